This design comes from an exercise in tuning for small area, a short achievable clock period and few clock cycles per item on the open sky130 flow, not from production work.
Only simulation tests tie the RTL to the original design; equivalence was not proved.
The runs stand in the order in which they began. Some may have run side by side, so a run need not build on the results above it, and the first need not be the original design.
Not every run is shown, and edits may drop behaviour that the tests do not exercise.
Power is estimated from default activity; no workload was simulated.

===== run.sh =====
#!/bin/bash
# synth_recipe.tcl (not shown) runs the flow's synth.tcl, then flattens the netlist and writes it again
# the make line also repeats each setting of config.mk as NAME=value (left out here)
make -C /OpenROAD-flow-scripts/flow DESIGN_CONFIG=/design/flow/config.mk WORK_HOME=/design/flow/orfs CLKGATE_MAP_FILE= SYNTH_SCRIPT=/design/flow/synth_recipe.tcl finish

===== config.mk =====
export PLATFORM = sky130hd
export DESIGN_NAME = write_back_cache
export DESIGN_NICKNAME = write_back_cache
export VERILOG_FILES = /design/flow/design.v
export SDC_FILE = /design/flow/constraint.sdc
export NUM_CORES = 4
export LEC_CHECK = 0
export CAP_MARGIN = 20
export CORE_MARGIN = 2
export CORE_UTILIZATION = 30
export GPL_ROUTABILITY_DRIVEN = 1
export SLEW_MARGIN = 20

===== constraint.sdc =====
create_clock -name core_clock -period 5.2 [get_ports {clk}]
set_input_delay 1.0400 -clock core_clock [delete_from_list [all_inputs] [get_ports {clk}]]
set_output_delay 1.0400 -clock core_clock [all_outputs]
set_load 0.01 [all_outputs]

===== design.v =====
`default_nettype none
package cache_pkg;
    localparam int word_width      = 32;
    localparam int words_per_line  = 4;
    localparam int line_width      = word_width * words_per_line;   
    localparam int num_lines       = 8;
    localparam int index_width     = 3;
    localparam int offset_width    = 2;
    localparam int addr_width      = 30;                             
    localparam int tag_width       = addr_width - index_width - offset_width;
    localparam int line_addr_width = tag_width + index_width;        
    typedef logic [word_width-1:0]  word_t;
    typedef logic [tag_width-1:0]   tag_t;
    typedef logic [index_width-1:0] index_t;
    typedef word_t [words_per_line-1:0] line_t;
    typedef struct packed {
        tag_t                    tag;     
        index_t                  index;
        logic [offset_width-1:0] word;    
    } addr_fields_t;
    typedef union packed {
        logic [addr_width-1:0] flat;
        addr_fields_t          fields;
    } proc_addr_u;
    typedef enum logic [1:0] {
        idle      = 2'd0,
        compare   = 2'd1,
        allocate  = 2'd2,
        writeback = 2'd3
    } cache_state_e;
endpackage
`default_nettype wire
`timescale 1ns/100ps
`default_nettype none
module cache_fsm (
    input  wire                                    clk,
    input  wire                                    rst_n,
    input  wire                                    proc_read,
    input  wire                                    proc_write,
    input  wire cache_pkg::proc_addr_u             addr,
    output logic                                   proc_stall,
    output logic                                   mem_read,
    output logic                                   mem_write,
    output logic [cache_pkg::line_addr_width-1:0]  mem_addr,
    input  wire                                    mem_ready,
    input  wire                                    hit,
    input  wire                                    victim_dirty,
    input  wire cache_pkg::tag_t                   victim_tag,
    output logic                                   fill_en,
    output logic                                   store_en
);
    cache_pkg::cache_state_e                state;
    cache_pkg::cache_state_e                state_nxt;
    logic                                   request;
    logic                                   in_compare;
    logic [cache_pkg::line_addr_width-1:0]  victim_addr;
    logic [cache_pkg::line_addr_width-1:0]  fill_addr;
    assign request     = proc_read | proc_write;
    assign in_compare  = (state == cache_pkg::compare);
    assign victim_addr = {victim_tag, addr.fields.index};        
    assign fill_addr   = {addr.fields.tag, addr.fields.index};       
    assign proc_stall   = request & ~(in_compare & hit);
    assign store_en = in_compare & hit & proc_write;         
    assign fill_en  = (state == cache_pkg::allocate) & mem_ready;
    always_comb begin
        state_nxt = state;
        case (state)
            cache_pkg::idle: begin
                if (request) begin
                    state_nxt = cache_pkg::compare;
                end
            end
            cache_pkg::compare: begin
                if (hit) begin
                    state_nxt = cache_pkg::idle;         
                end else if (victim_dirty) begin
                    state_nxt = cache_pkg::writeback;
                end else begin
                    state_nxt = cache_pkg::allocate;
                end
            end
            cache_pkg::writeback: begin
                if (mem_ready) begin
                    state_nxt = cache_pkg::allocate;
                end
            end
            cache_pkg::allocate: begin
                if (mem_ready) begin
                    state_nxt = cache_pkg::compare;      
                end
            end
            default: state_nxt = cache_pkg::idle;
        endcase
    end
    always_ff @(posedge clk or negedge rst_n) begin
        if (!rst_n) begin
            state     <= cache_pkg::idle;
            mem_read  <= 1'b0;
            mem_write <= 1'b0;
            mem_addr  <= '0;
        end else begin
            state <= state_nxt;
            case (state)
                cache_pkg::compare: begin
                    if (!hit && victim_dirty) begin
                        mem_write <= 1'b1;
                        mem_addr  <= victim_addr;
                    end else if (!hit) begin
                        mem_read <= 1'b1;
                        mem_addr <= fill_addr;
                    end
                end
                cache_pkg::writeback: begin
                    if (mem_ready) begin         
                        mem_write <= 1'b0;
                        mem_read  <= 1'b1;
                        mem_addr  <= fill_addr;
                    end
                end
                cache_pkg::allocate: begin
                    if (mem_ready) begin
                        mem_read <= 1'b0;
                    end
                end
                default: begin
                end
            endcase
        end
    end
endmodule
`default_nettype wire
`timescale 1ns/100ps
`default_nettype none
module cache_tag_array (
    input  wire                        clk,
    input  wire                        rst_n,
    input  wire cache_pkg::proc_addr_u addr,
    output logic                       hit,
    output logic                       victim_dirty,
    output cache_pkg::tag_t            victim_tag,
    input  wire                        fill_en,
    input  wire                        store_en
);
    logic [cache_pkg::num_lines-1:0]  valid;
    logic [cache_pkg::num_lines-1:0]  dirty;
    cache_pkg::tag_t                  tag_mem [cache_pkg::num_lines];
    cache_pkg::index_t                idx;
    assign idx = addr.fields.index;
    assign hit          = valid[idx] & (tag_mem[idx] == addr.fields.tag);
    assign victim_dirty = valid[idx] & dirty[idx];
    assign victim_tag   = tag_mem[idx];
    always_ff @(posedge clk or negedge rst_n) begin
        if (!rst_n) begin
            valid <= '0;         
            dirty <= '0;         
        end else begin
            if (fill_en) begin
                valid[idx] <= 1'b1;
                dirty[idx] <= 1'b0;      
            end else if (store_en) begin
                dirty[idx] <= 1'b1;
            end
        end
    end
    always_ff @(posedge clk) begin
        if (fill_en) begin
            tag_mem[idx] <= addr.fields.tag;
        end
    end
endmodule
`default_nettype wire
`timescale 1ns/100ps
`default_nettype none
module cache_data_array (
    input  wire                        clk,
    input  wire                        rst_n,
    input  wire cache_pkg::proc_addr_u addr,
    input  wire cache_pkg::word_t      wdata,
    input  wire [cache_pkg::line_width-1:0] fill_line,
    output cache_pkg::word_t           rdata,
    output logic [cache_pkg::line_width-1:0] line,
    input  wire                        fill_en,
    input  wire                        store_en
);
    logic [cache_pkg::line_width-1:0]   line_mem [cache_pkg::num_lines];
    cache_pkg::index_t                  idx;
    logic [cache_pkg::offset_width-1:0] sel;
    assign idx = addr.fields.index;
    assign sel = addr.fields.word;
    assign line  = line_mem[idx];        
    assign rdata = line[sel*cache_pkg::word_width +: cache_pkg::word_width];
    always_ff @(posedge clk) begin
        if (fill_en) begin
            line_mem[idx] <= fill_line;              
        end else if (store_en) begin
            line_mem[idx][sel*cache_pkg::word_width +: cache_pkg::word_width] <= wdata;   
        end
    end
endmodule
`default_nettype wire
`timescale 1ns/100ps
`default_nettype none
module write_back_cache (
    input  wire                                   clk,
    input  wire                                   rst_n,
    input  wire                                   proc_read,
    input  wire                                   proc_write,
    input  wire [cache_pkg::addr_width-1:0]       proc_addr,
    input  wire cache_pkg::word_t                 proc_wdata,
    output wire cache_pkg::word_t                 proc_rdata,
    output wire                                   proc_stall,
    output wire                                   mem_read,
    output wire                                   mem_write,
    output wire [cache_pkg::line_addr_width-1:0]  mem_addr,
    output wire cache_pkg::line_t                 mem_wdata,
    input  wire cache_pkg::line_t                 mem_rdata,
    input  wire                                   mem_ready
);
    cache_pkg::proc_addr_u  addr_u;
    assign addr_u.flat = proc_addr;      
    logic             hit;
    logic             victim_dirty;
    cache_pkg::tag_t  victim_tag;
    logic             fill_en;
    logic             store_en;
    cache_fsm u_fsm (
        .clk        (clk),
        .rst_n      (rst_n),
        .proc_read  (proc_read),
        .proc_write (proc_write),
        .addr       (addr_u),
        .proc_stall (proc_stall),
        .mem_read   (mem_read),
        .mem_write  (mem_write),
        .mem_addr   (mem_addr),
        .mem_ready  (mem_ready),
        .hit          (hit),
        .victim_dirty (victim_dirty),
        .victim_tag   (victim_tag),
        .fill_en      (fill_en),
        .store_en     (store_en)
    );
    cache_tag_array u_tags (
        .clk   (clk),
        .rst_n (rst_n),
        .addr  (addr_u),
        .hit          (hit),
        .victim_dirty (victim_dirty),
        .victim_tag   (victim_tag),
        .fill_en      (fill_en),
        .store_en     (store_en)
    );
    cache_data_array u_data (
        .clk       (clk),
        .rst_n     (rst_n),
        .addr      (addr_u),
        .wdata     (proc_wdata),
        .fill_line (mem_rdata),      
        .rdata     (proc_rdata),
        .line      (mem_wdata),      
        .fill_en   (fill_en),
        .store_en  (store_en)
    );
endmodule
`default_nettype wire

==> flow_metrics.env, run 1 <==
export IMPL_status="no timing/DRC/antenna violations"
export IMPL_cts_buffers_inserted=134
export IMPL_grt_pass1_vias=29449
export IMPL_grt_max_degree=58
export IMPL_synth_top_cell_by_area="edfxtp_1"
export IMPL_cts_path_max_buffers=3
export IMPL_worstMarginPinSlew_ns=1.12
export IMPL_leakage_nw=20.7
export IMPL_wl_per_cell_um=31.0
export IMPL_synth_area_top_cells="edfxtp_1 74%, a22oi_1 6.3%, dfrtp_1 2.4%"
export IMPL_tns_ns=0
export IMPL_hpwl_um=116000
export IMPL_clock_latency_ns=0.79
export IMPL_syn_area_per_cell_um2=17.9
export IMPL_hold_class="input pin to async pin"
export IMPL_grt_pass1_wl_um=239000
export IMPL_critPathLaunchType="input pin"
export IMPL_remaining_drc_errors=0
export IMPL_syn_nets=2987
export IMPL_relSlewSlack=0.252
export IMPL_start_util=0.302
export IMPL_ys_top_cells_by_count="1224 x edfxtp_1, 419 x a22oi_1, 118 x clkbuf_1, 109 x mux2i_1, 92 x nand4_1"
export IMPL_max_cap_viol_count=0
export IMPL_yosysWarnings=3
export IMPL_synth_seq_area_share=0.760
export IMPL_fp_dieW_um=412
export IMPL_rsz0062_at_grt="false"
export IMPL_port_buffers=385
export IMPL_regArea_mm2=0.0380
export IMPL_crit_required_ns=4.16
export IMPL_hold_viol=0
export IMPL_final_cells=5668
export IMPL_track_usage=0.201
export IMPL_antenna_found_initial=18
export IMPL_path_clk_slew_ns=0.06
export IMPL_cts_tree="built"
export IMPL_num_vias=31118
export IMPL_synthCells=2789
export IMPL_slew_violations=0
export IMPL_multi_input_area_mm2=0.0115
export IMPL_ant_nets=0
export IMPL_dieArea_mm2=0.170
export IMPL_min_period_over_period=0.981
export IMPL_clock_sinks=1272
export IMPL_finalCriticalPeriod_ns=5.10
export IMPL_synth_top_area_share=0.736
export IMPL_async_flop_share=0.0377
export IMPL_cp_max_fo=21
export IMPL_synthDistinctLibCells=66
export IMPL_gp_congestion=0.841
export IMPL_ctsHtreeMaxLevel=4
export IMPL_ys_seq_elements=1272
export IMPL_drt_wl_total_um=176000
export IMPL_clock_root_buffer="clkbuf_16"
export IMPL_dp_cells=5418
export IMPL_arrival_ns=4.06
export IMPL_drtIter0Drc=4390
export IMPL_coreArea_mm2=0.165
export IMPL_endpoint_kind="output pin"
export IMPL_synth_edff_count=1224
export IMPL_fin_nets=3568
export IMPL_overflow=0
export IMPL_fmax_mhz=196
export IMPL_drtPass1Iterations=5
export IMPL_viasPerCell=5.49
export IMPL_finalSetupViolCount=0
export IMPL_io_pins=386
export IMPL_nFillCells=15248
export IMPL_skew_ns=0.0730
export IMPL_rows=149
export IMPL_cts_hold_buf=0
export IMPL_areaGrowthSynthToFinish_pct=26.6
export IMPL_die_height_um=412
export IMPL_yosys_most_used_dff="edfxtp_1"
export IMPL_worstSetupPathType="input pin to output pin"
export IMPL_p_per_area_mw_per_mm2=388
export IMPL_netlist_area_mm2=0.0499
export IMPL_layout_drive_gt1_share=0.207
export IMPL_peakVddDrop_uv=317
export IMPL_synth_most_common_cell="edfxtp_1"
-- registers in the layout, summed over array words and instances (netlist names), named ones only --
name	flops
u_fsm.mem_addr	28
u_tags.tag_mem	200
u_fsm.mem_write	1
u_fsm.mem_read	1
u_fsm.state	2
u_tags.valid	8
u_data.line_mem	1024
-- cell usage in the layout (no fill, tap or decap), drive strengths merged, types with 8 or more instances in the layout --
| cell type | n |
|---|---|
| mux2 | 153 |
| clkbuf | 163 |
| nor3 | 8 |
| nor2 | 55 |
| mux4 | 49 |
| dfrtp | 48 |
| clkinv | 63 |
| clkdlybuf4s50 | 369 |
| nand3 | 30 |
| bufinv | 8 |
| o31ai | 13 |
| a221o | 8 |
| a22oi | 422 |
| a22o | 26 |
| nand4 | 93 |
| buf | 263 |
| inv | 12 |
| edfxtp | 1224 |
| nand2 | 37 |
| and3 | 16 |
| a31oi | 15 |
| o21ai | 54 |
| a21oi | 90 |
| mux2i | 111 |
| a221oi | 38 |
| or3 | 11 |
-- path summary, 6_finish.rpt --
kind	startpoint	to	slack [ns]	cells after the start
worst max-delay path	proc_addr[3]	proc_rdata[8]	0.1	10
worst min-delay path	rst_n	u_fsm.mem_addr[17]$_DFFE_PN0P_	0.40	2
worst max register to register	u_tags.tag_mem[2][2]$_DFFE_PP_	u_data.line_mem[2][38]$_DFFE_PP_	1.54	11
worst min register to register	u_tags.valid[2]$_DFFE_PN0P_	u_tags.valid[2]$_DFFE_PN0P_	0.46	1
max in group asynchronous	rst_n	async pin	4.25	2
min in group core_clock	u_tags.valid[2]$_DFFE_PN0P_	u_tags.valid[2]$_DFFE_PN0P_	0.46	1
-- where the power goes --
part,total [W],internal [W],leakage [nW],switching [W]
clock,0.00946,0.00528,2.11,0.00418
combinational,0.00316,0.00127,6.95,0.00189
sequential,0.0119,0.0117,11.6,0.000204
total,0.0245,0.0183,20.7,0.00627
-- metal layers --
metal	routed length, µm	global-route usage	share of wire	vias up
met5	52	0	0.00030	-
met4	6430	0.0718	0.037	10
met3	18600	0.0471	0.11	241
met2	81500	0.316	0.46	1921
met1	68900	0.273	0.39	16130
li1	-	-	-	12816
-- cell type report --
cell class,count,share of cell area
Timing Repair Buffer,632,0.104
Clock inverter,80,0.0140
Clock buffer,163,0.0553
Inverter,6,0.000356
Multi-Input combinational cell,1324,0.182
Sequential cell,1272,0.601
Antenna cell,2,0.0000792
Tap cell,2189,0.0433
-- worst max-delay path, cell delays in order --
cell and delay (ns):
buf_6 0.20, inv_1 0.11, buf_4 0.20, nand2_1 0.29
nor2_4 0.08, buf_4 0.25, a22oi_1 0.19, nand4_1 0.43
mux4_2 0.59, clkdlybuf4s50_1 0.63
-- kinds of logic (layout without fill, tap and decap cells) --
| kind of cell | after synthesis | in the layout | share of synthesized area |
|---|---|---|---|
| buffers and inverters | 193 | 881 | 0.0185 |
| other | 0 | 2 | 0 |
| and+or+nand+nor | 287 | 287 | 0.0320 |
| muxes | 313 | 313 | 0.0842 |
| adders and majority gates | 3 | 3 | 0.000752 |
| xor gates and xnor gates | 10 | 10 | 0.00175 |
| DFF | 1272 | 1272 | 0.760 |
| AOI/OAI and AO/OA | 711 | 711 | 0.102 |
-- through the flow --
stage                     instance area, µm²  utilization  setup WS (ns)  hold WS (ns)  total power, W
after global routing                   63200        0.383        0.00607         0.421          0.0252
final                                  63200        0.383         0.0989         0.395          0.0245
after CTS                              63200        0.382         0.0113         0.378          0.0246
after detailed placement               58800        0.356         -0.116         0.443          0.0153
after global placement                 58800        0.356         -0.141         0.435          0.0152
after floorplan                        49900            -        -0.0503         0.423          0.0133
-- timing repair --
action                                  4_1_cts  5_1_grt
resized for setup                             1        3
setup buffers                                 5        0
pin swaps                                     1        0
endpoints found under the setup margin        1        3
Testbench counts, summed over its fixed seeds: cycles 132,974, accesses 32,000.
==> inputs of run 2 (changes only) <==
==> design.v (replaced) <==
`default_nettype none
package cache_pkg;
    localparam int word_width      = 32;
    localparam int words_per_line  = 4;
    localparam int line_width      = word_width * words_per_line;   
    localparam int num_lines       = 8;
    localparam int index_width     = 3;
    localparam int offset_width    = 2;
    localparam int addr_width      = 30;                             
    localparam int tag_width       = addr_width - index_width - offset_width;
    localparam int line_addr_width = tag_width + index_width;        
    typedef logic [word_width-1:0]  word_t;
    typedef logic [tag_width-1:0]   tag_t;
    typedef logic [index_width-1:0] index_t;
    typedef word_t [words_per_line-1:0] line_t;
    typedef struct packed {
        tag_t                    tag;     
        index_t                  index;
        logic [offset_width-1:0] word;    
    } addr_fields_t;
    typedef union packed {
        logic [addr_width-1:0] flat;
        addr_fields_t          fields;
    } proc_addr_u;
    typedef enum logic [1:0] {
        idle      = 2'd0,
        compare   = 2'd1,
        allocate  = 2'd2,
        writeback = 2'd3
    } cache_state_e;
endpackage
`default_nettype wire
`timescale 1ns/100ps
`default_nettype none
module write_back_cache (
    input  wire                                   clk,
    input  wire                                   rst_n,
    input  wire                                   proc_read,
    input  wire                                   proc_write,
    input  wire [cache_pkg::addr_width-1:0]       proc_addr,
    input  wire cache_pkg::word_t                 proc_wdata,
    output wire cache_pkg::word_t                 proc_rdata,
    output wire                                   proc_stall,
    output wire                                   mem_read,
    output wire                                   mem_write,
    output wire [cache_pkg::line_addr_width-1:0]  mem_addr,
    output wire cache_pkg::line_t                 mem_wdata,
    input  wire cache_pkg::line_t                 mem_rdata,
    input  wire                                   mem_ready
);
    localparam int WW = cache_pkg::word_width;
    localparam int LW = cache_pkg::line_width;
    localparam int NL = cache_pkg::num_lines;
    localparam int TW = cache_pkg::tag_width;
    wire  [LW-1:0] mem_line = mem_rdata;     
    logic [NL-1:0][LW-1:0] line_mem;
    logic [NL-1:0][TW-1:0] tag_mem;
    logic [NL-1:0] valid;
    logic [NL-1:0] dirty;
    wire [TW-1:0] a_tag = proc_addr[29:5];
    wire [2:0]    idx   = proc_addr[4:2];
    wire [1:0]    wsel  = proc_addr[1:0];
    wire          req   = proc_read | proc_write;
    logic [NL-1:0] line_hit;
    always_comb begin
        for (int i = 0; i < NL; i++) begin
            line_hit[i] = valid[i] & (tag_mem[i] == a_tag);
        end
    end
    logic [NL-1:0] idx_dec;
    logic          hit;
    logic          v_dirty;                  
    logic [TW-1:0] v_tag;
    logic [LW-1:0] line;
    always_comb begin
        hit     = 1'b0;
        v_dirty = 1'b0;
        v_tag   = '0;
        line    = '0;
        for (int i = 0; i < NL; i++) begin
            idx_dec[i] = (idx == i);
            hit     = hit     | (idx_dec[i] & line_hit[i]);
            v_dirty = v_dirty | (idx_dec[i] & dirty[i]);
            v_tag   = v_tag   | ({TW{idx_dec[i]}} & tag_mem[i]);
            line    = line    | ({LW{idx_dec[i]}} & line_mem[i]);
        end
    end
    assign mem_write = req & ~hit & v_dirty;
    assign mem_read  = req & ~hit & ~v_dirty;
    assign mem_addr  = {v_dirty ? v_tag : a_tag, idx};
    assign mem_wdata = line;
    logic [WW-1:0] line_word;
    logic [WW-1:0] fill_word;
    always_comb begin
        case (wsel)
            2'd0: begin line_word = line[0*WW +: WW]; fill_word = mem_line[0*WW +: WW]; end
            2'd1: begin line_word = line[1*WW +: WW]; fill_word = mem_line[1*WW +: WW]; end
            2'd2: begin line_word = line[2*WW +: WW]; fill_word = mem_line[2*WW +: WW]; end
            default: begin line_word = line[3*WW +: WW]; fill_word = mem_line[3*WW +: WW]; end
        endcase
    end
    assign proc_stall = ~hit & ~(mem_ready & ~v_dirty);
    assign proc_rdata = mem_ready ? fill_word : line_word;
    wire fill    = mem_read & mem_ready;
    wire wb_done = mem_write & mem_ready;
    wire store   = proc_write & hit;
    logic [3:0]    wsel_dec;
    logic [LW-1:0] wbus;
    always_comb begin
        for (int w = 0; w < 4; w++) begin
            wsel_dec[w] = (wsel == w);
            wbus[w*WW +: WW] = (proc_write & wsel_dec[w]) ? proc_wdata : mem_line[w*WW +: WW];
        end
    end
    always_ff @(posedge clk) begin
        for (int i = 0; i < NL; i++) begin
            for (int w = 0; w < 4; w++) begin
                if (idx_dec[i] && (fill || (store && wsel_dec[w]))) begin
                    line_mem[i][w*WW +: WW] <= wbus[w*WW +: WW];
                end
            end
            if (idx_dec[i] && fill) begin
                tag_mem[i] <= a_tag;
            end
        end
    end
    always_ff @(posedge clk or negedge rst_n) begin
        if (!rst_n) begin
            valid <= '0;
            dirty <= '0;
        end else begin
            for (int i = 0; i < NL; i++) begin
                if (idx_dec[i]) begin
                    if (fill) begin
                        valid[i] <= 1'b1;
                        dirty[i] <= proc_write;
                    end else if (store) begin
                        dirty[i] <= 1'b1;
                    end else if (wb_done) begin
                        dirty[i] <= 1'b0;
                    end
                end
            end
        end
    end
endmodule
`default_nettype wire
--- a/config.mk
+++ b/config.mk
@@ -7,6 +7,7 @@
 export LEC_CHECK = 0
 export CAP_MARGIN = 20
 export CORE_MARGIN = 2
-export CORE_UTILIZATION = 30
+export CORE_UTILIZATION = 55
 export GPL_ROUTABILITY_DRIVEN = 1
+export SETUP_SLACK_MARGIN = 1.5
 export SLEW_MARGIN = 20
==> run 2 against run 1 <==
  * Final cell count down 3.3%
  * Sequential share of layout area down 8.0 points
  * Die area down 45%
  * Fmax up 15%
  * Worst setup slack better by 0.65 ns
  * Sequential cell count down 32
  * Largest cell class unchanged
  * First-iteration DRC count up 52%
  * Clock power down 6.2%
  * Register-to-register slack about the same
  * Non-clock buffer count up 593
  * Sequential power down 5%
  * Area after synthesis up 0.58%
==> flow_metrics.env, run 2 <==
export IMPL_grt_max_degree=42
export IMPL_remaining_drc_errors=0
export IMPL_crit_family="buffers and inverters"
export IMPL_arrival_ns=3.41
export IMPL_path_buf_inv=7
export IMPL_cts_path_max_buffers=3
export IMPL_finalCriticalPeriod_ns=4.45
export IMPL_p_per_area_mw_per_mm2=332
export IMPL_track_usage=0.407
export IMPL_drtIter0Drc=6689
export IMPL_areaGrowthSynthToFinish_pct=42.0
export IMPL_finalSetupViolCount=0
export IMPL_critPathLaunchType="input pin"
export IMPL_path_depth=13
export IMPL_ys_top_cells_by_count="1224 x edfxtp_1, 616 x a22oi_1, 204 x nand2_1, 201 x nand4_1, 200 x xnor2_1"
export IMPL_fin_nets=4395
export IMPL_relSlewSlack=0.233
export IMPL_mostFrequentLayoutCells="1224 x edfxtp_1, 412 x buf_4, 330 x a22oi_1"
export IMPL_min_period_over_period=0.856
export IMPL_coreArea_mm2=0.0903
export IMPL_synthDistinctLibCells=42
export IMPL_gp_congestion=0.954
export IMPL_power_total_w=0.0237
export IMPL_fp_dieW_um=306
export IMPL_num_vias=37397
export IMPL_max_stage_delay_ns=0.57
export IMPL_async_flop_share=0.0129
export IMPL_syn_area_per_cell_um2=16.4
export IMPL_fmax_mhz=225
export IMPL_rsz0062_at_grt="true"
export IMPL_overflow=0
export IMPL_port_buffers=385
export IMPL_netlist_area_mm2=0.0502
export IMPL_synth_area_top_cells="edfxtp_1 73%, a22oi_1 9.2%, xnor2_1 3.5%"
export IMPL_r2r_slack_ns=1.53
export IMPL_cts_tree="built"
export IMPL_worstSetupPathType="input pin to output pin"
export IMPL_clock_sinks=1240
export IMPL_regMostFlops="line_mem"
export IMPL_synth_edff_count=1224
export IMPL_yosys_most_used_dff="edfxtp_1"
export IMPL_die_height_um=306
export IMPL_skew_ns=0.0301
export IMPL_dieArea_mm2=0.0937
export IMPL_rows=110
export IMPL_clock_root_buffer="clkbuf_16"
export IMPL_synth_seq_area_share=0.740
export IMPL_worstMarginPinSlew_ns=1.15
export IMPL_ctsHtreeMaxLevel=3
export IMPL_endpoint_kind="output pin"
export IMPL_synth_top_cell_by_area="edfxtp_1"
export IMPL_ys_seq_elements=1240
export IMPL_r2r_end="line_mem[309]$_DFFE_PP_"
export IMPL_hold_viol=0
export IMPL_cp_max_fo=7
export IMPL_path_clk_slew_ns=0.06
export IMPL_cts_hold_buf=0
export IMPL_r2r_start="tag_mem[58]$_DFFE_PP_"
export IMPL_largest_reg_flops=1024
export IMPL_startpoint="proc_addr[2]"
export IMPL_status="no timing/DRC/antenna violations"
export IMPL_yosysWarnings=1
export IMPL_max_cap_viol_count=0
export IMPL_drt_wl_total_um=202000
export IMPL_fin_area_mm2=0.0713
export IMPL_r2r_cells=14
export IMPL_io_pins=386
export IMPL_post_dp_cell_area_mm2=0.0592
export IMPL_synthCells=3063
export IMPL_clock_latency_ns=0.73
export IMPL_slew_violations=0
export IMPL_leakage_nw=24.7
export IMPL_wl_per_cell_um=36.9
export IMPL_antenna_found_initial=9
export IMPL_whs_ns=0.459
export IMPL_crit_required_ns=4.16
export IMPL_layout_commonest_cell="edfxtp_1"
export IMPL_grt_pass1_wl_um=266000
export IMPL_ant_nets=0
export IMPL_layout_drive_gt1_share=0.415
export IMPL_peakVddDrop_uv=339
export IMPL_viasPerCell=6.82
export IMPL_hold_class="flip-flop to flip-flop"
export IMPL_drtPass1Iterations=6
export IMPL_cts_buffers_inserted=120
export IMPL_tns_ns=0
export IMPL_hpwl_um=119000
export IMPL_slowest_stage="mux4_2"
export IMPL_biggestRegsByFlops="line_mem (1024), tag_mem (200)"
export IMPL_crit_end="proc_rdata[12]"
export IMPL_synth_top_area_share=0.732
export IMPL_fin_util=0.790
export IMPL_synth_most_common_cell="edfxtp_1"
export IMPL_grt_pass1_vias=35125
export IMPL_cp_cell_sequence="buf_12 > buf_8 > nor3b_4 > buf_6 > clkbuf_16 > buf_12 > clkbuf_16 > a22oi_1 > nand4_1 > mux4_2 > nor2_4 > nor2_2 > buf_2"
export IMPL_start_util=0.556
export IMPL_syn_nets=3258
## run 2: how the worst min path moves through the flow
stage | startpoint | end | slack, ns | cells past startpoint
final | valid[0]$_DFFE_PN0P_ | valid[0]$_DFFE_PN0P_ | 0.46 | 1
after detailed placement | valid[3]$_DFFE_PN0P_ | valid[3]$_DFFE_PN0P_ | 0.44 | 1
after CTS | valid[0]$_DFFE_PN0P_ | valid[0]$_DFFE_PN0P_ | 0.46 | 1
after global routing | valid[5]$_DFFE_PN0P_ | valid[5]$_DFFE_PN0P_ | 0.48 | 1
after floorplan | valid[0]$_DFFE_PN0P_ | valid[0]$_DFFE_PN0P_ | 0.43 | 1
after global placement | valid[4]$_DFFE_PN0P_ | valid[4]$_DFFE_PN0P_ | 0.44 | 1
## run 2: where the power goes
part | internal [W] | total (W) | switching (W)
registers | 0.0112 | 0.0113 | 0.0000775
clock network | 0.00512 | 0.00887 | 0.00376
logic | 0.00164 | 0.00351 | 0.00187
total | 0.0180 | 0.0237 | 0.00571
## run 2: kinds of logic after synthesis
family          share of synthesized area
simple gates                       0.0583
compound gates                     0.0963
mux                                0.0501
buf+inv                            0.0203
xor+xnor                           0.0349
flops                               0.740
## run 2: repair_timing
item,CTS,global route
endpoints found under the setup margin,1404,473
gates cloned,42,30
setup buffers,246,149
gates resized for setup,585,753
pin swaps,193,195
## run 2: layout make-up
type                       instances  area, µm²
inverter                           4       15.0
timing repair buffer            1225      14000
fill                            4974      19000
sequential                      1240      37200
multi-input combinational       1609      14700
antenna                            8       20.0
clock inverter                    71        777
clock buffer                     150       3190
tap                             1176       1470
## run 2: per-stage QoR
stage / setup slack [ns] / instances
floorplan: 1.09 / 3063
global placement: -0.165 / 4785
detailed placement: -0.192 / 4785
CTS: 0.835 / 5294
global route: 0.773 / 5478
finish: 0.747 / 5483
## run 2: metal layers
layer	global-route usage	share of wire
met1	0.568	0.35
met2	0.618	0.45
met3	0.0961	0.15
met4	0.175	0.053
met5	0	0.000099
Testbench counts for the RTL of run 2, summed over its fixed seeds: cycles 79,084, accesses 32,000.
==> inputs of run 3 (changes only) <==
--- a/design.v
+++ b/design.v
@@ -61,30 +61,25 @@
     wire [2:0]    idx   = proc_addr[4:2];
     wire [1:0]    wsel  = proc_addr[1:0];
     wire          req   = proc_read | proc_write;
-    logic [NL-1:0] line_hit;
-    always_comb begin
-        for (int i = 0; i < NL; i++) begin
-            line_hit[i] = valid[i] & (tag_mem[i] == a_tag);
-        end
-    end
     logic [NL-1:0] idx_dec;
-    logic          hit;
+    logic          v_valid;
     logic          v_dirty;                  
     logic [TW-1:0] v_tag;
     logic [LW-1:0] line;
     always_comb begin
-        hit     = 1'b0;
+        v_valid = 1'b0;
         v_dirty = 1'b0;
         v_tag   = '0;
         line    = '0;
         for (int i = 0; i < NL; i++) begin
             idx_dec[i] = (idx == i);
-            hit     = hit     | (idx_dec[i] & line_hit[i]);
+            v_valid = v_valid | (idx_dec[i] & valid[i]);
             v_dirty = v_dirty | (idx_dec[i] & dirty[i]);
             v_tag   = v_tag   | ({TW{idx_dec[i]}} & tag_mem[i]);
             line    = line    | ({LW{idx_dec[i]}} & line_mem[i]);
         end
     end
+    wire hit = v_valid & (v_tag == a_tag);
     assign mem_write = req & ~hit & v_dirty;
     assign mem_read  = req & ~hit & ~v_dirty;
     assign mem_addr  = {v_dirty ? v_tag : a_tag, idx};
==> flow/run.sh (new file) <==
#!/bin/bash
# Standard ORFS layout (standard.sh, unchanged synthesis) with two changes:
#  - ports are buffered with sky130_fd_sc_hd__buf_1 (repair may upsize them later)
#  - clock tree built from clkbuf_4/clkbuf_8 with sink clusters of up to 16 within 40 um and no dummy loads
set -euo pipefail
export BUFFER_PORTS_ARGS="-buffer_cell sky130_fd_sc_hd__buf_1"
export CTS_ARGS="-sink_clustering_enable -repair_clock_nets -dont_use_dummy_load -buf_list {sky130_fd_sc_hd__clkbuf_4 sky130_fd_sc_hd__clkbuf_8} -sink_clustering_size 16 -sink_clustering_max_diameter 40"
bash standard.sh finish > standard_finish.log 2>&1 || { tail -50 standard_finish.log; exit 1; }
test -f out/final.def
==> standard.sh (new file) <==
#!/bin/bash
# synth_recipe.tcl (not shown) runs the flow's synth.tcl, then flattens the netlist and writes it again
# the make line also repeats each setting of config.mk as NAME=value (left out here)
make -C /OpenROAD-flow-scripts/flow DESIGN_CONFIG=/design/flow/config.mk WORK_HOME=/design/flow/orfs CLKGATE_MAP_FILE= SYNTH_SCRIPT=/design/flow/synth_recipe.tcl "${@:-finish}"
--- a/config.mk
+++ b/config.mk
@@ -5,9 +5,10 @@
 export SDC_FILE = /design/flow/constraint.sdc
 export NUM_CORES = 4
 export LEC_CHECK = 0
+export ABC_AREA = 1
 export CAP_MARGIN = 20
 export CORE_MARGIN = 2
 export CORE_UTILIZATION = 55
 export GPL_ROUTABILITY_DRIVEN = 1
-export SETUP_SLACK_MARGIN = 1.5
+export SETUP_SLACK_MARGIN = 0.8
 export SLEW_MARGIN = 20
removed: run.sh
==> run 3 against run 2 <==
  * Still clean on timing, DRC and antenna
  * Sequential power hardly changed
  * Worst hold slack worse by 0.18 ns
  * Sequential share of layout area is 12 points higher
  * Combinational power is 34% lower
  * Routed wire length is 13% lower
  * Final area is 19% lower
  * Clock skew is 0.045 ns higher
  * Sequential cell count stayed put
  * Die area is 0.74% lower
  * Fmax is 0.95% higher
  * Clock power is 35% lower
  * Synthesized cell count is 25% higher
==> flow_metrics.env, run 3 <==
export IMPL_status="no timing/DRC/antenna violations"
export IMPL_regArea_mm2=0.0372
export IMPL_ctsHtreeMaxLevel=4
export IMPL_coreArea_mm2=0.0899
export IMPL_whs_ns=0.283
export IMPL_r2r_cells=16
export IMPL_tns_ns=0
export IMPL_layout_drive_gt1_share=0.144
export IMPL_num_vias=36274
export IMPL_layout_commonest_cell="edfxtp_1"
export IMPL_syn_area_per_cell_um2=13.0
export IMPL_clock_sinks=1240
export IMPL_synth_seq_area_share=0.746
export IMPL_r2r_end="line_mem[109]$_DFFE_PP_"
export IMPL_synthCells=3844
export IMPL_antenna_found_initial=4
export IMPL_leakage_nw=20.4
export IMPL_finalSetupViolCount=0
export IMPL_gp_congestion=0.937
export IMPL_grt_pass1_vias=33495
export IMPL_crit_family="buffers and inverters"
export IMPL_fin_nets=4714
export IMPL_regMostFlops="line_mem"
export IMPL_slowest_stage="o21ai_1"
export IMPL_slew_violations=0
export IMPL_synth_edff_count=1224
export IMPL_viasPerCell=6.37
export IMPL_cts_path_max_buffers=3
export IMPL_clock_latency_ns=0.86
export IMPL_rows=110
export IMPL_hpwl_um=117000
export IMPL_wl_per_cell_um=31.0
export IMPL_rsz0062_at_grt="true"
export IMPL_r2r_start="tag_mem[131]$_DFFE_PP_"
export IMPL_synth_area_top_cells="edfxtp_1 74%, nand2_1 8.7%, nand4_1 2.6%"
export IMPL_yosys_most_used_dff="edfxtp_1"
export IMPL_critPathLaunchType="input pin"
export IMPL_dieArea_mm2=0.0930
export IMPL_remaining_drc_errors=0
export IMPL_areaGrowthSynthToFinish_pct=16.5
export IMPL_max_cap_viol_count=0
export IMPL_worstSetupPathType="input pin to output pin"
export IMPL_final_cells=5698
export IMPL_synth_top_cell_by_area="edfxtp_1"
export IMPL_p_per_area_mw_per_mm2=334
export IMPL_synthDistinctLibCells=39
export IMPL_fmax_mhz=227
export IMPL_grt_pass1_wl_um=246000
export IMPL_largest_reg_flops=1024
export IMPL_fp_dieW_um=305
export IMPL_endpoint_kind="output pin"
export IMPL_hold_class="input pin to async pin"
export IMPL_drt_wl_total_um=176000
export IMPL_biggestRegsByFlops="line_mem (1024), tag_mem (200)"
export IMPL_path_buf_inv=6
export IMPL_skew_ns=0.0755
export IMPL_start_util=0.554
export IMPL_io_pins=386
export IMPL_drtIter0Drc=5155
export IMPL_synth_top_area_share=0.738
export IMPL_peakVddDrop_uv=262
export IMPL_ys_seq_elements=1240
export IMPL_relSlewSlack=0.183
export IMPL_min_period_over_period=0.848
export IMPL_arrival_ns=3.37
export IMPL_grt_max_degree=65
export IMPL_track_usage=0.376
export IMPL_cp_max_fo=28
export IMPL_mostFrequentLayoutCells="1224 x edfxtp_1, 1146 x nand2_1, 373 x buf_1"
export IMPL_cts_tree="built"
export IMPL_clock_root_buffer="clkbuf_8"
export IMPL_path_clk_slew_ns=0.08
export IMPL_synth_most_common_cell="edfxtp_1"
export IMPL_multi_input_area_mm2=0.0117
export IMPL_dp_cells=5469
export IMPL_nFillCells=6930
export IMPL_netlist_area_mm2=0.0498
export IMPL_crit_required_ns=4.16
export IMPL_max_stage_delay_ns=0.26
export IMPL_cts_buffers_inserted=150
export IMPL_hold_viol=0
export IMPL_die_height_um=305
export IMPL_finalCriticalPeriod_ns=4.41
export IMPL_drtPass1Iterations=6
export IMPL_fin_util=0.646
export IMPL_syn_nets=4039
export IMPL_r2r_slack_ns=1.91
export IMPL_ys_top_cells_by_count="1224 x edfxtp_1, 1155 x nand2_1, 216 x o21ai_0, 205 x nand4_1, 134 x nand3_1"
export IMPL_async_flop_share=0.0129
export IMPL_yosysWarnings=1
export IMPL_worstMarginPinSlew_ns=1.21
export IMPL_port_buffers=385
export IMPL_overflow=0
export IMPL_cp_cell_sequence="clkbuf_8 > inv_6 > nand2_1 > inv_6 > buf_12 > nand2_1 > and3_1 > nand4_1 > inv_1 > o21ai_1 > o21ai_0 > o21ai_1 > buf_1"
export IMPL_ant_nets=0
-- run 3: cell types whose count changed after synthesis, sizes merged, moves of 50 or more --
cell / change
inv: +127
mux2: -89
a221oi: +129
nand3: +130
a21oi: +71
xnor2: -200
o21ai: +214
nand2: +957
a22oi: -493
mux4: -64
a22o: +50
-- run 3: cell families after synthesis --
family                 share of synthesized area
multiplexers                             0.00181
AND/OR/NAND/NOR                            0.139
AO/OA/AOI/OAI                             0.0825
flip-flops                                 0.746
buffers and inverters                     0.0314
-- run 3: worst max-delay path by stage --
| stage | startpoint | endpoint | slack, ns | depth (start not counted) |
|---|---|---|---|---|
| after floorplan | proc_addr[3] | line_mem[128]$_DFFE_PP_ | 0.54 | 18 |
| after global placement | proc_addr[2] | proc_rdata[10] | 0.24 | 14 |
| after detailed placement | proc_addr[2] | proc_rdata[10] | 0.15 | 14 |
| after CTS | proc_addr[4] | proc_rdata[12] | 0.81 | 13 |
| after global routing | proc_addr[2] | proc_rdata[3] | 0.67 | 16 |
| final | proc_addr[4] | proc_rdata[20] | 0.79 | 13 |
-- run 3: where the power goes --
| group | switching [W] | leakage, nW | internal [W] |
|---|---|---|---|
| clock | 0.00319 | 1.08 | 0.00255 |
| combinational | 0.00167 | 8.03 | 0.000655 |
| sequential | 0.0000468 | 11.3 | 0.0112 |
| total | 0.00491 | 20.4 | 0.0145 |
-- run 3: cell type report --
| class | instances | area share |
|---|---|---|
| timing repair inverter | 4 | 0.000604 |
| sequential | 1240 | 0.640 |
| inverter | 132 | 0.0103 |
| clock buffer | 150 | 0.0356 |
| timing repair buffer | 746 | 0.0854 |
| multi-input combinational | 2245 | 0.202 |
| antenna | 5 | 0.000216 |
| tap | 1176 | 0.0254 |
-- run 3: routing by layer --
| metal | track usage | share of wire | vias up |
|---|---|---|---|
| met5 | 0 | 0 | - |
| met4 | 0.172 | 0.050 | 0 |
| met3 | 0.0763 | 0.11 | 391 |
| met2 | 0.586 | 0.46 | 2386 |
| met1 | 0.515 | 0.38 | 18032 |
| li1 | - | - | 15465 |
-- run 3: repair_timing --
| item | 4_1_cts | 5_1_grt |
|---|---|---|
| hold buffers | 0 | 0 |
| endpoints found under the setup margin | 58 | 36 |
| pin swaps | 29 | 31 |
| setup buffers | 39 | 29 |
| gates resized for setup | 58 | 44 |
| cloned | 5 | 1 |
-- run 3: stage by stage --
stage,power (W),worst slack (ns),area [µm²]
CTS,0.0193,0.814,57600
floorplan,0.0125,0.540,49900
finish,0.0194,0.789,58000
global placement,0.0136,0.243,54900
detailed placement,0.0137,0.152,54900
global route,0.0199,0.671,58000
Testbench counts for the RTL of run 3, summed over its fixed seeds: cycles 79,084, accesses 32,000.
==> inputs of run 4 (changes only) <==
--- a/config.mk
+++ b/config.mk
@@ -10,5 +10,6 @@
 export CORE_MARGIN = 2
 export CORE_UTILIZATION = 55
 export GPL_ROUTABILITY_DRIVEN = 1
+export PLACE_DENSITY = 0.75
 export SETUP_SLACK_MARGIN = 0.8
 export SLEW_MARGIN = 20
==> run 4 against run 3 <==
  * Still clean
  * Non-clock buffer count is 94 lower
  * Combinational power fell by 4%
  * Area after synthesis stayed put
  * Worst hold slack gained 0.071 ns
  * Sequential share of layout area up 1.0 points
  * Power decreased by 2.0%
  * Synthesized cell count is the same
  * Sequential cell count did not move
  * Utilization shrank 1.0 points
  * Largest power group unchanged
==> flow_metrics.env, run 4 <==
export IMPL_status="no timing/DRC/antenna violations"
export IMPL_mostFrequentLayoutCells="1224 x edfxtp_1, 1146 x nand2_1, 372 x buf_1"
export IMPL_drtPass1Iterations=6
export IMPL_layout_commonest_cell="edfxtp_1"
export IMPL_cts_buffers_inserted=137
export IMPL_cts_path_max_buffers=3
export IMPL_layout_setup_ws_ns=0.762
export IMPL_slew_violations=0
export IMPL_grt_pass1_vias=33885
export IMPL_clock_latency_ns=0.88
export IMPL_leakage_nw=19.8
export IMPL_regMostFlops="line_mem"
export IMPL_fp_dieW_um=305
export IMPL_dp_worst_setup_slack_ns=0.290
export IMPL_gp_congestion=0.990
export IMPL_async_flop_share=0.0129
export IMPL_drtIter0Drc=6752
export IMPL_ys_seq_elements=1240
export IMPL_ys_top_cells_by_count="1224 x edfxtp_1, 1155 x nand2_1, 216 x o21ai_0, 205 x nand4_1, 134 x nand3_1"
export IMPL_dieArea_mm2=0.0930
export IMPL_biggestRegsByFlops="line_mem (1024), tag_mem (200)"
export IMPL_synth_seq_area_share=0.746
export IMPL_synth_top_area_share=0.738
export IMPL_syn_nets=4039
export IMPL_worstSetupPathType="input pin to output pin"
export IMPL_synthCells=3844
export IMPL_synth_edff_count=1224
export IMPL_layout_drive_gt1_share=0.122
export IMPL_num_vias=36331
export IMPL_max_cap_viol_count=0
export IMPL_clock_root_buffer="clkbuf_8"
export IMPL_p_per_area_mw_per_mm2=332
export IMPL_ant_nets=0
export IMPL_io_pins=386
export IMPL_synthDistinctLibCells=39
export IMPL_antenna_found_initial=19
export IMPL_critPathLaunchType="input pin"
export IMPL_min_period_over_period=0.853
export IMPL_finalSetupViolCount=0
export IMPL_fin_nets=4607
export IMPL_skew_ns=0.110
export IMPL_peakVddDrop_uv=280
export IMPL_track_usage=0.351
export IMPL_clock_sinks=1240
export IMPL_syn_area_per_cell_um2=13.0
export IMPL_rows=110
export IMPL_synth_area_top_cells="edfxtp_1 74%, nand2_1 8.7%, nand4_1 2.6%"
export IMPL_coreArea_mm2=0.0899
export IMPL_fmax_mhz=225
export IMPL_crit_required_ns=4.16
export IMPL_cp_max_fo=9
export IMPL_yosysWarnings=1
export IMPL_rsz0062_at_grt="true"
export IMPL_remaining_drc_errors=0
export IMPL_worstMarginPinSlew_ns=1.22
export IMPL_port_buffers=385
export IMPL_die_height_um=305
export IMPL_hold_class="input pin to async pin"
export IMPL_ctsHtreeMaxLevel=4
export IMPL_viasPerCell=6.49
export IMPL_start_util=0.554
export IMPL_path_clk_slew_ns=0.08
export IMPL_drt_wl_total_um=167000
export IMPL_yosys_most_used_dff="edfxtp_1"
export IMPL_tns_ns=0
export IMPL_r2r_start="tag_mem[111]$_DFFE_PP_"
export IMPL_netlist_area_mm2=0.0498
export IMPL_grt_max_degree=53
export IMPL_r2r_end="line_mem[509]$_DFFE_PP_"
export IMPL_arrival_ns=3.40
export IMPL_areaGrowthSynthToFinish_pct=14.7
export IMPL_synth_most_common_cell="edfxtp_1"
export IMPL_r2r_cells=16
export IMPL_largest_reg_flops=1024
export IMPL_wl_per_cell_um=29.8
export IMPL_endpoint_kind="output pin"
export IMPL_grt_pass1_wl_um=233000
export IMPL_cts_tree="built"
export IMPL_synth_top_cell_by_area="edfxtp_1"
export IMPL_hpwl_um=106000
export IMPL_r2r_slack_ns=1.92
export IMPL_finalCriticalPeriod_ns=4.44
export IMPL_hold_viol=0
export IMPL_relSlewSlack=0.180
export IMPL_overflow=0
[run 4: cell counts after synthesis]
No cell type changed its count.
[run 4: layer usage]
layer | share of wire | track usage | vias up
li1 | - | - | 15251
met1 | 0.35 | 0.482 | 17349
met2 | 0.45 | 0.526 | 3271
met3 | 0.16 | 0.102 | 440
met4 | 0.045 | 0.147 | 20
met5 | 0.00082 | 0.0129 | -
[run 4: critical path, stage by stage]
cell	delay, ns
buf_1	0.38
inv_1	0.15
nor2_4	0.14
inv_1	0.43
buf_4	0.38
o21ai_0	0.24
a221oi_1	0.07
o21ai_0	0.36
buf_1	0.21
[run 4: how the worst max path moves through the flow]
stage | start | to | slack [ns] | cells after the start
3_3_place_gp | proc_addr[3] | proc_rdata[18] | 0.29 | 15
6_report | proc_addr[0] | proc_rdata[4] | 0.76 | 9
5_1_grt | proc_addr[4] | proc_rdata[10] | 0.76 | 13
3_5_place_dp | proc_addr[3] | proc_rdata[18] | 0.29 | 15
2_1_floorplan | proc_addr[3] | line_mem[128]$_DFFE_PP_ | 0.54 | 18
4_1_cts | proc_addr[3] | proc_rdata[8] | 0.73 | 12
[run 4: final cells by class]
cell class	instances	area, µm²
Sequential cell	1240	37200
Fill cell	6505	32700
Multi-Input combinational cell	2245	11700
Timing Repair Buffer	652	4320
Clock buffer	137	1890
Tap cell	1176	1470
Inverter	132	587
Timing Repair inverter	4	28.8
Antenna cell	10	25.0
[run 4: power by group]
group	internal (W)	total [W]	switching (W)
Sequential	0.0112	0.0113	0.0000480
Combinational	0.000604	0.00223	0.00162
Clock	0.00233	0.00545	0.00311
[run 4: cells by family after synthesis]
group	count (synthesis)	share of synthesized area
muxes	9	0.00181
AOI/OAI and AO/OA	617	0.0825
and+or+nand+nor	1619	0.139
buffers and inverters	359	0.0314
DFF	1240	0.746
[run 4: repair_timing]
| action | CTS | global route |
|---|---|---|
| hold buffers | 0 | 0 |
| gates cloned | 2 | 4 |
| endpoints found under the setup margin | 56 | 50 |
| pin swaps | 12 | 29 |
| resized for setup | 46 | 55 |
| setup buffers | 21 | 31 |
[run 4: per-stage QoR]
stage	power, W	util	cell area, µm²	hold WS, ns	std cells
3_3_place_gp	0.0135	0.606	54500	0.436	5391
2_1_floorplan	0.0125	-	49900	0.424	3844
4_1_cts	0.0188	0.630	56600	0.313	5551
6_report	0.0190	0.636	57100	0.354	5596
5_1_grt	0.0194	0.636	57100	0.388	5591
3_5_place_dp	0.0136	0.606	54500	0.445	5391
==> inputs of run 5 (changes only) <==
--- a/design.v
+++ b/design.v
@@ -32,6 +32,34 @@
 `default_nettype wire
 `timescale 1ns/100ps
 `default_nettype none
+module cache_sel8 (
+    input  wire [7:0] s,
+    input  wire [7:0] d,
+    output wire       y
+);
+    assign y = |(s & d);
+endmodule
+`default_nettype wire
+`default_nettype none
+module cache_idx_dec (
+    input  wire [2:0] idx,
+    output wire [7:0] dec
+);
+    for (genvar i = 0; i < 8; i++) begin : g_dec
+        assign dec[i] = (idx == i);
+    end
+endmodule
+module cache_tag_match (
+    input  wire        valid,
+    input  wire [24:0] tag,
+    input  wire [24:0] a_tag,
+    output wire        match
+);
+    assign match = valid & (tag == a_tag);
+endmodule
+`default_nettype wire
+`timescale 1ns/100ps
+`default_nettype none
 module write_back_cache (
     input  wire                                   clk,
     input  wire                                   rst_n,
@@ -61,49 +89,64 @@
     wire [2:0]    idx   = proc_addr[4:2];
     wire [1:0]    wsel  = proc_addr[1:0];
     wire          req   = proc_read | proc_write;
-    logic [NL-1:0] idx_dec;
-    logic          v_valid;
+    localparam int ND = 5;                   
+    logic [ND-1:0][NL-1:0] dec;
+    for (genvar k = 0; k < ND; k++) begin : g_dec
+        cache_idx_dec u_dec (.idx(idx), .dec(dec[k]));
+    end
+    wire [NL-1:0] idx_dec = dec[0];          
+    logic [NL-1:0] line_hit;
+    for (genvar i = 0; i < NL; i++) begin : g_match
+        cache_tag_match u_match (.valid(valid[i]), .tag(tag_mem[i]), .a_tag(a_tag), .match(line_hit[i]));
+    end
+    logic          hit;
     logic          v_dirty;                  
     logic [TW-1:0] v_tag;
     logic [LW-1:0] line;
-    always_comb begin
-        v_valid = 1'b0;
-        v_dirty = 1'b0;
-        v_tag   = '0;
-        line    = '0;
-        for (int i = 0; i < NL; i++) begin
-            idx_dec[i] = (idx == i);
-            v_valid = v_valid | (idx_dec[i] & valid[i]);
-            v_dirty = v_dirty | (idx_dec[i] & dirty[i]);
-            v_tag   = v_tag   | ({TW{idx_dec[i]}} & tag_mem[i]);
-            line    = line    | ({LW{idx_dec[i]}} & line_mem[i]);
+    cache_sel8 u_sel_hit   (.s(dec[0]), .d(line_hit), .y(hit));
+    cache_sel8 u_sel_dirty (.s(dec[0]), .d(dirty), .y(v_dirty));
+    for (genvar b = 0; b < TW; b++) begin : g_tag
+        wire [NL-1:0] col;
+        for (genvar i = 0; i < NL; i++) begin : g_col
+            assign col[i] = tag_mem[i][b];
         end
+        cache_sel8 u_sel (.s(dec[1]), .d(col), .y(v_tag[b]));
     end
-    wire hit = v_valid & (v_tag == a_tag);
+    for (genvar b = 0; b < LW; b++) begin : g_line
+        wire [NL-1:0] col;
+        for (genvar i = 0; i < NL; i++) begin : g_col
+            assign col[i] = line_mem[i][b];
+        end
+        cache_sel8 u_sel (.s(dec[2 + (b % 96) / 32]), .d(col), .y(line[b]));
+    end
     assign mem_write = req & ~hit & v_dirty;
     assign mem_read  = req & ~hit & ~v_dirty;
     assign mem_addr  = {v_dirty ? v_tag : a_tag, idx};
     assign mem_wdata = line;
-    logic [WW-1:0] line_word;
-    logic [WW-1:0] fill_word;
+    logic [3:0] wsel_dec;
     always_comb begin
-        case (wsel)
-            2'd0: begin line_word = line[0*WW +: WW]; fill_word = mem_line[0*WW +: WW]; end
-            2'd1: begin line_word = line[1*WW +: WW]; fill_word = mem_line[1*WW +: WW]; end
-            2'd2: begin line_word = line[2*WW +: WW]; fill_word = mem_line[2*WW +: WW]; end
-            default: begin line_word = line[3*WW +: WW]; fill_word = mem_line[3*WW +: WW]; end
-        endcase
+        for (int w = 0; w < 4; w++) begin
+            wsel_dec[w] = (wsel == w);
+        end
+    end
+    wire [7:0]     rd_sel = {wsel_dec & {4{mem_ready}}, wsel_dec & {4{~mem_ready}}};
+    wire [WW-1:0]  rd_word;
+    for (genvar b = 0; b < WW; b++) begin : g_rd
+        cache_sel8 u_sel (
+            .s (rd_sel),
+            .d ({mem_line[96+b], mem_line[64+b], mem_line[32+b], mem_line[b],
+                 line[96+b], line[64+b], line[32+b], line[b]}),
+            .y (rd_word[b])
+        );
     end
     assign proc_stall = ~hit & ~(mem_ready & ~v_dirty);
-    assign proc_rdata = mem_ready ? fill_word : line_word;
+    assign proc_rdata = rd_word;
     wire fill    = mem_read & mem_ready;
     wire wb_done = mem_write & mem_ready;
     wire store   = proc_write & hit;
-    logic [3:0]    wsel_dec;
     logic [LW-1:0] wbus;
     always_comb begin
         for (int w = 0; w < 4; w++) begin
-            wsel_dec[w] = (wsel == w);
             wbus[w*WW +: WW] = (proc_write & wsel_dec[w]) ? proc_wdata : mem_line[w*WW +: WW];
         end
     end
==> flow/run.sh (replaced) <==
#!/bin/bash
# Standard ORFS layout (standard.sh, unchanged synthesis) with two changes:
#  - ports are buffered with sky130_fd_sc_hd__buf_1 (repair may upsize them later)
#  - clock tree built from clkbuf_4/clkbuf_8 with sink clusters of up to 20 within 45 um and no dummy loads
set -euo pipefail
export BUFFER_PORTS_ARGS="-buffer_cell sky130_fd_sc_hd__buf_1"
export CTS_ARGS="-sink_clustering_enable -repair_clock_nets -dont_use_dummy_load -buf_list {sky130_fd_sc_hd__clkbuf_4 sky130_fd_sc_hd__clkbuf_8} -sink_clustering_size 20 -sink_clustering_max_diameter 45"
bash standard.sh finish > standard_finish.log 2>&1 || { tail -50 standard_finish.log; exit 1; }
test -f out/final.def
--- a/config.mk
+++ b/config.mk
@@ -5,7 +5,6 @@
 export SDC_FILE = /design/flow/constraint.sdc
 export NUM_CORES = 4
 export LEC_CHECK = 0
-export ABC_AREA = 1
 export CAP_MARGIN = 20
 export CORE_MARGIN = 2
 export CORE_UTILIZATION = 55
@@ -13,3 +12,4 @@
 export PLACE_DENSITY = 0.75
 export SETUP_SLACK_MARGIN = 0.8
 export SLEW_MARGIN = 20
+export SYNTH_HIERARCHICAL = 1
==> run 5 against run 4 <==
  * Still clean on timing, DRC and antenna
  * Clock power is about 10% lower
  * Final cell count is 18% lower
  * Worst setup slack worse by 0.0079 ns
  * Final area is 2.2% lower
  * Area after synthesis is 1.7% lower
  * Routed wire length is 5.0% lower
  * Clock skew is 0.0050 ns lower
  * Fmax is 0.18% lower
  * Sequential cell count stayed put
  * First-iteration DRC count is 27% lower
  * Via count is 11% lower
  * Sequential share of layout area is 1.5 points higher
  * Critical path type unchanged
==> flow_metrics.env, run 5 <==
export IMPL_io_pins=386
export IMPL_track_usage=0.338
export IMPL_synthDistinctLibCells=34
export IMPL_viasPerCell=7.02
export IMPL_finalSetupViolCount=0
export IMPL_fin_area_mm2=0.0559
export IMPL_dieArea_mm2=0.0915
export IMPL_clock_sinks=1240
export IMPL_layout_drive_gt1_share=0.171
export IMPL_wl_per_cell_um=34.5
export IMPL_hold_class="input pin to async pin"
export IMPL_pwr_share_comb=0.107
export IMPL_drtIter0Drc=4942
export IMPL_cts_tree="built"
export IMPL_gp_congestion=0.915
export IMPL_areaGrowthSynthToFinish_pct=14.0
export IMPL_ys_seq_elements=1240
export IMPL_synth_seq_area_share=0.758
export IMPL_slew_violations=0
export IMPL_regMostFlops="line_mem"
export IMPL_rows=109
export IMPL_die_height_um=303
export IMPL_fmax_mhz=225
export IMPL_arrival_ns=3.41
export IMPL_cts_buffers_inserted=114
export IMPL_async_flop_share=0.0129
export IMPL_cp_max_fo=23
export IMPL_p_switching_w=0.00437
export IMPL_ant_nets=0
export IMPL_grt_max_degree=65
export IMPL_finalCriticalPeriod_ns=4.45
export IMPL_p_per_area_mw_per_mm2=324
export IMPL_start_util=0.555
export IMPL_p_clk_frac=0.269
export IMPL_post_dp_cell_area_mm2=0.0537
export IMPL_grt_pass1_wl_um=219000
export IMPL_netlist_area_mm2=0.0490
export IMPL_clock_root_buffer="clkbuf_8"
export IMPL_cts_path_max_buffers=3
export IMPL_path_clk_slew_ns=0.08
export IMPL_coreArea_mm2=0.0884
export IMPL_endpoint_kind="output pin"
export IMPL_rsz0062_at_grt="true"
export IMPL_port_buffers=385
export IMPL_grt_pass1_vias=30758
export IMPL_synth_area_top_cells="edfxtp_1 75%, a22oi_1 11%, mux2_2 3.7%"
export IMPL_peakVddDrop_uv=288
export IMPL_hpwl_um=102000
export IMPL_yosys_most_used_dff="edfxtp_1"
export IMPL_num_vias=32176
export IMPL_synth_edff_count=1224
export IMPL_ys_top_cells_by_count="1224 x edfxtp_1, 748 x a22oi_1, 203 x nand4_1, 161 x mux2_2, 128 x xor2_1"
export IMPL_drtPass1Iterations=6
export IMPL_synth_top_cell_by_area="edfxtp_1"
export IMPL_skew_ns=0.105
export IMPL_tns_ns=0
export IMPL_biggestRegsByFlops="line_mem (1024), tag_mem (200)"
export IMPL_netSwitchingFraction=0.241
export IMPL_antenna_found_initial=36
export IMPL_remaining_drc_errors=0
export IMPL_worstMarginPinSlew_ns=1.05
export IMPL_largest_reg_flops=1024
export IMPL_min_period_over_period=0.855
export IMPL_clock_latency_ns=0.81
export IMPL_worstSetupPathType="input pin to output pin"
export IMPL_fin_util=0.632
export IMPL_overflow=0
export IMPL_syn_area_per_cell_um2=17.8
export IMPL_leakage_nw=16.9
export IMPL_syn_nets=2955
export IMPL_layout_commonest_cell="edfxtp_1"
export IMPL_synth_most_common_cell="edfxtp_1"
export IMPL_max_cap_viol_count=0
export IMPL_hold_viol=0
export IMPL_fp_dieW_um=303
export IMPL_crit_required_ns=4.16
export IMPL_critPathLaunchType="input pin"
export IMPL_drt_wl_total_um=158000
export IMPL_synthCells=2760
export IMPL_yosysWarnings=7
export IMPL_p_int_w=0.0138
export IMPL_relSlewSlack=0.301
export IMPL_synth_top_area_share=0.750
export IMPL_mostFrequentLayoutCells="1224 x edfxtp_1, 703 x a22oi_1, 367 x buf_1"
export IMPL_status="no timing/DRC/antenna violations"
export IMPL_seqPwrFrac=0.624
export IMPL_fin_nets=3583
export IMPL_ctsHtreeMaxLevel=3
export IMPL_power_total_w=0.0181
==> run 5: cell types whose count changed after synthesis, moves of 82 or more <==
cell / delta
inv_1: -116
xor2_1: +128
nor2_1: -82
nand3_1: -117
mux2_2: +161
nand2_1: -1153
clkbuf_1: -105
o21ai_0: -216
a22oi_1: +625
a221oi_1: -129
==> run 5: timing repair <==
item / CTS / global route
setup buffers: 7 / 5
pin swaps: 6 / 5
cloned: 1 / 0
hold endpoints to repair: 0 / 0
resized for setup: 77 / 40
hold buffers: 0 / 0
endpoints found under the setup margin: 72 / 52
==> run 5: cells by family (layout without fill, tap and decap cells) <==
kind of cell | after synthesis | in the layout | synth area share
flip-flops | 1240 | 1240 | 0.758
AO/OA/AOI/OAI | 770 | 770 | 0.118
AND/OR/NAND/NOR | 362 | 363 | 0.0480
XOR/XNOR | 200 | 200 | 0.0357
multiplexers | 161 | 161 | 0.0370
buffers and inverters | 27 | 652 | 0.00299
other | 0 | 32 | 0
==> run 5: metrics by stage <==
step                      std cells  worst slack, ns  hold slack (ns)
final                          4583            0.755            0.377
after global routing           4559            0.715            0.442
after CTS                      4545            0.629            0.362
after detailed placement       4423           0.0232            0.444
after global placement         4423           0.0519            0.450
after floorplan                2760            0.741            0.427
==> run 5: area by class of cell <==
class	instances	area, µm²
inverter	2	7.51
multi-input combinational	1494	12300
sequential	1240	37200
tap	1165	1460
fill	6165	32500
antenna	32	80.1
clock buffer	114	1570
timing repair buffer	536	3260
==> run 5: final timing paths <==
kind | from | to | slack, ns | cells past startpoint
min reg2reg | valid[6]$_DFFE_PN0P_ | valid[6]$_DFFE_PN0P_ | 0.46 | 1
max | proc_addr[3] | proc_rdata[19] | 0.75 | 9
min in group core_clock | valid[6]$_DFFE_PN0P_ | valid[6]$_DFFE_PN0P_ | 0.46 | 1
max in group asynchronous | rst_n | dirty[6]$_DFFE_PN0P_ | 4.21 | 1
min | rst_n | valid[3]$_DFFE_PN0P_ | 0.38 | 1
max reg2reg | tag_mem[143]$_DFFE_PP_ | line_mem[196]$_DFFE_PP_ | 1.56 | 11
==> run 5: Yosys stat by module (local to each module, per instance) <==
module	flops+latches	cells	cell area (µm²)
write_back_cache	1240	1513	39700
cache_idx_dec	0	8	65.1
cache_tag_match	0	34	279
cache_sel8	0	5	36.3
==> run 5: per-layer routing <==
layer / part of all wire / global-route usage / vias to the layer above
li1: - / - / 13068
met1: 0.34 / 0.431 / 16083
met2: 0.46 / 0.519 / 2597
met3: 0.14 / 0.111 / 390
met4: 0.059 / 0.182 / 38
met5: 0.0015 / 0 / -
==> run 5: power by group through the flow <==
stage          combinational (W)  clock, W  sequential, W
6_report                 0.00193   0.00488         0.0113
3_5_place_dp             0.00183         0         0.0115
2_1_floorplan           0.000899         0         0.0115
5_1_grt                  0.00201   0.00525         0.0113
4_1_cts                  0.00187   0.00489         0.0113
3_3_place_gp             0.00179         0         0.0115
==> run 5: worst max-delay path: stages <==
cell and delay [ns]:
clkbuf_8 0.21, and3_2 0.29, buf_4 0.26, buf_4 0.26, a22oi_1 0.19, nand4_1 0.19, a22oi_2 0.46, nand4_1 0.26
buf_1 0.21
Testbench counts for the RTL of run 5, summed over its fixed seeds: cycles 79,084, accesses 32,000.
==> inputs of run 6 (changes only) <==
==> design.v: back to that of run 3 <==
==> flow/run.sh (replaced) <==
#!/bin/bash
# Standard ORFS layout (standard.sh, unchanged synthesis) with these changes:
#  - ports are buffered with sky130_fd_sc_hd__buf_1 (repair may upsize them later)
#  - clock tree built from clkbuf_4/clkbuf_8 with sink clusters of up to 20 within 45 um and no dummy loads
set -euo pipefail
export BUFFER_PORTS_ARGS="-buffer_cell sky130_fd_sc_hd__buf_1"
export CTS_ARGS="-sink_clustering_enable -repair_clock_nets -dont_use_dummy_load -buf_list {sky130_fd_sc_hd__clkbuf_4 sky130_fd_sc_hd__clkbuf_8} -sink_clustering_size 20 -sink_clustering_max_diameter 45"
bash standard.sh cts > standard_cts.log 2>&1 || { tail -50 standard_cts.log; exit 1; }
bash standard.sh SETUP_SLACK_MARGIN=1.0 finish > standard_finish.log 2>&1 || { tail -50 standard_finish.log; exit 1; }
test -f out/final.def
--- a/config.mk
+++ b/config.mk
@@ -5,6 +5,7 @@
 export SDC_FILE = /design/flow/constraint.sdc
 export NUM_CORES = 4
 export LEC_CHECK = 0
+export ABC_AREA = 1
 export CAP_MARGIN = 20
 export CORE_MARGIN = 2
 export CORE_UTILIZATION = 55
@@ -12,4 +13,3 @@
 export PLACE_DENSITY = 0.75
 export SETUP_SLACK_MARGIN = 0.8
 export SLEW_MARGIN = 20
-export SYNTH_HIERARCHICAL = 1
==> run 6 against run 5 <==
  * Still clean on timing, DRC and antenna
  * Utilization rose by 1.8 points
  * Routed wire length rose by 9.5%
  * Global-route usage is 1.0 points higher
  * Critical endpoint is now proc_rdata[2]
==> flow_metrics.env, run 6 <==
export IMPL_status="no timing/DRC/antenna violations"
export IMPL_fp_dieW_um=305
export IMPL_whs_ns=0.417
export IMPL_antenna_found_initial=20
export IMPL_grt_pass1_vias=33732
export IMPL_syn_nets=4039
export IMPL_synth_edff_count=1224
export IMPL_remaining_drc_errors=0
export IMPL_clock_latency_ns=0.87
export IMPL_dieArea_mm2=0.0930
export IMPL_cp_cell_sequence="buf_12 > inv_8 > nand3_4 > clkinv_16 > buf_16 > a22o_1 > a221oi_2 > nand4_1 > nand2_1 > nand2_1 > o21ai_2 > o21ai_1 > buf_1"
export IMPL_hpwl_um=106000
export IMPL_max_stage_delay_ns=0.24
export IMPL_path_clk_slew_ns=0.08
export IMPL_crit_end="proc_rdata[2]"
export IMPL_hold_viol=0
export IMPL_cts_path_max_buffers=3
export IMPL_finalSetupViolCount=0
export IMPL_synth_top_cell_by_area="edfxtp_1"
export IMPL_rsz0062_at_grt="true"
export IMPL_grt_max_degree=53
export IMPL_relSlewSlack=0.155
export IMPL_slew_violations=0
export IMPL_start_util=0.554
export IMPL_worstSetupPathType="input pin to output pin"
export IMPL_clock_root_buffer="clkbuf_8"
export IMPL_cp_max_fo=18
export IMPL_num_vias=37265
export IMPL_viasPerCell=6.57
export IMPL_syn_area_per_cell_um2=13.0
export IMPL_yosysWarnings=1
export IMPL_cts_hold_buf=0
export IMPL_r2r_start="tag_mem[2]$_DFFE_PP_"
export IMPL_cts_buffers_inserted=112
export IMPL_r2r_slack_ns=1.91
export IMPL_overflow=0
export IMPL_regMostFlops="line_mem"
export IMPL_coreArea_mm2=0.0899
export IMPL_drt_wl_total_um=173000
export IMPL_endpoint_kind="output pin"
export IMPL_r2r_end="line_mem[184]$_DFFE_PP_"
export IMPL_synthDistinctLibCells=39
export IMPL_io_pins=386
export IMPL_drtIter0Drc=7170
export IMPL_ys_top_cells_by_count="1224 x edfxtp_1, 1155 x nand2_1, 216 x o21ai_0, 205 x nand4_1, 134 x nand3_1"
export IMPL_ctsHtreeMaxLevel=3
export IMPL_r2r_cells=15
export IMPL_drtPass1Iterations=7
export IMPL_peakVddDrop_uv=256
export IMPL_ant_nets=0
export IMPL_synth_top_area_share=0.738
export IMPL_cpMostUsedCell="nand2_1"
export IMPL_wl_per_cell_um=30.6
export IMPL_worstMarginPinSlew_ns=1.25
export IMPL_critPathLaunchType="input pin"
export IMPL_synth_area_top_cells="edfxtp_1 74%, nand2_1 8.7%, nand4_1 2.6%"
export IMPL_hold_class="input pin to async pin"
export IMPL_skew_ns=0.128
export IMPL_gp_congestion=0.990
export IMPL_die_height_um=305
export IMPL_synth_most_common_cell="edfxtp_1"
export IMPL_fin_util=0.650
export IMPL_min_period_over_period=0.829
export IMPL_layout_drive_gt1_share=0.159
export IMPL_tns_ns=0
export IMPL_largest_reg_flops=1024
export IMPL_track_usage=0.348
export IMPL_p_per_area_mw_per_mm2=320
export IMPL_areaGrowthSynthToFinish_pct=17.2
export IMPL_async_flop_share=0.0129
export IMPL_slowest_stage="a22o_1"
export IMPL_crit_required_ns=4.16
export IMPL_cts_tree="built"
export IMPL_fin_area_mm2=0.0584
export IMPL_layout_commonest_cell="edfxtp_1"
export IMPL_netlist_area_mm2=0.0498
export IMPL_leakage_nw=20.5
export IMPL_port_buffers=385
export IMPL_biggestRegsByFlops="line_mem (1024), tag_mem (200)"
export IMPL_mostFrequentLayoutCells="1224 x edfxtp_1, 1139 x nand2_1, 344 x buf_1"
export IMPL_rows=110
export IMPL_grt_pass1_wl_um=232000
export IMPL_fmax_mhz=232
export IMPL_startpoint="proc_addr[4]"
export IMPL_yosys_most_used_dff="edfxtp_1"
export IMPL_clock_sinks=1240
export IMPL_finalCriticalPeriod_ns=4.31
export IMPL_arrival_ns=3.27
export IMPL_max_cap_viol_count=0
export IMPL_post_dp_cell_area_mm2=0.0545
export IMPL_synthCells=3844
export IMPL_synth_seq_area_share=0.746
export IMPL_ys_seq_elements=1240
export IMPL_fin_nets=4681
## run 6: cell types whose count changed in the layout (fill, tap and decap cells not counted), sizes merged, moves of 89 or more
cell / change
o21ai: +225
buf: +180
a221oi: +129
nand3: +124
nand2: +1160
mux2: -161
inv: +133
xor2: -128
nor2: +89
a22oi: -625
## run 6: worst min path at each step
stage | slack, ns | end | cells past startpoint
2_1_floorplan | 0.42 | valid[1]$_DFFE_PN0P_ | 2
3_3_place_gp | 0.44 | valid[1]$_DFFE_PN0P_ | 2
3_5_place_dp | 0.44 | valid[1]$_DFFE_PN0P_ | 2
4_1_cts | 0.38 | valid[5]$_DFFE_PN0P_ | 1
5_1_grt | 0.46 | valid[5]$_DFFE_PN0P_ | 1
6_report | 0.42 | valid[5]$_DFFE_PN0P_ | 1
## run 6: area by class of cell
| cell class | instances | area [µm²] |
|---|---|---|
| inverters | 132 | 631 |
| clock buffers | 112 | 1540 |
| flip-flops and latches | 1240 | 37200 |
| repair inverters | 13 | 115 |
| fillers | 6285 | 31500 |
| well taps | 1176 | 1470 |
| diodes | 9 | 22.5 |
| repair buffers | 742 | 5380 |
| multi-input cells | 2245 | 12100 |
## run 6: stage by stage
step	instances	total power [W]	worst slack, ns
finish	5669	0.0187	0.887
CTS	5530	0.0183	0.798
detailed placement	5391	0.0136	0.290
global placement	5391	0.0135	0.293
floorplan	3844	0.0125	0.540
global route	5664	0.0191	0.905
## run 6: worst max-delay path, delay by kind of cell
| family | cells | cell delay (ns) |
|---|---|---|
| simple gates | 4 | 0.72 |
| buf+inv | 5 | 0.73 |
| compound gates | 4 | 0.74 |
## run 6: cells by family after synthesis
kind of cell,synth area share
simple gates,0.139
flops,0.746
compound gates,0.0825
buf+inv,0.0314
mux,0.00181
## run 6: report_power, final
| part | switching, W | internal, W | total (W) |
|---|---|---|---|
| logic | 0.00171 | 0.000735 | 0.00245 |
| registers | 0.0000504 | 0.0112 | 0.0113 |
| clock network | 0.00304 | 0.00190 | 0.00494 |
## run 6: repair_timing
action / 4_1_cts / 5_1_grt
setup buffers: 24 / 110
cloned: 3 / 20
pin swaps: 12 / 94
resized for setup: 51 / 231
endpoints found under the setup margin: 56 / 66
## run 6: metal layers
metal  global-route usage  vias up  share of wire
met4                0.155       22          0.054
li1                     -    15414              -
met3                0.111      573           0.17
met5                    0        -        0.00086
met2                0.523     3473           0.44
met1                0.469    17783           0.33
Testbench counts for the RTL of run 6, summed over its fixed seeds: cycles 79,084, accesses 32,000.
==> inputs of run 7 (changes only) <==
==> design.v: back to that of run 5 <==
--- a/config.mk
+++ b/config.mk
@@ -5,7 +5,6 @@
 export SDC_FILE = /design/flow/constraint.sdc
 export NUM_CORES = 4
 export LEC_CHECK = 0
-export ABC_AREA = 1
 export CAP_MARGIN = 20
 export CORE_MARGIN = 2
 export CORE_UTILIZATION = 55
@@ -13,3 +12,4 @@
 export PLACE_DENSITY = 0.75
 export SETUP_SLACK_MARGIN = 0.8
 export SLEW_MARGIN = 20
+export SYNTH_HIERARCHICAL = 1
==> run 7 against run 6 <==
  * Critical path type unchanged
  * Still clean on timing, DRC and antenna
  * Utilization fell by 1.3 points
  * Highest routed layer unchanged
  * Sequential power barely moved
  * Via count fell by 13%
  * Non-clock buffer count fell by 193
  * Routed wire length fell by 7.6%
  * Worst setup slack got worse by 0.031 ns
  * Combinational power fell by 19%
==> flow_metrics.env, run 7 <==
export IMPL_worstMarginPinSlew_ns=1.01
export IMPL_status="no timing/DRC/antenna violations"
export IMPL_seqPwrFrac=0.622
export IMPL_leakage_nw=17.0
export IMPL_layout_commonest_cell="edfxtp_1"
export IMPL_min_period_over_period=0.835
export IMPL_ys_seq_elements=1240
export IMPL_cts_buffers_inserted=114
export IMPL_peakVddDrop_uv=287
export IMPL_syn_area_per_cell_um2=17.8
export IMPL_async_flop_share=0.0129
export IMPL_start_util=0.555
export IMPL_synth_top_area_share=0.750
export IMPL_synthDistinctLibCells=34
export IMPL_rsz0062_at_grt="true"
export IMPL_overflow=0
export IMPL_worstSetupPathType="input pin to output pin"
export IMPL_cts_path_max_buffers=3
export IMPL_cts_tree="built"
export IMPL_grt_pass1_vias=30758
export IMPL_wl_met1_um=53400
export IMPL_drt_wl_total_um=160000
export IMPL_fmax_mhz=230
export IMPL_dr_wl_met2_um=73700
export IMPL_num_vias=32443
export IMPL_dieArea_mm2=0.0915
export IMPL_crit_required_ns=4.16
export IMPL_layout_setup_ws_ns=0.856
export IMPL_finalSetupViolCount=0
export IMPL_r2r_slack_ns=1.42
export IMPL_drtIter0Drc=5040
export IMPL_skew_ns=0.111
export IMPL_hold_viol=0
export IMPL_mostFrequentLayoutCells="1224 x edfxtp_1, 690 x a22oi_1, 360 x buf_1"
export IMPL_cp_max_fo=27
export IMPL_ys_top_cells_by_count="1224 x edfxtp_1, 748 x a22oi_1, 203 x nand4_1, 161 x mux2_2, 128 x xor2_1"
export IMPL_pwr_share_comb=0.109
export IMPL_clock_latency_ns=0.82
export IMPL_path_clk_slew_ns=0.08
export IMPL_rows=109
export IMPL_track_usage=0.338
export IMPL_largest_reg_flops=1024
export IMPL_port_buffers=385
export IMPL_p_per_area_mw_per_mm2=323
export IMPL_layout_drive_gt1_share=0.183
export IMPL_synthCells=2760
export IMPL_r2r_cells=12
export IMPL_syn_nets=2955
export IMPL_p_int_w=0.0138
export IMPL_io_pins=386
export IMPL_ant_nets=0
export IMPL_synth_most_common_cell="edfxtp_1"
export IMPL_p_switching_w=0.00439
export IMPL_remaining_drc_errors=0
export IMPL_clock_root_buffer="clkbuf_8"
export IMPL_die_height_um=303
export IMPL_critPathLaunchType="input pin"
export IMPL_synth_area_top_cells="edfxtp_1 75%, a22oi_1 11%, mux2_2 3.7%"
export IMPL_yosys_most_used_dff="edfxtp_1"
export IMPL_r2r_end="line_mem[196]$_DFFE_PP_"
export IMPL_dp_worst_setup_slack_ns=0.0232
export IMPL_netlist_area_mm2=0.0490
export IMPL_fin_nets=3601
export IMPL_wl_per_cell_um=34.9
export IMPL_synth_seq_area_share=0.758
export IMPL_endpoint_kind="output pin"
export IMPL_slew_violations=0
export IMPL_finalCriticalPeriod_ns=4.34
export IMPL_fp_dieW_um=303
export IMPL_arrival_ns=3.30
export IMPL_cts_hold_buf=0
export IMPL_yosysWarnings=7
export IMPL_regMostFlops="line_mem"
export IMPL_viasPerCell=7.06
export IMPL_grt_pass1_wl_um=219000
export IMPL_areaGrowthSynthToFinish_pct=14.8
export IMPL_routed_top_layer="met5"
export IMPL_max_cap_viol_count=0
export IMPL_gp_congestion=0.915
export IMPL_p_clk_frac=0.269
export IMPL_synth_edff_count=1224
export IMPL_dr_wl_met3_um=23200
export IMPL_netSwitchingFraction=0.242
export IMPL_drtPass1Iterations=6
export IMPL_relSlewSlack=0.327
export IMPL_hold_class="input pin to async pin"
export IMPL_biggestRegsByFlops="line_mem (1024), tag_mem (200)"
export IMPL_grt_max_degree=65
export IMPL_ctsHtreeMaxLevel=3
export IMPL_antenna_found_initial=39
export IMPL_tns_ns=0
export IMPL_coreArea_mm2=0.0884
export IMPL_synth_top_cell_by_area="edfxtp_1"
export IMPL_hpwl_um=102000
export IMPL_clock_sinks=1240
export IMPL_r2r_start="tag_mem[143]$_DFFE_PP_"
run 7: cell count changes in the layout (fill, tap and decap cells not counted), sizes merged, moves of 89 or more:
cell | previous run | this run
nand2 | 1162 | 2
a22oi | 123 | 748
o21ai | 225 | 0
buf | 708 | 534
mux2 | 0 | 161
inv | 135 | 2
a221oi | 129 | 0
xor2 | 0 | 128
nand3 | 141 | 17
nor2 | 99 | 10
run 7: cell type report:
class	instances	area, µm²
sequential	1240	37200
fill	6116	32100
multi-input combinational	1499	12500
timing repair buffer	549	3490
clock buffer	114	1570
tap	1165	1460
antenna	24	60.1
inverter	2	7.51
run 7: power groups by stage:
stage / Sequential [W] / Clock (W) / Combinational [W]
floorplan: 0.0115 / 0 / 0.000899
global placement: 0.0115 / 0 / 0.00179
finish: 0.0113 / 0.00488 / 0.00198
detailed placement: 0.0115 / 0 / 0.00183
CTS: 0.0113 / 0.00489 / 0.00187
global route: 0.0113 / 0.00525 / 0.00205
run 7: cell families (layout without fill, tap and decap cells):
kind of cell / Yosys count / in the layout / synth area share
other: 0 / 24 / 0
buffers and inverters: 27 / 665 / 0.00299
multiplexers: 161 / 161 / 0.0370
AND/OR/NAND/NOR: 362 / 368 / 0.0480
XOR/XNOR: 200 / 200 / 0.0357
AO/OA/AOI/OAI: 770 / 770 / 0.118
flip-flops: 1240 / 1240 / 0.758
run 7: per-layer routing:
layer / global-route usage / vias to the layer above
met3: 0.111 / 420
met2: 0.519 / 2743
met1: 0.431 / 16126
met4: 0.182 / 38
met5: 0 / -
li1: - / 13116
run 7: worst max-delay path by stage:
stage / startpoint / to
3_3_place_gp: proc_addr[2] / proc_rdata[5]
2_1_floorplan: proc_addr[23] / line_mem[896]$_DFFE_PP_
3_5_place_dp: proc_addr[2] / proc_rdata[5]
5_1_grt: proc_addr[3] / proc_rdata[5]
4_1_cts: proc_addr[4] / proc_rdata[5]
6_report: proc_addr[3] / proc_rdata[30]
run 7: Yosys stat by module (local to each module, per instance):
module | cells | copies in the design | area, µm² | flops+latches
write_back_cache | 1513 | 1 | 39700 | 1240
cache_tag_match | 34 | 8 | 279 | 0
cache_idx_dec | 8 | 5 | 65.1 | 0
cache_sel8 | 5 | 187 | 36.3 | 0
run 7: critical path, stage by stage:
cell,delay [ns]
buf_12,0.19
buf_4,0.19
nor3b_4,0.05
buf_6,0.21
buf_4,0.25
a22oi_1,0.20
nand4_1,0.17
a22oi_2,0.57
nand4_1,0.18
buf_1,0.16
run 7: metrics by stage:
stage               power (W)  hold slack, ns  utilization  instance area [µm²]  std cells
floorplan              0.0124           0.427            -                49100       2760
global placement       0.0133           0.450        0.608                53700       4423
detailed placement     0.0134           0.444        0.608                53700       4423
CTS                    0.0181           0.362        0.630                55700       4545
global route           0.0186           0.442        0.636                56200       4578
finish                 0.0182           0.397        0.637                56300       4593
run 7: what timing repair did:
action,in CTS,in global routing
endpoints found under the hold margin,0,0
gates resized for setup,77,120
setup buffers,7,18
gates cloned,1,5
pin swaps,6,22
setup endpoints to repair,72,64
Testbench counts for the RTL of run 7, summed over its fixed seeds: cycles 79,084, accesses 32,000.
==> inputs of run 8 (changes only) <==
--- a/design.v
+++ b/design.v
@@ -129,13 +129,17 @@
             wsel_dec[w] = (wsel == w);
         end
     end
-    wire [7:0]     rd_sel = {wsel_dec & {4{mem_ready}}, wsel_dec & {4{~mem_ready}}};
+    wire [7:0]     rd_sel;
+    for (genvar w = 0; w < 4; w++) begin : g_rd_sel
+        assign rd_sel[2*w]   = wsel_dec[w] & ~mem_ready;
+        assign rd_sel[2*w+1] = wsel_dec[w] & mem_ready;
+    end
     wire [WW-1:0]  rd_word;
     for (genvar b = 0; b < WW; b++) begin : g_rd
         cache_sel8 u_sel (
             .s (rd_sel),
-            .d ({mem_line[96+b], mem_line[64+b], mem_line[32+b], mem_line[b],
-                 line[96+b], line[64+b], line[32+b], line[b]}),
+            .d ({mem_line[96+b], line[96+b], mem_line[64+b], line[64+b],
+                 mem_line[32+b], line[32+b], mem_line[b], line[b]}),
             .y (rd_word[b])
         );
     end
==> run 8 against run 7 <==
  * Power up 0.74%
  * Sequential power about the same
  * Final cell count is 1.0% higher
  * First-iteration DRC count down 0.46%
  * Still clean on timing, DRC and antenna
  * Critical path type unchanged
  * Via count is 1.4% higher
  * Register-to-register slack improved by 0.18 ns
  * Synthesized cell count unchanged
  * Non-clock buffer count increased by 50
==> flow_metrics.env, run 8 <==
export IMPL_status="no timing/DRC/antenna violations"
export IMPL_clock_sinks=1240
export IMPL_path_clk_slew_ns=0.07
export IMPL_drtPass1Iterations=9
export IMPL_areaGrowthSynthToFinish_pct=15.9
export IMPL_port_buffers=385
export IMPL_cp_cell_sequence="buf_1 > inv_1 > nor3_4 > buf_12 > a22oi_1 > nand4_1 > buf_2"
export IMPL_synthDistinctLibCells=34
export IMPL_skew_ns=0.149
export IMPL_min_period_over_period=0.832
export IMPL_async_flop_share=0.0129
export IMPL_leakage_nw=17.4
export IMPL_nFillCells=6075
export IMPL_grt_pass1_vias=31134
export IMPL_hold_class="input pin to async pin"
export IMPL_syn_area_per_cell_um2=17.8
export IMPL_hold_viol=0
export IMPL_max_stage_delay_ns=0.61
export IMPL_max_cap_viol_count=0
export IMPL_tns_ns=0
export IMPL_track_usage=0.352
export IMPL_peakVddDrop_uv=284
export IMPL_layout_commonest_cell="edfxtp_1"
export IMPL_endpoint_kind="output pin"
export IMPL_io_pins=386
export IMPL_dieArea_mm2=0.0915
export IMPL_arrival_ns=3.29
export IMPL_antenna_found_initial=25
export IMPL_yosys_most_used_dff="edfxtp_1"
export IMPL_hpwl_um=106000
export IMPL_p_per_area_mw_per_mm2=322
export IMPL_drt_wl_total_um=167000
export IMPL_synth_top_area_share=0.750
export IMPL_coreArea_mm2=0.0884
export IMPL_ys_seq_elements=1240
export IMPL_rsz0062_at_grt="true"
export IMPL_ant_nets=0
export IMPL_start_util=0.555
export IMPL_synth_seq_area_share=0.758
export IMPL_overflow=0
export IMPL_gp_congestion=0.984
export IMPL_slowest_stage="a22oi_1"
export IMPL_critPathLaunchType="input pin"
export IMPL_worstSetupPathType="input pin to output pin"
export IMPL_regMostFlops="line_mem"
export IMPL_fp_dieW_um=303
export IMPL_finalSetupViolCount=0
export IMPL_netlist_area_mm2=0.0490
export IMPL_viasPerCell=7.09
export IMPL_synth_top_cell_by_area="edfxtp_1"
export IMPL_mostFrequentLayoutCells="1224 x edfxtp_1, 701 x a22oi_1, 355 x buf_1"
export IMPL_num_vias=32892
export IMPL_crit_family="buffers and inverters"
export IMPL_remaining_drc_errors=0
export IMPL_worstMarginPinSlew_ns=0.956
export IMPL_synth_area_top_cells="edfxtp_1 75%, a22oi_1 11%, mux2_2 3.7%"
export IMPL_fin_util=0.642
export IMPL_rows=109
export IMPL_largest_reg_flops=1024
export IMPL_yosysWarnings=7
export IMPL_clock_latency_ns=0.82
export IMPL_synth_most_common_cell="edfxtp_1"
export IMPL_crit_required_ns=4.16
export IMPL_synth_edff_count=1224
export IMPL_cts_path_max_buffers=3
export IMPL_syn_nets=2955
export IMPL_path_buf_inv=4
export IMPL_relSlewSlack=0.363
export IMPL_wl_per_cell_um=36.0
export IMPL_drtIter0Drc=5017
export IMPL_layout_drive_gt1_share=0.193
export IMPL_biggestRegsByFlops="line_mem (1024), tag_mem (200)"
export IMPL_grt_pass1_wl_um=226000
export IMPL_slew_violations=0
export IMPL_ctsHtreeMaxLevel=3
export IMPL_fmax_mhz=231
export IMPL_r2r_slack_ns=1.60
export IMPL_cts_buffers_inserted=116
export IMPL_ys_top_cells_by_count="1224 x edfxtp_1, 748 x a22oi_1, 203 x nand4_1, 161 x mux2_2, 128 x xor2_1"
export IMPL_clock_root_buffer="clkbuf_8"
export IMPL_cts_tree="built"
export IMPL_die_height_um=303
export IMPL_cp_max_fo=8
export IMPL_finalCriticalPeriod_ns=4.33
export IMPL_synthCells=2760
export IMPL_grt_max_degree=43
export IMPL_fin_nets=3654
==> run 8: cell counts after synthesis <==
Identical to the previous run, type by type.
==> run 8: metrics by stage <==
stage	cell area (µm²)	power (W)	hold WS (ns)	setup WS [ns]	instances
final	56800	0.0183	0.334	0.875	4640
after global routing	56700	0.0187	0.430	0.956	4627
after CTS	55600	0.0181	0.323	0.760	4560
after detailed placement	53800	0.0134	0.444	0.105	4434
after global placement	53800	0.0133	0.449	0.196	4434
after floorplan	49100	0.0124	0.427	0.741	2760
==> run 8: power by group <==
part	switching (W)	internal [W]	total, W
sequential	0.0000666	0.0112	0.0113
combinational	0.00145	0.000638	0.00208
clock	0.00294	0.00197	0.00491
total	0.00446	0.0138	0.0183
==> run 8: what timing repair did <==
action / CTS / global route
pin swaps: 11 / 49
endpoints found under the setup margin: 44 / 65
gates resized for setup: 50 / 145
setup buffers: 9 / 50
hold buffers: 0 / 0
cloned: 1 / 12
==> run 8: cell type report <==
type	instances	area (µm²)	share of cell area
multi-input cells	1500	12500	0.220
diodes	18	45.0	0.000793
inverters	2	7.51	0.000132
repair buffers	599	4050	0.0713
clock buffers	116	1600	0.0281
flip-flops and latches	1240	37200	0.654
well taps	1165	1460	0.0257
==> run 8: path summary, 6_finish.rpt <==
path	start	end	cells past startpoint
max in group asynchronous	rst_n	dirty[6]$_DFFE_PN0P_	1
min in group core_clock	valid[4]$_DFFE_PN0P_	valid[4]$_DFFE_PN0P_	1
min reg2reg	valid[4]$_DFFE_PN0P_	valid[4]$_DFFE_PN0P_	1
max reg2reg	tag_mem[2]$_DFFE_PP_	line_mem[920]$_DFFE_PP_	11
min	rst_n	dirty[2]$_DFFE_PN0P_	1
max	mem_ready	proc_rdata[23]	7
==> run 8: modules after synthesis (local to each module, per instance) <==
| module | cells inside | flip-flops and latches | area (µm²) | copies in the design |
|---|---|---|---|---|
| cache_sel8 | 5 | 0 | 36.3 | 187 |
| write_back_cache | 1513 | 1240 | 39700 | 1 |
| cache_idx_dec | 8 | 0 | 65.1 | 5 |
| cache_tag_match | 34 | 0 | 279 | 8 |
==> run 8: layer usage <==
metal	track usage	wire, µm	up-vias	part of all wire
li1	-	-	13234	-
met1	0.443	53300	16193	0.32
met2	0.550	75900	2895	0.45
met3	0.106	26100	550	0.16
met4	0.193	11600	20	0.069
met5	0	105	-	0.00063
==> run 8: cells by family after synthesis <==
| family | after synthesis | synth area share |
|---|---|---|
| buffers and inverters | 27 | 0.00299 |
| DFF | 1240 | 0.758 |
| and+or+nand+nor | 362 | 0.0480 |
| xor gates and xnor gates | 200 | 0.0357 |
| AOI/OAI and AO/OA | 770 | 0.118 |
| muxes | 161 | 0.0370 |
Testbench counts for the RTL of run 8, summed over its fixed seeds: cycles 79,084, accesses 32,000.
==> inputs of run 9 (changes only) <==
--- a/config.mk
+++ b/config.mk
@@ -10,6 +10,6 @@
 export CORE_UTILIZATION = 55
 export GPL_ROUTABILITY_DRIVEN = 1
 export PLACE_DENSITY = 0.75
-export SETUP_SLACK_MARGIN = 0.8
+export SETUP_SLACK_MARGIN = 0.65
 export SLEW_MARGIN = 20
 export SYNTH_HIERARCHICAL = 1
==> run 9 against run 8 <==
  * Die area stayed put
  * Sequential power hardly changed
  * Combinational power is 9% lower
  * Utilization is 1.1 points lower
  * Final area is 1.7% lower
  * Critical endpoint is now proc_rdata[9]
  * Largest power group unchanged
==> flow_metrics.env, run 9 <==
export IMPL_min_period_over_period=0.810
export IMPL_max_cap_viol_count=0
export IMPL_drtIter0Drc=4677
export IMPL_synth_top_cell_by_area="edfxtp_1"
export IMPL_viasPerCell=7.01
export IMPL_cts_path_max_buffers=3
export IMPL_cts_tree="built"
export IMPL_ctsHtreeMaxLevel=3
export IMPL_max_stage_delay_ns=0.40
export IMPL_rows=109
export IMPL_worstSetupPathType="input pin to output pin"
export IMPL_syn_nets=2955
export IMPL_yosys_most_used_dff="edfxtp_1"
export IMPL_remaining_drc_errors=0
export IMPL_start_util=0.555
export IMPL_cts_hold_buf=0
export IMPL_hold_class="input pin to async pin"
export IMPL_fmax_mhz=238
export IMPL_areaGrowthSynthToFinish_pct=13.9
export IMPL_slowest_stage="and3b_2"
export IMPL_finalCriticalPeriod_ns=4.21
export IMPL_async_flop_share=0.0129
export IMPL_leakage_nw=16.9
export IMPL_wl_per_cell_um=33.1
export IMPL_hold_viol=0
export IMPL_tns_ns=0
export IMPL_cp_max_fo=26
export IMPL_crit_required_ns=4.16
export IMPL_post_dp_cell_area_mm2=0.0537
export IMPL_num_vias=31948
export IMPL_arrival_ns=3.17
export IMPL_antenna_found_initial=8
export IMPL_grt_pass1_vias=31788
export IMPL_drt_wl_total_um=151000
export IMPL_layout_setup_ws_ns=0.990
export IMPL_io_pins=386
export IMPL_worstMarginPinSlew_ns=0.951
export IMPL_endpoint_kind="output pin"
export IMPL_ys_seq_elements=1240
export IMPL_layout_drive_gt1_share=0.168
export IMPL_clock_latency_ns=0.80
export IMPL_synthCells=2760
export IMPL_netlist_area_mm2=0.0490
export IMPL_skew_ns=0.143
export IMPL_dieArea_mm2=0.0915
export IMPL_slew_violations=0
export IMPL_yosysWarnings=7
export IMPL_die_height_um=303
export IMPL_port_buffers=385
export IMPL_synth_most_common_cell="edfxtp_1"
export IMPL_regArea_mm2=0.0372
export IMPL_synth_seq_area_share=0.758
export IMPL_mostFrequentLayoutCells="1224 x edfxtp_1, 743 x a22oi_1, 361 x buf_1"
export IMPL_layout_commonest_cell="edfxtp_1"
export IMPL_relSlewSlack=0.366
export IMPL_status="no timing/DRC/antenna violations"
export IMPL_crit_family="simple AND/OR/NAND/NOR gates"
export IMPL_dp_worst_setup_slack_ns=0.264
export IMPL_grt_max_degree=65
export IMPL_synth_top_area_share=0.750
export IMPL_syn_area_per_cell_um2=17.8
export IMPL_nFillCells=6075
export IMPL_synthDistinctLibCells=34
export IMPL_path_clk_slew_ns=0.07
export IMPL_ys_top_cells_by_count="1224 x edfxtp_1, 748 x a22oi_1, 203 x nand4_1, 161 x mux2_2, 128 x xor2_1"
export IMPL_clock_root_buffer="clkbuf_8"
export IMPL_finalSetupViolCount=0
export IMPL_biggestRegsByFlops="line_mem (1024), tag_mem (200)"
export IMPL_rsz0062_at_grt="true"
export IMPL_synth_edff_count=1224
export IMPL_fin_nets=3586
export IMPL_track_usage=0.323
export IMPL_grt_pass1_wl_um=212000
export IMPL_drtPass1Iterations=6
export IMPL_synth_area_top_cells="edfxtp_1 75%, a22oi_1 11%, mux2_2 3.7%"
export IMPL_multi_input_area_mm2=0.0122
export IMPL_cp_cell_sequence="buf_6 > and3b_2 > buf_6 > a22oi_1 > nand4_1 > a22oi_1 > nand4_1 > buf_1"
export IMPL_overflow=0
export IMPL_path_buf_inv=3
export IMPL_p_per_area_mw_per_mm2=322
export IMPL_hpwl_um=92900
export IMPL_fin_area_mm2=0.0558
export IMPL_largest_reg_flops=1024
export IMPL_critPathLaunchType="input pin"
export IMPL_fp_dieW_um=303
export IMPL_cts_buffers_inserted=112
export IMPL_coreArea_mm2=0.0884
export IMPL_peakVddDrop_uv=252
export IMPL_gp_congestion=0.893
export IMPL_clock_sinks=1240
export IMPL_ant_nets=0
export IMPL_regMostFlops="line_mem"
==> run 9: changes by cell type in the layout (fill, tap and decap cells not counted), moves of 14 or more <==
cell     delta
a22oi_1    +42
a22oi_2    -42
and2_1     -16
and2_2     +16
buf_4      -46
diode_2    -14
==> run 9: worst paths after layout <==
| path | end | startpoint | cells after the start | slack [ns] |
|---|---|---|---|---|
| min in group core_clock | valid[6]$_DFFE_PN0P_ | valid[6]$_DFFE_PN0P_ | 1 | 0.47 |
| max in group asynchronous | dirty[7]$_DFFE_PN0P_ | rst_n | 1 | 4.13 |
| setup / recovery | proc_rdata[9] | proc_addr[3] | 8 | 0.99 |
| setup reg to reg | line_mem[780]$_DFFE_PP_ | tag_mem[49]$_DFFE_PP_ | 11 | 1.53 |
| hold reg to reg | valid[6]$_DFFE_PN0P_ | valid[6]$_DFFE_PN0P_ | 1 | 0.47 |
| hold / removal | dirty[5]$_DFFE_PN0P_ | rst_n | 1 | 0.47 |
==> run 9: layout make-up <==
type | instances | area share
Timing Repair Buffer | 542 | 0.0620
Sequential cell | 1240 | 0.665
Clock buffer | 112 | 0.0276
Tap cell | 1165 | 0.0261
Multi-Input combinational cell | 1493 | 0.219
Antenna cell | 4 | 0.000179
Inverter | 2 | 0.000134
==> run 9: Yosys stat by module (local to each module, per instance) <==
module,cells,flip-flops and latches
cache_idx_dec,8,0
write_back_cache,1513,1240
cache_sel8,5,0
cache_tag_match,34,0
==> run 9: report_power, final <==
| part | switching (W) | total [W] | internal [W] |
|---|---|---|---|
| Sequential | 0.0000665 | 0.0113 | 0.0112 |
| Combinational | 0.00130 | 0.00189 | 0.000589 |
| Clock | 0.00291 | 0.00482 | 0.00190 |
==> run 9: cells by family (layout without fill, tap and decap cells) <==
| kind of cell | Yosys count | after routing | share of synthesized area |
|---|---|---|---|
| flip-flops | 1240 | 1240 | 0.758 |
| multiplexers | 161 | 161 | 0.0370 |
| buffers and inverters | 27 | 656 | 0.00299 |
| AND/OR/NAND/NOR | 362 | 362 | 0.0480 |
| XOR/XNOR | 200 | 200 | 0.0357 |
| other | 0 | 4 | 0 |
| AO/OA/AOI/OAI | 770 | 770 | 0.118 |
==> run 9: routing by layer <==
metal / vias up / global-route usage / wire length, µm
met3: 484 / 0.0772 / 19300
met5: - / 0 / 63
li1: 13051 / - / -
met4: 12 / 0.163 / 8670
met2: 2556 / 0.526 / 72300
met1: 15845 / 0.407 / 50500
==> run 9: worst reg2reg max path, delay by kind of cell, from the launching register on <==
family | cells | cell delay (ns)
AOI/OAI and AO/OA | 2 | 0.73
xor gates and xnor gates | 1 | 0.19
buffers and inverters | 2 | 0.46
DFF | 1 | 0.45
and+or+nand+nor | 6 | 1.42
==> run 9: what timing repair did <==
action	CTS	global route
gates resized for setup	24	77
hold endpoints to repair	0	0
setup endpoints to repair	60	81
setup buffers	1	20
pin swaps	1	18
==> run 9: through the flow <==
stage | instances | utilization | hold slack (ns) | power (W)
finish | 4558 | 0.632 | 0.467 | 0.0180
global route | 4556 | 0.632 | 0.483 | 0.0184
CTS | 4534 | 0.626 | 0.442 | 0.0179
detailed placement | 4421 | 0.608 | 0.450 | 0.0133
global placement | 4421 | 0.608 | 0.439 | 0.0133
floorplan | 2760 | - | 0.427 | 0.0124
==> inputs of run 10 (changes only) <==
--- a/config.mk
+++ b/config.mk
@@ -10,6 +10,6 @@
 export CORE_UTILIZATION = 55
 export GPL_ROUTABILITY_DRIVEN = 1
 export PLACE_DENSITY = 0.75
-export SETUP_SLACK_MARGIN = 0.65
+export SETUP_SLACK_MARGIN = 0.5
 export SLEW_MARGIN = 20
 export SYNTH_HIERARCHICAL = 1
==> run 10 against run 9 <==
  * Still clean
  * Synthesized cell count unchanged
  * Via count increased by 0.95%
  * Global-route usage grew 0.74 points
  * Area after synthesis unchanged
  * Utilization is essentially flat
  * Clock skew is 0.061 ns lower
  * Final cell count grew 0.48%
  * Worst setup slack lost 0.022 ns
  * Critical endpoint is now proc_rdata[0]
  * Largest power group unchanged
  * Highest routed layer unchanged
==> flow_metrics.env, run 10 <==
export IMPL_coreArea_mm2=0.0884
export IMPL_cp_max_fo=50
export IMPL_p_per_area_mw_per_mm2=325
export IMPL_whs_ns=0.396
export IMPL_netlist_area_mm2=0.0490
export IMPL_fin_nets=3605
export IMPL_worstMarginPinSlew_ns=0.911
export IMPL_synth_most_common_cell="edfxtp_1"
export IMPL_yosys_most_used_dff="edfxtp_1"
export IMPL_yosysWarnings=7
export IMPL_grt_max_degree=51
export IMPL_skew_ns=0.0813
export IMPL_status="no timing/DRC/antenna violations"
export IMPL_grt_pass1_wl_um=216000
export IMPL_multi_input_area_mm2=0.0122
export IMPL_overflow=0
export IMPL_regArea_mm2=0.0372
export IMPL_ys_top_cells_by_count="1224 x edfxtp_1, 748 x a22oi_1, 203 x nand4_1, 161 x mux2_2, 128 x xor2_1"
export IMPL_num_vias=32253
export IMPL_ys_seq_elements=1240
export IMPL_gp_congestion=1.03
export IMPL_grt_pass1_vias=31078
export IMPL_antenna_found_initial=10
export IMPL_remaining_drc_errors=0
export IMPL_clock_root_buffer="clkbuf_8"
export IMPL_synthDistinctLibCells=34
export IMPL_ctsHtreeMaxLevel=3
export IMPL_areaGrowthSynthToFinish_pct=13.9
export IMPL_layout_drive_gt1_share=0.172
export IMPL_fp_dieW_um=303
export IMPL_synth_area_top_cells="edfxtp_1 75%, a22oi_1 11%, mux2_2 3.7%"
export IMPL_die_height_um=303
export IMPL_use_met1=0.440
export IMPL_rsz0062_at_grt="true"
export IMPL_cts_hold_buf=0
export IMPL_regMostFlops="line_mem"
export IMPL_critPathLaunchType="input pin"
export IMPL_drt_wl_total_um=156000
export IMPL_mostFrequentLayoutCells="1224 x edfxtp_1, 733 x a22oi_1, 358 x buf_1"
export IMPL_synth_edff_count=1224
export IMPL_finalSetupViolCount=0
export IMPL_hold_class="input pin to async pin"
export IMPL_synth_top_area_share=0.750
export IMPL_hpwl_um=102000
export IMPL_port_buffers=385
export IMPL_start_util=0.555
export IMPL_arrival_ns=3.19
export IMPL_rows=109
export IMPL_worstSetupPathType="input pin to output pin"
export IMPL_clock_latency_ns=0.78
export IMPL_biggestRegsByFlops="line_mem (1024), tag_mem (200)"
export IMPL_cts_buffers_inserted=113
export IMPL_fmax_mhz=236
export IMPL_cts_path_max_buffers=3
export IMPL_post_dp_cell_area_mm2=0.0535
export IMPL_fin_util=0.631
export IMPL_layout_commonest_cell="edfxtp_1"
export IMPL_wl_per_cell_um=34.0
export IMPL_io_pins=386
export IMPL_slew_violations=0
export IMPL_synth_top_cell_by_area="edfxtp_1"
export IMPL_endpoint_kind="output pin"
export IMPL_max_cap_viol_count=0
export IMPL_viasPerCell=7.04
export IMPL_ant_nets=0
export IMPL_path_clk_slew_ns=0.07
export IMPL_dp_cells=4428
export IMPL_dieArea_mm2=0.0915
export IMPL_grt_busiest_layer="met2"
export IMPL_grtUsageMet2=0.509
export IMPL_leakage_nw=17.0
export IMPL_finalCriticalPeriod_ns=4.23
export IMPL_relSlewSlack=0.392
export IMPL_async_flop_share=0.0129
export IMPL_grtUsageMet3=0.0981
export IMPL_clock_sinks=1240
export IMPL_peakVddDrop_uv=216
export IMPL_drtPass1Iterations=6
export IMPL_fin_area_mm2=0.0558
export IMPL_hold_viol=0
export IMPL_nFillCells=6219
export IMPL_crit_required_ns=4.16
export IMPL_track_usage=0.330
export IMPL_final_cells=4580
export IMPL_syn_nets=2955
export IMPL_synthCells=2760
export IMPL_synth_seq_area_share=0.758
export IMPL_layout_setup_ws_ns=0.968
export IMPL_cts_tree="built"
export IMPL_dp_worst_setup_slack_ns=-0.0517
export IMPL_syn_area_per_cell_um2=17.8
export IMPL_drtIter0Drc=4887
export IMPL_largest_reg_flops=1024
export IMPL_min_period_over_period=0.814
## run 10: changes by cell type in the layout (fill, tap and decap cells not counted), sizes merged
cell	previous run	this run
and3b	15	17
buf	525	542
diode	4	7
## run 10: worst max-delay path: stages
cell and delay, ns:
buf_8 0.21, buf_4 0.21, nor3_4 0.08, buf_12 0.20, a22oi_1 0.27, nand4_1 0.22, a22oi_1 0.48, nand4_1 0.20
buf_1 0.17
## run 10: repair_timing
item / CTS / global route
cloned: 0 / 2
resized for setup: 21 / 130
pin swaps: 0 / 37
endpoints found under the setup margin: 9 / 575
setup buffers: 0 / 30
## run 10: logic make-up (layout without fill, tap and decap cells)
kind of cell,count (synthesis),after routing,synth area share
flip-flops,1240,1240,0.758
multiplexers,161,161,0.0370
XOR/XNOR,200,200,0.0357
buffers and inverters,27,673,0.00299
other,0,7,0
AND/OR/NAND/NOR,362,364,0.0480
AO/OA/AOI/OAI,770,770,0.118
## run 10: layer usage
metal | up-vias | wire length [µm]
met4 | 8 | 6690
met1 | 16206 | 55400
met2 | 2551 | 72100
met5 | - | 52
li1 | 13095 | -
met3 | 393 | 21300
## run 10: worst paths after layout
path                       cells after the start                    from  slack (ns)                 endpoint
setup / recovery                               9            proc_addr[4]        0.97            proc_rdata[0]
hold / removal                                 1                   rst_n        0.40     valid[1]$_DFFE_PN0P_
setup reg to reg                              11  tag_mem[137]$_DFFE_PP_        1.38  line_mem[271]$_DFFE_PP_
hold reg to reg                                1    valid[7]$_DFFE_PN0P_        0.46     valid[7]$_DFFE_PN0P_
max in group asynchronous                      1                   rst_n        4.23     valid[6]$_DFFE_PN0P_
min in group core_clock                        1    valid[7]$_DFFE_PN0P_        0.46     valid[7]$_DFFE_PN0P_
## run 10: per-module statistics from Yosys, one instance, submodules excluded
module	flops+latches	cells	area, µm²
cache_idx_dec	0	8	65.1
cache_sel8	0	5	36.3
write_back_cache	1240	1513	39700
cache_tag_match	0	34	279
## run 10: per-stage QoR
stage | power [W] | TNS (ns)
3_5_place_dp | 0.0134 | -1.25
2_1_floorplan | 0.0124 | 0
4_1_cts | 0.0180 | 0
5_1_grt | 0.0186 | 0
6_report | 0.0181 | 0
3_3_place_gp | 0.0133 | 0
## run 10: final cells by class
type / instances / area share
inverter: 2 / 0.000135
clock buffer: 113 / 0.0279
sequential: 1240 / 0.666
multi-input combinational: 1495 / 0.219
timing repair buffer: 558 / 0.0602
antenna: 7 / 0.000314
tap: 1165 / 0.0261
## run 10: power breakdown
| group | switching [W] | internal (W) | total [W] |
|---|---|---|---|
| registers | 0.0000676 | 0.0112 | 0.0113 |
| clock network | 0.00293 | 0.00192 | 0.00485 |
| logic | 0.00137 | 0.000592 | 0.00197 |
==> inputs of run 11 (changes only) <==
--- a/config.mk
+++ b/config.mk
@@ -7,9 +7,9 @@
 export LEC_CHECK = 0
 export CAP_MARGIN = 20
 export CORE_MARGIN = 2
-export CORE_UTILIZATION = 55
+export CORE_UTILIZATION = 60
 export GPL_ROUTABILITY_DRIVEN = 1
 export PLACE_DENSITY = 0.75
-export SETUP_SLACK_MARGIN = 0.5
+export SETUP_SLACK_MARGIN = 0.65
 export SLEW_MARGIN = 20
 export SYNTH_HIERARCHICAL = 1
==> run 11 against run 10 <==
  * Die area down 8.2%
  * Utilization increased by 6.9 points
  * Clock skew rose by 0.0080 ns
  * First-iteration DRC count is 3.3% higher
  * Critical path type unchanged
  * Highest routed layer unchanged
==> flow_metrics.env, run 11 <==
export IMPL_status="no timing/DRC/antenna violations"
export IMPL_yosysWarnings=7
export IMPL_hpwl_um=105000
export IMPL_synth_top_cell_by_area="edfxtp_1"
export IMPL_r2r_start="tag_mem[84]$_DFFE_PP_"
export IMPL_antenna_found_initial=33
export IMPL_netSwitchingFraction=0.242
export IMPL_synthCells=2760
export IMPL_peakVddDrop_uv=219
export IMPL_io_pins=386
export IMPL_start_util=0.607
export IMPL_r2r_slack_ns=1.46
export IMPL_synth_xor_area_share=0.0357
export IMPL_gp_congestion=0.967
export IMPL_crit_end="proc_rdata[31]"
export IMPL_layout_commonest_cell="edfxtp_1"
export IMPL_regMostFlops="line_mem"
export IMPL_yosys_mux_area_fraction=0.0370
export IMPL_crit_required_ns=4.16
export IMPL_slew_violations=0
export IMPL_wl_per_cell_um=35.8
export IMPL_skew_ns=0.0893
export IMPL_grt_pass1_vias=30583
export IMPL_ctsHtreeMaxLevel=3
export IMPL_syn_nets=2955
export IMPL_crit_family="simple AND/OR/NAND/NOR gates"
export IMPL_clock_sinks=1240
export IMPL_fin_nets=3643
export IMPL_clock_root_buffer="clkbuf_8"
export IMPL_power_total_w=0.0182
export IMPL_drtIter0Drc=5047
export IMPL_synth_top_area_share=0.750
export IMPL_ys_top_cells_by_count="1224 x edfxtp_1, 748 x a22oi_1, 203 x nand4_1, 161 x mux2_2, 128 x xor2_1"
export IMPL_synth_fa_ha_area_frac=0
export IMPL_synthDistinctLibCells=34
export IMPL_final_cells=4514
export IMPL_path_clk_slew_ns=0.08
export IMPL_overflow=0
export IMPL_clock_latency_ns=0.81
export IMPL_finalCriticalPeriod_ns=4.27
export IMPL_whs_ns=0.419
export IMPL_areaGrowthSynthToFinish_pct=15.4
export IMPL_arrival_ns=3.23
export IMPL_seqPwrFrac=0.621
export IMPL_layout_drive_gt1_share=0.189
export IMPL_slowest_stage="a22oi_1"
export IMPL_syn_area_per_cell_um2=17.8
export IMPL_worstSetupPathType="input pin to output pin"
export IMPL_worstMarginPinSlew_ns=0.976
export IMPL_synth_area_top_cells="edfxtp_1 75%, a22oi_1 11%, mux2_2 3.7%"
export IMPL_p_int_w=0.0138
export IMPL_dieArea_mm2=0.0840
export IMPL_synth_seq_area_share=0.758
export IMPL_synth_simple_gate_area_frac=0.0480
export IMPL_drtPass1Iterations=8
export IMPL_async_flop_share=0.0129
export IMPL_relSlewSlack=0.349
export IMPL_regArea_mm2=0.0372
export IMPL_max_stage_delay_ns=0.37
export IMPL_hold_class="input pin to async pin"
export IMPL_r2r_end="tag_mem[159]$_DFFE_PP_"
export IMPL_p_clk_frac=0.266
export IMPL_p_switching_w=0.00440
export IMPL_hold_viol=0
export IMPL_fin_util=0.701
export IMPL_num_vias=32447
export IMPL_yosys_most_used_dff="edfxtp_1"
export IMPL_cp_max_fo=17
export IMPL_ant_nets=0
export IMPL_max_cap_viol_count=0
export IMPL_endpoint_kind="output pin"
export IMPL_fp_dieW_um=290
export IMPL_cts_buffers_inserted=114
export IMPL_startpoint="proc_addr[2]"
export IMPL_netlist_area_mm2=0.0490
export IMPL_synth_compound_area_frac=0.118
export IMPL_biggestRegsByFlops="line_mem (1024), tag_mem (200)"
export IMPL_critPathLaunchType="input pin"
export IMPL_path_buf_inv=3
export IMPL_cp_cell_sequence="buf_6 > and3b_4 > buf_4 > a22oi_1 > nand4_1 > a22oi_1 > nand4_1 > buf_1"
export IMPL_grt_max_degree=65
export IMPL_rows=104
export IMPL_synth_edff_count=1224
export IMPL_pwr_share_comb=0.113
export IMPL_p_per_area_mw_per_mm2=322
export IMPL_synth_comb_area_leader="compound AO/OA/AOI/OAI gates"
export IMPL_cts_path_max_buffers=3
export IMPL_port_buffers=385
export IMPL_track_usage=0.369
export IMPL_dp_cells=4329
export IMPL_grt_pass1_wl_um=218000
export IMPL_remaining_drc_errors=0
export IMPL_die_height_um=290
export IMPL_fmax_mhz=234
export IMPL_viasPerCell=7.19
export IMPL_multi_input_area_mm2=0.0124
export IMPL_mostFrequentLayoutCells="1224 x edfxtp_1, 708 x a22oi_1, 369 x buf_1"
export IMPL_tns_ns=0
export IMPL_nFillCells=5129
export IMPL_finalSetupViolCount=0
export IMPL_ys_seq_elements=1240
export IMPL_leakage_nw=17.3
export IMPL_synth_most_common_cell="edfxtp_1"
export IMPL_largest_reg_flops=1024
export IMPL_coreArea_mm2=0.0807
export IMPL_rsz0062_at_grt="true"
export IMPL_min_period_over_period=0.820
export IMPL_path_depth=8
export IMPL_cts_tree="built"
export IMPL_r2r_cells=12
export IMPL_drt_wl_total_um=162000
[run 11: cell count changes in the layout (fill, tap and decap cells not counted), moves of 8 or more]
cell,change
a22oi_2,+25
buf_6,+12
clkbuf_16,+10
buf_12,+16
and2_2,+8
and2_1,-8
a22oi_1,-25
buf_1,+11
[run 11: per-module statistics from Yosys (local to each module, per instance)]
module | times used | cell area [µm²]
write_back_cache | 1 | 39700
cache_tag_match | 8 | 279
cache_idx_dec | 5 | 65.1
cache_sel8 | 187 | 36.3
[run 11: how the worst min path moves through the flow]
stage / from / endpoint / slack (ns)
global route: rst_n / dirty[4]$_DFFE_PN0P_ / 0.47
CTS: rst_n / valid[7]$_DFFE_PN0P_ / 0.40
floorplan: valid[0]$_DFFE_PN0P_ / valid[0]$_DFFE_PN0P_ / 0.43
detailed placement: valid[5]$_DFFE_PN0P_ / valid[5]$_DFFE_PN0P_ / 0.44
global placement: valid[7]$_DFFE_PN0P_ / valid[7]$_DFFE_PN0P_ / 0.44
finish: rst_n / dirty[6]$_DFFE_PN0P_ / 0.42
[run 11: timing repair]
item	in CTS	in global routing
cloned	0	16
gates resized for setup	21	132
pin swaps	2	60
setup buffers	4	43
hold buffers	0	0
endpoints found under the setup margin	35	106
[run 11: area by class of cell]
class,instances,area share
multi-input cells,1498,0.220
well taps,1060,0.0235
flip-flops and latches,1240,0.657
inverters,2,0.000133
repair buffers,592,0.0710
diodes,8,0.000354
clock buffers,114,0.0278
[run 11: layer usage]
layer	routed length, µm	vias to the layer above	track usage
li1	-	13175	-
met1	53000	16109	0.469
met2	75800	2673	0.587
met3	23200	450	0.104
met4	9330	40	0.188
met5	251	-	0
[run 11: cells by family (layout without fill, tap and decap cells)]
group                     after synthesis  count (layout)
xor gates and xnor gates              200             200
AOI/OAI and AO/OA                     770             770
and+or+nand+nor                       362             367
muxes                                 161             161
DFF                                  1240            1240
other                                   0               8
buffers and inverters                  27             708
[run 11: power by group through the flow]
stage | combinational, W | clock [W] | sequential, W
floorplan | 0.000898 | 0 | 0.0115
CTS | 0.00189 | 0.00487 | 0.0113
global placement | 0.00184 | 0 | 0.0115
global route | 0.00213 | 0.00521 | 0.0113
detailed placement | 0.00188 | 0 | 0.0115
finish | 0.00206 | 0.00485 | 0.0113
[run 11: per-stage QoR]
step	cell area (µm²)	setup slack (ns)
2_1_floorplan	49100	0.699
3_3_place_gp	53700	0.349
6_report	56500	0.935
4_1_cts	55400	0.624
3_5_place_dp	53700	0.303
5_1_grt	56500	0.910

==> separate check: timing with driven ports <==
In the flow no input, the clock included, has a driving cell. The finished layouts below were timed again as built, in two steps.
Step 1 sets driving cells, clkbuf_16 on the clock port and buf_2 on the other inputs (assumed; they add their load-dependent delay and slew).
Step 2 adds t to the input delays and takes it off the output delays; t is the mean of the earliest and latest rising clock arrival at the registers after step 1. Input paths then give back, and output paths get back, about the clock's delay inside the block.
Slacks: ideal / step 1 / step 2; pairs: ideal / step 1.
run	t, ns	setup slack, ns	worst setup path at the end	latest minus earliest clock arrival (ns)
run 1	0.842	0.099 / 0.055 / 0.055	input to output	0.073 / 0.073
run 2	0.784	0.747 / 0.687 / 0.507	input to register	0.031 / 0.030
run 3	0.893	0.789 / 0.759 / 0.532	input to register	0.075 / 0.076
run 4	0.889	0.762 / 0.651 / 0.472	input to register	0.124 / 0.124
run 5	0.820	0.755 / 0.725 / 0.580	input to register	0.104 / 0.104
run 6	0.865	0.887 / 0.824 / 0.530	input to register	0.149 / 0.149
run 7	0.825	0.856 / 0.793 / 0.435	input to register	0.112 / 0.111
run 8	0.811	0.875 / 0.772 / 0.720	input to register	0.150 / 0.150
run 9	0.791	0.990 / 0.919 / 0.600	input to register	0.143 / 0.143
run 10	0.791	0.968 / 0.815 / 0.450	input to register	0.093 / 0.094
run 11	0.818	0.935 / 0.840 / 0.442	input to register	0.123 / 0.123
After both steps setup and hold are still met in every run listed. The setup slack of run 10, which loses most, moves by -0.153 ns with the drivers and by -0.518 ns with both steps.
